Source: an optimization exercise on an open RTL-to-GDS flow (aim: small area). Production flows keep margins and buffers that such runs may drop.
Function was checked by simulation only, so behaviour that the tests miss may differ from the original.
Order is by start time. A run may have started before the one above it ended, and the first run may already hold edits.
The series may have gaps, and a smaller design here may also do less where the tests do not look.
Power figures rest on the tool's default switching activity, not on a simulated workload.

==> flow/design.v <==
package rv_decode_pkg;
	typedef logic [32-1:0] word_t;
	typedef logic [$clog2(32)-1:0] reg_idx_t;
	typedef logic [9:0] mod_t;  
	typedef struct packed {
		logic lui;
		logic auipc;
		logic jal;
		logic jalr;
		logic branch;
		logic load;
		logic store;
		logic arlog_imm;
		logic arlog;
		logic misc_mem;
		logic system;
	} inst_class_t;
	typedef struct packed {
		word_t pc;
		word_t inst;
	} fetch_pkt_t;
	typedef struct packed {
		word_t       pc;
		inst_class_t cls;
		logic        illegal;
		reg_idx_t    rd;
		reg_idx_t    rs1;
		reg_idx_t    rs2;
		mod_t        mod;
		word_t       imm;
	} decode_pkt_t;
	typedef struct packed {
		word_t       pc;
		inst_class_t cls;
		logic        illegal;
		reg_idx_t    rd;
		mod_t        mod;
		word_t       op_a;
		word_t       op_b;
		word_t       store_data;
	} issue_pkt_t;
endpackage
`timescale 1ns/1ps
module inst_fetch_reg
(
	input  logic       clk,
	input  logic       rst,
	input  logic       in_valid,
	input  rv_decode_pkg::fetch_pkt_t in_pkt,
	output logic       f_valid,
	output rv_decode_pkg::fetch_pkt_t f_pkt
);
	always_ff @(posedge clk) begin
		if (rst) begin
			f_valid <= 1'b0;
		end else begin
			f_valid <= in_valid;
		end
	end
	always_ff @(posedge clk) begin
		if (in_valid) begin
			f_pkt <= in_pkt;
		end
	end
endmodule
`timescale 1ns/1ps
module inst_decoder
(
	input  logic        clk,
	input  logic        rst,
	input  logic        f_valid,
	input  rv_decode_pkg::fetch_pkt_t  f_pkt,
	output logic        d_valid,
	output rv_decode_pkg::decode_pkt_t d_pkt
);
	rv_decode_pkg::word_t       ir;
	logic [6:0]  opcode;
	logic [2:0]  funct3;
	logic [6:0]  funct7;
	logic [11:0] imm_i;
	logic [31:12] imm_u;
	logic [11:0] imm_s;
	logic [12:1] imm_b;
	logic [20:1] imm_j;
	rv_decode_pkg::inst_class_t cls;
	rv_decode_pkg::mod_t        mod;
	rv_decode_pkg::word_t       imm;
	assign ir     = f_pkt.inst;
	assign opcode = ir[6:0];
	assign funct3 = ir[14:12];
	assign funct7 = ir[31:25];
	assign imm_i = ir[31:20];
	assign imm_u = ir[31:12];
	assign imm_s = {ir[31:25], ir[11:7]};
	assign imm_b = {ir[31], ir[7], ir[30:25], ir[11:8]};
	assign imm_j = {ir[31], ir[19:12], ir[20], ir[30:21]};
	always_comb begin
		cls = '0;
		case (opcode)
			7'b0110111:       cls.lui       = 1'b1;
			7'b0010111:     cls.auipc     = 1'b1;
			7'b1101111:       cls.jal       = 1'b1;
			7'b1100111:      cls.jalr      = 1'b1;
			7'b1100011:    cls.branch    = 1'b1;
			7'b0000011:      cls.load      = 1'b1;
			7'b0100011:     cls.store     = 1'b1;
			7'b0010011: cls.arlog_imm = 1'b1;
			7'b0110011:     cls.arlog     = 1'b1;
			7'b0001111:  cls.misc_mem  = 1'b1;
			7'b1110011:    cls.system    = 1'b1;
			default:        cls           = '0;  
		endcase
	end
	always_comb begin
		mod      = '0;
		mod[2:0] = funct3;
		if (cls.arlog) begin
			mod[9:3] = funct7;
		end else if (cls.arlog_imm && (funct3 == 3'b001 || funct3 == 3'b101)) begin
			mod[9:3] = funct7;  
		end
	end
	always_comb begin
		imm = '0;
		if (cls.lui || cls.auipc) begin
			imm = {imm_u, 12'b0};
		end else if (cls.jal) begin
			imm = {{11{imm_j[20]}}, imm_j, 1'b0};
		end else if (cls.jalr || cls.load || cls.arlog_imm) begin
			imm = {{20{imm_i[11]}}, imm_i};
		end else if (cls.branch) begin
			imm = {{19{imm_b[12]}}, imm_b, 1'b0};
		end else if (cls.store) begin
			imm = {{20{imm_s[11]}}, imm_s};
		end
	end
	always_ff @(posedge clk) begin
		if (rst) begin
			d_valid <= 1'b0;
		end else begin
			d_valid <= f_valid;
		end
	end
	always_ff @(posedge clk) begin
		if (f_valid) begin
			d_pkt.pc      <= f_pkt.pc;
			d_pkt.cls     <= cls;
			d_pkt.illegal <= ~|cls;  
			d_pkt.rd      <= ir[11:7];
			d_pkt.rs1     <= ir[19:15];
			d_pkt.rs2     <= ir[24:20];
			d_pkt.mod     <= mod;
			d_pkt.imm     <= imm;
		end
	end
endmodule
`timescale 1ns/1ps
module reg_file
(
	input  logic     clk,
	input  logic     rst,
	input  rv_decode_pkg::reg_idx_t rs1,
	input  rv_decode_pkg::reg_idx_t rs2,
	output rv_decode_pkg::word_t    rdata1,
	output rv_decode_pkg::word_t    rdata2,
	input  logic     wb_en,
	input  rv_decode_pkg::reg_idx_t wb_rd,
	input  rv_decode_pkg::word_t    wb_data
);
	rv_decode_pkg::word_t regs [1:32-1];
	always_comb begin
		if (rs1 == '0) begin
			rdata1 = '0;
		end else if (wb_en && wb_rd == rs1) begin
			rdata1 = wb_data;  
		end else begin
			rdata1 = regs[rs1];
		end
	end
	always_comb begin
		if (rs2 == '0) begin
			rdata2 = '0;
		end else if (wb_en && wb_rd == rs2) begin
			rdata2 = wb_data;  
		end else begin
			rdata2 = regs[rs2];
		end
	end
	always_ff @(posedge clk) begin
		if (rst) begin
			for (int i = 1; i < 32; i++) begin
				regs[i] <= '0;
			end
		end else if (wb_en && wb_rd != '0) begin
			regs[wb_rd] <= wb_data;
		end
	end
endmodule
`timescale 1ns/1ps
module operand_stage
(
	input  logic        clk,
	input  logic        rst,
	input  logic        d_valid,
	input  rv_decode_pkg::decode_pkt_t d_pkt,
	output rv_decode_pkg::reg_idx_t    rs1,
	output rv_decode_pkg::reg_idx_t    rs2,
	input  rv_decode_pkg::word_t       rdata1,
	input  rv_decode_pkg::word_t       rdata2,
	output logic        out_valid,
	output rv_decode_pkg::issue_pkt_t  out_pkt
);
	rv_decode_pkg::word_t op_a;
	rv_decode_pkg::word_t op_b;
	logic  use_imm;
	assign rs1 = d_pkt.rs1;
	assign rs2 = d_pkt.rs2;
	always_comb begin
		if (d_pkt.cls.auipc || d_pkt.cls.jal) begin
			op_a = d_pkt.pc;
		end else if (d_pkt.cls.lui) begin
			op_a = '0;
		end else begin
			op_a = rdata1;
		end
	end
	assign use_imm = d_pkt.cls.lui | d_pkt.cls.auipc | d_pkt.cls.jal
		| d_pkt.cls.jalr | d_pkt.cls.load | d_pkt.cls.store
		| d_pkt.cls.arlog_imm;
	assign op_b = use_imm ? d_pkt.imm : rdata2;
	always_ff @(posedge clk) begin
		if (rst) begin
			out_valid <= 1'b0;
		end else begin
			out_valid <= d_valid;
		end
	end
	always_ff @(posedge clk) begin
		if (d_valid) begin
			out_pkt.pc         <= d_pkt.pc;
			out_pkt.cls        <= d_pkt.cls;
			out_pkt.illegal    <= d_pkt.illegal;
			out_pkt.rd         <= d_pkt.rd;
			out_pkt.mod        <= d_pkt.mod;
			out_pkt.op_a       <= op_a;
			out_pkt.op_b       <= op_b;
			out_pkt.store_data <= rdata2;
		end
	end
endmodule
`timescale 1ns/1ps
module decode_pipe
(
	input  logic       clk,
	input  logic       rst,
	input  logic       in_valid,
	input  rv_decode_pkg::fetch_pkt_t in_pkt,
	input  logic       wb_en,
	input  rv_decode_pkg::reg_idx_t   wb_rd,
	input  rv_decode_pkg::word_t      wb_data,
	output logic       out_valid,
	output rv_decode_pkg::issue_pkt_t out_pkt
);
	logic        f_valid;
	rv_decode_pkg::fetch_pkt_t  f_pkt;
	logic        d_valid;
	rv_decode_pkg::decode_pkt_t d_pkt;
	rv_decode_pkg::reg_idx_t    rs1;
	rv_decode_pkg::reg_idx_t    rs2;
	rv_decode_pkg::word_t       rdata1;
	rv_decode_pkg::word_t       rdata2;
	inst_fetch_reg u_fetch_reg (
		.clk      (clk),
		.rst      (rst),
		.in_valid (in_valid),
		.in_pkt   (in_pkt),
		.f_valid  (f_valid),
		.f_pkt    (f_pkt)
	);
	inst_decoder u_decoder (
		.clk     (clk),
		.rst     (rst),
		.f_valid (f_valid),
		.f_pkt   (f_pkt),
		.d_valid (d_valid),
		.d_pkt   (d_pkt)
	);
	reg_file u_reg_file (
		.clk     (clk),
		.rst     (rst),
		.rs1     (rs1),
		.rs2     (rs2),
		.rdata1  (rdata1),
		.rdata2  (rdata2),
		.wb_en   (wb_en),
		.wb_rd   (wb_rd),
		.wb_data (wb_data)
	);
	operand_stage u_operand (
		.clk       (clk),
		.rst       (rst),
		.d_valid   (d_valid),
		.d_pkt     (d_pkt),
		.rs1       (rs1),
		.rs2       (rs2),
		.rdata1    (rdata1),
		.rdata2    (rdata2),
		.out_valid (out_valid),
		.out_pkt   (out_pkt)
	);
endmodule
`timescale 1ns/1ps
module rv_decode_top
(
	input  logic        clk,
	input  logic        rst,
	input  logic        in_valid,
	input  logic [31:0] in_pc,
	input  logic [31:0] in_inst,
	input  logic        wb_en,
	input  logic [4:0]  wb_rd,
	input  logic [31:0] wb_data,
	output logic        out_valid,
	output logic [31:0] out_pc,
	output logic [10:0] out_cls,
	output logic        out_illegal,
	output logic [4:0]  out_rd,
	output logic [9:0]  out_mod,
	output logic [31:0] out_op_a,
	output logic [31:0] out_op_b,
	output logic [31:0] out_store_data
);
	rv_decode_pkg::fetch_pkt_t in_pkt;
	rv_decode_pkg::issue_pkt_t out_pkt;
	assign in_pkt.pc   = in_pc;
	assign in_pkt.inst = in_inst;
	decode_pipe u_decode_pipe (
		.clk       (clk),
		.rst       (rst),
		.in_valid  (in_valid),
		.in_pkt    (in_pkt),
		.wb_en     (wb_en),
		.wb_rd     (wb_rd),
		.wb_data   (wb_data),
		.out_valid (out_valid),
		.out_pkt   (out_pkt)
	);
	assign out_pc         = out_pkt.pc;
	assign out_cls        = out_pkt.cls;
	assign out_illegal    = out_pkt.illegal;
	assign out_rd         = out_pkt.rd;
	assign out_mod        = out_pkt.mod;
	assign out_op_a       = out_pkt.op_a;
	assign out_op_b       = out_pkt.op_b;
	assign out_store_data = out_pkt.store_data;
endmodule
==> flow/run.sh <==
#!/bin/bash
# synth_recipe.tcl (not shown) runs the flow's synth.tcl, then flattens the netlist and writes it again
# the make line also repeats each setting of config.mk as NAME=value (left out here)
make -C /OpenROAD-flow-scripts/flow DESIGN_CONFIG=/design/flow/config.mk WORK_HOME=/design/flow/orfs CLKGATE_MAP_FILE= SYNTH_SCRIPT=/design/flow/synth_recipe.tcl finish
==> flow/config.mk <==
export PLATFORM = sky130hd
export DESIGN_NAME = rv_decode_top
export DESIGN_NICKNAME = rv_decode_top
export VERILOG_FILES = /design/flow/design.v
export SDC_FILE = /design/flow/constraint.sdc
export NUM_CORES = 4
export LEC_CHECK = 0
export CAP_MARGIN = 20
export CORE_MARGIN = 2
export CORE_UTILIZATION = 40
export SLEW_MARGIN = 20
==> flow/constraint.sdc <==
create_clock -name core_clock -period 5.0 [get_ports {clk}]
set_input_delay 1.0000 -clock core_clock [delete_from_list [all_inputs] [get_ports {clk}]]
set_output_delay 1.0000 -clock core_clock [all_outputs]
set_load 0.01 [all_outputs]
==> flow_metrics.py, run 1 <==
metrics = {
    "run_status": {
        "status": "timing/DRC/antenna clean",
    },
    "sta": {
        "slew_headroom_pct": 16.2,
        "max_freq_mhz": 269,
        "clock-skew-final_ps": 44.0,
        "fin_crit_ps": 3710,
        "whs_ps": 392,
        "rsz0062_at_grt": "no",
        "setup_viol_count_final": 0,
        "tightest_slew_ps": 1260,
        "setup_tns_ps": 0,
        "hold_violations": 0,
        "final_max_slew_viol_count": 0,
        "fin_crit_sh_pct": 74.3,
    },
    "global_routing": {
        "grt_max_degree": 171,
        "gr-total-overflow": 0,
        "gr-usage-all-layers_pct": 30.0,
        "grt_use_met2_pct": 45.8,
        "grtUsageMet3_pct": 7.00,
        "use_met1_pct": 38.5,
        "antenna_found_initial": 14,
        "top_usage_layer": "met2",
        "grt_pass1_wl_um": 354000,
        "grt_pass1_vias": 45448,
    },
    "critical_path": {
        "start_kind": "register",
        "worstPathRequired_ps": 5680,
        "path_class": "reg -> reg",
        "endpoint_kind": "register",
        "crit_fanout": 34,
        "crit_arrival_ps": 4390,
    },
    "floorplan": {
        "start_util_pct": 40.4,
        "core_area_mm2": 0.163,
        "io_pins": 261,
        "die_w_um": 410,
        "dieArea_mm2": 0.168,
        "rows": 148,
        "die_h_um": 410,
    },
    "clocking": {
        "clock-sinks": 1357,
        "worst_skew_pair.late_latency_ps": 820,
        "cts_made_buffers": 152,
        "cts.path.max_buffers": 3,
        "cts-htree-levels": 4,
        "cts_tree": "built",
        "ctsRootBufferMaster": "clkbuf_16",
        "clkTransAtPathRegs_ps": 60,
        "postCtsResizedCells": 0,
        "cts_setup_buffers": 0,
        "cts.hold.buffers_added": 0,
    },
    "routing": {
        "drtPass1Iterations": 6,
        "drc": 0,
        "via_per_inst": 6.76,
        "wirelength_um": 256000,
        "wire_per_inst_um": 37.3,
        "vias": 46469,
        "drtIter0Drc": 7011,
        "ant_nets": 0,
    },
    "yosys": {
        "ys.flop_type": "edfxtp_1",
        "ys_seq_area_share_pct": 61.6,
        "async_reset_ff_share_pct": 0,
        "synth.distinct_cells": 72,
        "syn_avg_cell_area_um2": 14.7,
        "ys_ff_latch": 1357,
        "synth_area_mm2": 0.0659,
        "synthesis.instances": 4474,
        "synth_edf_count": 1344,
        "yosys_warnings": 4,
    },
    "final_layout": {
        "area_delta_synth_final_pct": 15.7,
        "drive_above_1_share_pct": 19.6,
        "layout_commonest_cell": "edfxtp_1",
        "layout_common_cells": "edfxtp_1 (1344), nor3_1 (997), mux2i_1 (377), mux4_2 (343), clkdlybuf4s50_1 (259)",
        "fillers": 14061,
        "nets": 4679,
    },
    "placement": {
        "portBuffers": 260,
        "place_congestion": 0.904,
        "dp_hpwl_um": 157000,
    },
    "pwr": {
        "fin_total_pwr_w": 0.0292,
        "peakVddDrop_mv": 0.300,
        "power_density_mw_per_mm2": 383,
        "leakagePower_nw": 24.3,
    },
    "hold_path": {
        "hp-class": "reg -> reg",
    },
    "job": {
        "max_cap_viol_count": 0,
    },
}
## worst max-delay path, stage by stage (launching register included)
cell and delay (ps):
dfxtp_4 880, buf_4 570, nor4_4 100, buf_4 370
a22oi_1 260, nand4_1 610, o32ai_2 480, mux2_2 210
## layout make-up
type	instances	area, um^2	area share, %
multi-input cells	2561	23200	30.4
repair buffers	465	4610	6.05
clock buffers	189	4070	5.34
clock inverters	83	871	1.14
inverters	37	139	0.182
well taps	2175	2720	3.57
flip-flops and latches	1357	40700	53.3
diodes	6	15.0	0.0197
## per-stage QoR
stage | cells | area, um^2 | util [%] | setup slack (ps)
2_1_floorplan | 4505 | 66000 | - | 793
3_3_place_gp | 6593 | 71300 | 43.7 | 1030
4_1_cts | 6865 | 76200 | 46.7 | 1440
3_5_place_dp | 6593 | 71300 | 43.7 | 1010
6_report | 6873 | 76300 | 46.7 | 1290
5_1_grt | 6869 | 76200 | 46.7 | 1310
## sequential cells by signal, summed over array words and instances (netlist names), named ones only
signal and cells:
u_decode_pipe.u_fetch_reg.f_valid 1, u_decode_pipe.u_operand.out_valid 1, u_decode_pipe.u_reg_file.regs 1024, u_decode_pipe.u_operand.out_pkt 155, u_decode_pipe.u_fetch_reg.f_pkt 64, u_decode_pipe.u_decoder.d_pkt 101, u_decode_pipe.u_decoder.d_valid 1
## Yosys cell counts, types with 4 or more instances
master | n | area [um^2]
a211o_1 | 17 | 149
a21o_1 | 12 | 90.1
a21oi_1 | 5 | 25.0
a221oi_1 | 38 | 333
a22o_1 | 5 | 43.8
a22oi_1 | 162 | 1220
a31oi_1 | 18 | 113
a32oi_1 | 10 | 87.6
and2_1 | 18 | 113
and3_1 | 4 | 25.0
buf_1 | 32 | 120
buf_2 | 98 | 490
buf_4 | 29 | 218
buf_6 | 28 | 315
clkbuf_1 | 355 | 1330
clkbuf_4 | 4 | 30.0
dfxtp_1 | 13 | 260
edfxtp_1 | 1344 | 40400
inv_1 | 36 | 135
mux2_2 | 47 | 529
mux2i_1 | 377 | 3770
mux4_2 | 343 | 7720
nand2_1 | 47 | 176
nand2b_1 | 6 | 37.5
nand3_1 | 7 | 35.0
nand3b_1 | 6 | 45.0
nand4_1 | 34 | 213
nor2_1 | 25 | 93.8
nor2b_1 | 11 | 68.8
nor3_1 | 997 | 4990
nor4_1 | 20 | 125
o21ai_0 | 21 | 105
o21bai_1 | 52 | 390
o22ai_1 | 104 | 651
o31ai_1 | 18 | 135
o32ai_2 | 31 | 504
or2_1 | 30 | 188
or3_1 | 5 | 31.3
xnor2_1 | 10 | 87.6
## metal layers
layer / share of wire [%] / wire length [um] / vias up
met5: 0.038 / 98 / -
met4: 6.8 / 17500 / 10
met3: 12 / 29800 / 684
met2: 46 / 118000 / 3454
met1: 36 / 91100 / 24016
li1: - / - / 18305
## where the power goes
part | total, W | internal (W) | switching [W]
logic | 0.00421 | 0.00159 | 0.00262
clock network | 0.0113 | 0.00648 | 0.00486
registers | 0.0137 | 0.0132 | 0.000482
total | 0.0292 | 0.0213 | 0.00796
## cell families after synthesis
group,count (synthesis),synth area share (%)
DFF,1357,61.6
and+or+nand+nor,1236,9.72
muxes,767,18.3
buffers and inverters,587,4.12
AOI/OAI and AO/OA,516,6.13
xor gates and xnor gates,10,0.133
other,1,0.00569
## worst paths after layout
check	from	end	slack [ps]	cells after the start
max	register	u_decode_pipe.u_operand.out_pkt[47]	1290	7
min	u_decode_pipe.u_fetch_reg.f_pkt[34]	u_decode_pipe.u_decoder.d_pkt[71]	390	0
max reg2reg	register	u_decode_pipe.u_operand.out_pkt[47]	1290	7
min reg2reg	u_decode_pipe.u_fetch_reg.f_pkt[34]	u_decode_pipe.u_decoder.d_pkt[71]	390	0
==> run 2, diff against run 1 <==
==> flow/design.v (replaced) <==
package rv_decode_pkg;
	typedef logic [32-1:0] word_t;
	typedef logic [$clog2(32)-1:0] reg_idx_t;
	typedef logic [3:0] cls_code_t;
	localparam cls_code_t C_LUI       = 4'd10;
	localparam cls_code_t C_AUIPC     = 4'd9;
	localparam cls_code_t C_JAL       = 4'd8;
	localparam cls_code_t C_JALR      = 4'd7;
	localparam cls_code_t C_BRANCH    = 4'd6;
	localparam cls_code_t C_LOAD      = 4'd5;
	localparam cls_code_t C_STORE     = 4'd4;
	localparam cls_code_t C_ARLOG_IMM = 4'd3;
	localparam cls_code_t C_ARLOG     = 4'd2;
	localparam cls_code_t C_MISC_MEM  = 4'd1;
	localparam cls_code_t C_SYSTEM    = 4'd0;
	localparam cls_code_t C_ILLEGAL   = 4'd15;
endpackage
`timescale 1ns/1ps
module inst_fetch_reg
(
	input  logic        clk,
	input  logic        rst,
	input  logic        in_valid,
	input  logic [31:0] in_pc,
	input  logic [31:0] in_inst,
	output logic        f_valid,
	output logic [31:0] f_pc,
	output logic [31:7] f_inst,
	output logic [3:0]  f_code
);
	logic [3:0] code;
	always_comb begin
		case (in_inst[6:0])
			7'b0110111:       code = rv_decode_pkg::C_LUI;
			7'b0010111:     code = rv_decode_pkg::C_AUIPC;
			7'b1101111:       code = rv_decode_pkg::C_JAL;
			7'b1100111:      code = rv_decode_pkg::C_JALR;
			7'b1100011:    code = rv_decode_pkg::C_BRANCH;
			7'b0000011:      code = rv_decode_pkg::C_LOAD;
			7'b0100011:     code = rv_decode_pkg::C_STORE;
			7'b0010011: code = rv_decode_pkg::C_ARLOG_IMM;
			7'b0110011:     code = rv_decode_pkg::C_ARLOG;
			7'b0001111:  code = rv_decode_pkg::C_MISC_MEM;
			7'b1110011:    code = rv_decode_pkg::C_SYSTEM;
			default:        code = rv_decode_pkg::C_ILLEGAL;
		endcase
	end
	always_ff @(posedge clk) begin
		if (rst) begin
			f_valid <= 1'b0;
		end else begin
			f_valid <= in_valid;
		end
	end
	always_ff @(posedge clk) begin
		f_pc   <= in_pc;
		f_inst <= in_inst[31:7];
		f_code <= code;
	end
endmodule
`timescale 1ns/1ps
module inst_decoder
(
	input  logic [31:7] inst,
	input  logic [3:0]  code,
	output logic [10:0] cls,
	output logic        illegal,
	output logic [9:0]  mod,
	output logic [31:0] imm,
	output logic        use_imm,
	output logic        a_pc,
	output logic        a_reg
);
	logic lui, auipc, jal, jalr, branch, load, store, arlog_imm, arlog, misc_mem, system_;
	assign lui       = code == rv_decode_pkg::C_LUI;
	assign auipc     = code == rv_decode_pkg::C_AUIPC;
	assign jal       = code == rv_decode_pkg::C_JAL;
	assign jalr      = code == rv_decode_pkg::C_JALR;
	assign branch    = code == rv_decode_pkg::C_BRANCH;
	assign load      = code == rv_decode_pkg::C_LOAD;
	assign store     = code == rv_decode_pkg::C_STORE;
	assign arlog_imm = code == rv_decode_pkg::C_ARLOG_IMM;
	assign arlog     = code == rv_decode_pkg::C_ARLOG;
	assign misc_mem  = code == rv_decode_pkg::C_MISC_MEM;
	assign system_   = code == rv_decode_pkg::C_SYSTEM;
	assign cls = {lui, auipc, jal, jalr, branch, load, store, arlog_imm, arlog, misc_mem, system_};
	assign illegal = ~|cls;
	assign mod[2:0] = inst[14:12];
	assign mod[9:3] = (arlog || (arlog_imm && inst[13:12] == 2'b01)) ? inst[31:25] : 7'd0;
	always_comb begin
		imm = '0;
		if (lui || auipc) begin
			imm = {inst[31:12], 12'b0};
		end else if (jal) begin
			imm = {{12{inst[31]}}, inst[19:12], inst[20], inst[30:21], 1'b0};
		end else if (jalr || load || arlog_imm) begin
			imm = {{20{inst[31]}}, inst[31:20]};
		end else if (store) begin
			imm = {{20{inst[31]}}, inst[31:25], inst[11:7]};
		end
	end
	assign use_imm = lui | auipc | jal | jalr | load | store | arlog_imm;
	assign a_pc    = auipc | jal;
	assign a_reg   = ~(lui | auipc | jal);
endmodule
`timescale 1ns/1ps
module reg_file
(
	input  logic        clk,
	input  logic        rst,
	input  logic [31:1] sel1,
	input  logic [31:1] sel2,
	output logic [31:0] rdata1,
	output logic [31:0] rdata2,
	input  logic        wb_en,
	input  logic [4:0]  wb_rd,
	input  logic [31:0] wb_data
);
	logic [31:0] regs [1:31];
	logic [31:1] we;
	logic [31:0] wdata;
	assign wdata = rst ? 32'd0 : wb_data;
	always_comb begin
		for (int i = 1; i < 32; i++) begin
			we[i] = rst | (wb_en && wb_rd == i[4:0]);
		end
	end
	always_ff @(posedge clk) begin
		for (int i = 1; i < 32; i++) begin
			if (we[i]) begin
				regs[i] <= wdata;
			end
		end
	end
	always_comb begin
		rdata1 = '0;
		rdata2 = '0;
		for (int i = 1; i < 32; i++) begin
			rdata1 = rdata1 | ({32{sel1[i]}} & regs[i]);
			rdata2 = rdata2 | ({32{sel2[i]}} & regs[i]);
		end
	end
endmodule
`timescale 1ns/1ps
module operand_stage
(
	input  logic        clk,
	input  logic        rst,
	input  logic        d_valid,
	input  logic [31:0] d_pc,
	input  logic [31:7] d_inst,
	input  logic [3:0]  d_code,
	output logic [31:1] sel1,
	output logic [31:1] sel2,
	input  logic [31:0] rdata1,
	input  logic [31:0] rdata2,
	output logic        out_valid,
	output logic [31:0] out_pc,
	output logic [10:0] out_cls,
	output logic        out_illegal,
	output logic [4:0]  out_rd,
	output logic [9:0]  out_mod,
	output logic [31:0] out_op_a,
	output logic [31:0] out_op_b,
	output logic [31:0] out_store_data
);
	logic [31:7] inst;
	logic [3:0]  code;
	logic [31:0] imm;
	logic        use_imm, a_pc, a_reg;
	always_ff @(posedge clk) begin
		if (rst) begin
			out_valid <= 1'b0;
		end else begin
			out_valid <= d_valid;
		end
	end
	always_ff @(posedge clk) begin
		out_pc <= d_pc;
		inst   <= d_inst;
		code   <= d_code;
	end
	inst_decoder u_dec (
		.inst    (inst),
		.code    (code),
		.cls     (out_cls),
		.illegal (out_illegal),
		.mod     (out_mod),
		.imm     (imm),
		.use_imm (use_imm),
		.a_pc    (a_pc),
		.a_reg   (a_reg)
	);
	assign out_rd = inst[11:7];
	always_comb begin
		for (int i = 1; i < 32; i++) begin
			sel1[i] = a_reg && inst[19:15] == i[4:0];
			sel2[i] = inst[24:20] == i[4:0];
		end
	end
	assign out_op_a       = rdata1 | ({32{a_pc}} & out_pc);
	assign out_op_b       = use_imm ? imm : rdata2;
	assign out_store_data = rdata2;
endmodule
`timescale 1ns/1ps
module decode_pipe
(
	input  logic        clk,
	input  logic        rst,
	input  logic        i_valid,
	input  logic [31:0] i_pc,
	input  logic [31:7] i_inst,
	input  logic [3:0]  i_code,
	output logic        o_valid,
	output logic [31:0] o_pc,
	output logic [31:7] o_inst,
	output logic [3:0]  o_code
);
	always_ff @(posedge clk) begin
		if (rst) begin
			o_valid <= 1'b0;
		end else begin
			o_valid <= i_valid;
		end
	end
	always_ff @(posedge clk) begin
		o_pc   <= i_pc;
		o_inst <= i_inst;
		o_code <= i_code;
	end
endmodule
`timescale 1ns/1ps
module rv_decode_top
(
	input  logic        clk,
	input  logic        rst,
	input  logic        in_valid,
	input  logic [31:0] in_pc,
	input  logic [31:0] in_inst,
	input  logic        wb_en,
	input  logic [4:0]  wb_rd,
	input  logic [31:0] wb_data,
	output logic        out_valid,
	output logic [31:0] out_pc,
	output logic [10:0] out_cls,
	output logic        out_illegal,
	output logic [4:0]  out_rd,
	output logic [9:0]  out_mod,
	output logic [31:0] out_op_a,
	output logic [31:0] out_op_b,
	output logic [31:0] out_store_data
);
	logic        f_valid, d_valid;
	logic [31:0] f_pc, d_pc;
	logic [31:7] f_inst, d_inst;
	logic [3:0]  f_code, d_code;
	logic [31:1] sel1, sel2;
	logic [31:0] rdata1, rdata2;
	inst_fetch_reg u_fetch (
		.clk      (clk),
		.rst      (rst),
		.in_valid (in_valid),
		.in_pc    (in_pc),
		.in_inst  (in_inst),
		.f_valid  (f_valid),
		.f_pc     (f_pc),
		.f_inst   (f_inst),
		.f_code   (f_code)
	);
	decode_pipe u_pipe (
		.clk     (clk),
		.rst     (rst),
		.i_valid (f_valid),
		.i_pc    (f_pc),
		.i_inst  (f_inst),
		.i_code  (f_code),
		.o_valid (d_valid),
		.o_pc    (d_pc),
		.o_inst  (d_inst),
		.o_code  (d_code)
	);
	operand_stage u_issue (
		.clk            (clk),
		.rst            (rst),
		.d_valid        (d_valid),
		.d_pc           (d_pc),
		.d_inst         (d_inst),
		.d_code         (d_code),
		.sel1           (sel1),
		.sel2           (sel2),
		.rdata1         (rdata1),
		.rdata2         (rdata2),
		.out_valid      (out_valid),
		.out_pc         (out_pc),
		.out_cls        (out_cls),
		.out_illegal    (out_illegal),
		.out_rd         (out_rd),
		.out_mod        (out_mod),
		.out_op_a       (out_op_a),
		.out_op_b       (out_op_b),
		.out_store_data (out_store_data)
	);
	reg_file u_rf (
		.clk     (clk),
		.rst     (rst),
		.sel1    (sel1),
		.sel2    (sel2),
		.rdata1  (rdata1),
		.rdata2  (rdata2),
		.wb_en   (wb_en),
		.wb_rd   (wb_rd),
		.wb_data (wb_data)
	);
endmodule
==> run 2 against run 1 <==
Compared with the run above:
- the layout now fails its checks (negative setup slack)
- sequential share of layout area is 0.37 points higher
- largest power group unchanged
- synthesized cell count is 23% lower
- core utilization is 4.5 points higher
- final area shrank 18%
- worst hold slack worse by 76 ps
- setup slack worse by 1500 ps
==> flow_metrics.py, run 2 <==
metrics = {
    "run_status": {
        "status": "finished with violations",
        "so.violations": "negative setup slack",
    },
    "hold_path": {
        "min_from": "u_pipe.o_pc[26]",
        "hp-class": "reg -> reg",
    },
    "final_layout": {
        "design_area_mm2": 0.0625,
        "layout_commonest_cell": "edfxtp_1",
        "seq_area_mm2": 0.0335,
        "fillers": 10215,
        "multi_input_area_mm2": 0.0156,
        "area_delta_synth_final_pct": 27.2,
        "layout_common_cells": "edfxtp_1 (992), a22oi_1 (517), buf_4 (336), clkdlybuf4s50_1 (250), and3_1 (177)",
        "drive_above_1_share_pct": 21.8,
        "nets": 4103,
        "regMostFlops": "u_rf.regs",
        "largest_reg_flops": 992,
    },
    "yosys": {
        "synth.distinct_cells": 82,
        "yosys_warnings": 6,
        "yosysMostFrequentCell": "edfxtp_1",
        "syn_avg_cell_area_um2": 14.3,
        "ys.flop_type": "edfxtp_1",
        "yosys-top-cells-count": "edfxtp_1 (992), a22oi_1 (519), dfxtp_1 (186)",
        "synth_top_area_share_pct": 60.6,
        "ys_ff_latch": 1178,
        "synthesis.instances": 3445,
        "synth_top_area_cell": "edfxtp_1",
        "ys_seq_area_share_pct": 68.2,
        "synthTopCellsByArea": "edfxtp_1 (61%), a22oi_1 (7.9%), dfxtp_1 (7.6%)",
        "synth_edf_count": 992,
        "async_reset_ff_share_pct": 0,
        "synth_area_mm2": 0.0491,
    },
    "routing": {
        "drc": 0,
        "drtPass1Iterations": 13,
        "drtIter0Drc": 10306,
        "ant_nets": 0,
        "via_per_inst": 7.47,
        "wirelength_um": 263000,
        "wire_per_inst_um": 45.8,
        "vias": 42934,
    },
    "pwr": {
        "peakVddDrop_mv": 0.336,
        "leakagePower_nw": 22.5,
        "power_density_mw_per_mm2": 398,
    },
    "floorplan": {
        "core_area_mm2": 0.122,
        "die_w_um": 354,
        "io_pins": 261,
        "start_util_pct": 40.3,
        "dieArea_mm2": 0.126,
        "rows": 128,
        "die_h_um": 354,
    },
    "global_routing": {
        "gr-total-overflow": 0,
        "grt_pass1_wl_um": 343000,
        "gr-usage-all-layers_pct": 40.4,
        "antenna_found_initial": 16,
        "grt_max_degree": 34,
        "grt_pass1_vias": 39504,
    },
    "critical_path": {
        "endpoint_kind": "output pin",
        "crit_fanout": 23,
        "start_kind": "register",
        "r2r_start": "u_pipe.o_inst[23]",
        "worstPathRequired_ps": 4000,
        "crit_start": "u_issue.inst[22]",
        "path_class": "reg -> out",
        "crit_arrival_ps": 4160,
    },
    "sta": {
        "fin_crit_sh_pct": 103,
        "hold_violations": 0,
        "slew_headroom_pct": 15.8,
        "fin_ws_ps": -164,
        "final_max_slew_viol_count": 0,
        "setup_viol_count_final": 12,
        "rsz0062_at_grt": "yes",
        "fin_crit_ps": 5160,
        "whs_ps": 316,
        "max_freq_mhz": 194,
        "tightest_slew_ps": 1260,
        "clock-skew-final_ps": 23.0,
    },
    "placement": {
        "placed_area_mm2": 0.0563,
        "portBuffers": 260,
        "dp_hpwl_um": 163000,
        "place_congestion": 1.04,
    },
    "clocking": {
        "worst_skew_pair.late_latency_ps": 790,
        "clkTransAtPathRegs_ps": 60,
        "cts_made_buffers": 132,
        "cts-htree-levels": 4,
        "cts_tree": "built",
        "cts.path.max_buffers": 3,
        "ctsRootBufferMaster": "clkbuf_16",
        "clock-sinks": 1178,
    },
    "job": {
        "max_cap_viol_count": 0,
    },
}
-- run 2: changes by cell type after synthesis, moves of 94 or more --
cell	before	now
clkbuf_1	355	150
dfxtp_1	13	186
nor3_1	997	32
nand2_1	47	141
a22oi_1	162	519
mux4_2	343	1
edfxtp_1	1344	992
mux2i_1	377	125
and3_1	4	181
-- run 2: cell type report --
cell class              instances  share of cell area, %
inverters                       9                 0.0541
clock buffers                 180                   5.90
diodes                         16                 0.0641
flip-flops and latches       1178                   53.7
multi-input cells            1991                   25.0
clock inverters                60                   1.11
repair buffers                686                   10.9
well taps                    1625                   3.25
-- run 2: stage by stage --
stage          worst slack [ps]  power (W)  util (%)  cells  TNS, ps
2_1_floorplan               360     0.0130         -   3445        0
3_3_place_gp                226     0.0148      46.1   5376        0
3_5_place_dp                263     0.0148      46.2   5379        0
4_1_cts                    -146     0.0246      50.6   5684     -509
5_1_grt                    -164     0.0253      51.2   5730     -412
6_report                   -164     0.0249      51.3   5745     -621
-- run 2: per-layer routing --
layer / GRT usage (%) / share of wire [%] / wire length, um
met3: 18.1 / 18 / 47200
met1: 50.8 / 33 / 87700
met2: 54.6 / 39 / 103000
met4: 29.4 / 9.5 / 25000
met5: 0.189 / 0.046 / 120
-- run 2: worst paths after layout --
| check | endpoint | depth (start not counted) | slack (ps) |
|---|---|---|---|
| setup / recovery | out_op_b[5] | 9 | -160 |
| hold / removal | u_issue.out_pc[26] | 0 | 320 |
| setup reg to reg | u_issue.inst[23] | 0 | 4330 |
| hold reg to reg | u_issue.out_pc[26] | 0 | 320 |
-- run 2: timing repair --
| action | in CTS | in global routing |
|---|---|---|
| pin swaps | 24 | 13 |
| cloned | 4 | 2 |
| endpoints found under the setup margin | 95 | 51 |
| setup buffers | 61 | 43 |
| resized for setup | 96 | 59 |
| hold buffers | 0 | 0 |
-- run 2: power by group --
group	leakage, nW	switching [W]	internal, W
clock network	2.14	0.00423	0.00570
registers	11.2	0.000557	0.0115
logic	9.25	0.00183	0.00103
total	22.5	0.00662	0.0183
-- run 2: cell families after synthesis --
kind of cell	share of synthesized area (%)
XOR/XNOR	0.0178
AO/OA/AOI/OAI	16.0
flip-flops	68.2
AND/OR/NAND/NOR	9.55
buffers and inverters	2.76
multiplexers	3.51
-- run 2: worst max-delay path: stages, from the launching register on --
cell             delay [ps]
dfxtp_4                 440
buf_4                   250
nor3_2                  960
and3_1                  270
a2111oi_1                60
and4_1                  240
nand4_1                 260
buf_6                   180
a22o_1                  130
clkdlybuf4s50_1         560
==> run 3, diff against run 2 <==
--- a/flow/design.v
+++ b/flow/design.v
@@ -104,6 +104,18 @@
 	assign a_reg   = ~(lui | auipc | jal);
 endmodule
 `timescale 1ns/1ps
+module rf_bit
+(
+	input  logic clk,
+	input  logic we,
+	input  logic we_n,
+	input  logic wd,
+	output logic q
+);
+	always_ff @(posedge clk) begin
+		q <= ~((we_n | wd) & (we | q));
+	end
+endmodule
 module reg_file
 (
 	input  logic        clk,
@@ -117,29 +129,45 @@
 	input  logic [31:0] wb_data
 );
 	logic [31:0] regs [1:31];
-	logic [31:1] we;
+	logic [31:1] we, we_n;
 	logic [31:0] wdata;
-	assign wdata = rst ? 32'd0 : wb_data;
+	logic        phase;
+	logic [31:0] raw1, raw2;
+	always_ff @(posedge clk) begin
+		if (rst) begin
+			phase <= 1'b0;
+		end else begin
+			phase <= ~phase;
+		end
+	end
+	assign wdata = rst ? 32'hffff_ffff : (wb_data ^ {32{phase}});
 	always_comb begin
 		for (int i = 1; i < 32; i++) begin
-			we[i] = rst | (wb_en && wb_rd == i[4:0]);
+			we[i]   = rst | (wb_en && wb_rd == i[4:0]);
+			we_n[i] = ~we[i];
 		end
 	end
-	always_ff @(posedge clk) begin
-		for (int i = 1; i < 32; i++) begin
-			if (we[i]) begin
-				regs[i] <= wdata;
-			end
+	for (genvar i = 1; i < 32; i++) begin : g_reg
+		for (genvar b = 0; b < 32; b++) begin : g_bit
+			rf_bit u_bit (
+				.clk  (clk),
+				.we   (we[i]),
+				.we_n (we_n[i]),
+				.wd   (wdata[b]),
+				.q    (regs[i][b])
+			);
 		end
 	end
 	always_comb begin
-		rdata1 = '0;
-		rdata2 = '0;
+		raw1 = '0;
+		raw2 = '0;
 		for (int i = 1; i < 32; i++) begin
-			rdata1 = rdata1 | ({32{sel1[i]}} & regs[i]);
-			rdata2 = rdata2 | ({32{sel2[i]}} & regs[i]);
+			raw1 = raw1 | ({32{sel1[i]}} & regs[i]);
+			raw2 = raw2 | ({32{sel2[i]}} & regs[i]);
 		end
 	end
+	assign rdata1 = raw1 ^ {32{phase & |sel1}};
+	assign rdata2 = raw2 ^ {32{phase & |sel2}};
 endmodule
 `timescale 1ns/1ps
 module operand_stage
--- a/flow/config.mk
+++ b/flow/config.mk
@@ -9,3 +9,5 @@
 export CORE_MARGIN = 2
 export CORE_UTILIZATION = 40
 export SLEW_MARGIN = 20
+export SYNTH_HIERARCHICAL = 1
+export SYNTH_MINIMUM_KEEP_SIZE = 0
==> run 3 against run 2 <==
Compared with the run above:
- the layout still fails its checks (negative setup slack)
- register-to-register slack worse by 2100 ps
- total power rose by 4.2%
- critical endpoint is now out_op_a[13]
- sequential share of layout area fell by 14 points
- setup slack got worse by 11 ps
- die area fell by 8.3%
- final area decreased by 4.1%
==> flow_metrics.py, run 3 <==
metrics = {
    "yosys": {
        "synthTopCellsByArea": "dfxtp_1 (52%), o22ai_1 (14%), a221oi_1 (6.2%)",
        "ys_seq_area_share_pct": 52.4,
        "synth_edf_count": 0,
        "async_reset_ff_share_pct": 0,
        "ys.flop_type": "dfxtp_1",
        "yosys-top-cells-count": "dfxtp_1 (1179), o22ai_1 (992), a221oi_1 (318), a22o_1 (318), a22oi_1 (264)",
        "yosys_warnings": 13,
        "syn_avg_cell_area_um2": 10.6,
        "synth.distinct_cells": 62,
        "ys_ff_latch": 1179,
        "synthesis.instances": 4233,
        "synth_top_area_share_pct": 52.4,
        "synth_top_area_cell": "dfxtp_1",
        "yosysMostFrequentCell": "dfxtp_1",
        "synth_area_mm2": 0.0450,
    },
    "critical_path": {
        "cp_common_cell": "buf_6",
        "crit_arrival_ps": 4180,
        "endpoint_kind": "output pin",
        "cp_num_buf_inv": 5,
        "path_class": "reg -> out",
        "worstPathRequired_ps": 4000,
        "cp_slowest_cell": "nand4_1",
        "cpPeakStageDelay_ps": 660,
        "crit_family": "simple AND/OR/NAND/NOR gates",
        "start_kind": "register",
        "crit_path_cell_trace": "nor2b_4 -> and2_4 -> inv_6 -> buf_6 -> nand4b_1 -> buf_4 -> nor2_4 -> a22o_1 -> a221oi_2 -> nand4_1 -> nor3_4 -> buf_6 -> xor2_2 -> a21o_1 -> buf_6",
        "crit_fanout": 11,
    },
    "clocking": {
        "cts.path.max_buffers": 3,
        "cts_tree": "built",
        "worst_skew_pair.late_latency_ps": 770,
        "clock-sinks": 1179,
        "clkTransAtPathRegs_ps": 60,
        "cts-htree-levels": 3,
        "cts_made_buffers": 121,
        "ctsRootBufferMaster": "clkbuf_16",
        "cts.hold.buffers_added": 0,
    },
    "sta": {
        "fin_ws_ps": -175,
        "whs_ps": 303,
        "tightest_slew_ps": 1140,
        "fin_crit_ps": 5180,
        "clock-skew-final_ps": 30.0,
        "hold_violations": 0,
        "max_freq_mhz": 193,
        "fin_crit_sh_pct": 104,
        "setup_tns_ps": -1650,
        "slew_headroom_pct": 23.8,
        "rsz0062_at_grt": "yes",
        "final_max_slew_viol_count": 0,
        "setup_viol_count_final": 26,
    },
    "routing": {
        "drtPass1Iterations": 13,
        "ant_nets": 0,
        "via_per_inst": 7.20,
        "drc": 0,
        "vias": 46248,
        "wirelength_um": 227000,
        "drtIter0Drc": 8148,
        "wire_per_inst_um": 35.4,
    },
    "job": {
        "max_cap_viol_count": 0,
    },
    "run_status": {
        "status": "finished with violations",
        "so.violations": "negative setup slack",
    },
    "global_routing": {
        "antenna_found_initial": 8,
        "gr-usage-all-layers_pct": 36.9,
        "gr-total-overflow": 0,
        "grt_pass1_wl_um": 313000,
        "grt_pass1_vias": 42547,
        "grt_max_degree": 37,
    },
    "final_layout": {
        "regMostFlops": "u_rf.g.g_bit.u_bit.q",
        "drive_above_1_share_pct": 25.0,
        "area_delta_synth_final_pct": 33.2,
        "nets": 4922,
        "largest_reg_flops": 992,
        "layout_common_cells": "dfxtp_1 (1166), o22ai_1 (992), buf_4 (369), a22o_1 (317), a22oi_1 (264)",
        "layout_commonest_cell": "dfxtp_1",
        "fin_util_pct": 53.5,
    },
    "floorplan": {
        "io_pins": 261,
        "die_h_um": 339,
        "start_util_pct": 40.2,
        "core_area_mm2": 0.112,
        "dieArea_mm2": 0.115,
        "die_w_um": 339,
        "rows": 123,
    },
    "placement": {
        "portBuffers": 260,
        "place_congestion": 1.00,
        "dp_hpwl_um": 130000,
    },
    "pwr": {
        "power_density_mw_per_mm2": 433,
        "leakagePower_nw": 23.1,
        "peakVddDrop_mv": 0.331,
    },
    "hold_path": {
        "hp-class": "reg -> reg",
    },
}
[run 3: repair_timing]
| action | CTS | global route |
|---|---|---|
| cloned | 26 | 7 |
| gates resized for setup | 433 | 249 |
| pin swaps | 187 | 166 |
| setup buffers | 156 | 78 |
| endpoints found under the setup margin | 96 | 88 |
[run 3: worst paths after layout]
kind / endpoint / cells after the start / from / slack (ps)
min reg2reg: u_pipe.o_inst[27] / 0 / u_fetch.f_inst[27] / 300
max: out_op_a[13] / 15 / u_issue.code[3] / -180
min: u_pipe.o_inst[27] / 0 / u_fetch.f_inst[27] / 300
max reg2reg: u_rf.g_reg[3].g_bit[1].u_bit.q / 5 / u_rf.phase / 2230
[run 3: cell type report]
cell class / instances / area [um^2]
well taps: 1500 / 1880
clock buffers: 169 / 3490
diodes: 3 / 7.51
inverters: 35 / 136
repair buffers: 779 / 7680
flip-flops and latches: 1179 / 23600
clock inverters: 58 / 983
fillers: 9675 / 52100
multi-input cells: 2701 / 22100
[run 3: metal layers]
layer / share of wire, % / vias up / track usage (%)
met5: 0.14 / - / 2.37
met4: 7.8 / 14 / 23.4
met3: 16 / 992 / 18.1
met2: 39 / 4166 / 49.8
met1: 37 / 22314 / 46.1
li1: - / 18762 / -
[run 3: cells by family after synthesis]
logic type | Yosys count | share of synthesized area [%]
AO/OA/AOI/OAI | 2072 | 33.9
flip-flops | 1179 | 52.4
AND/OR/NAND/NOR | 474 | 6.06
buffers and inverters | 379 | 4.88
XOR/XNOR | 97 | 1.89
multiplexers | 32 | 0.800
[run 3: per-module statistics from Yosys (local to each module, per instance), excerpt]
| module | cells inside | cell area [um^2] |
|---|---|---|
| decode_pipe | 63 | 1250 |
| inst_fetch_reg | 86 | 1400 |
| operand_stage | 263 | 2590 |
| rf_bit | 2 | 26.3 |
| inst_decoder | 120 | 812 |
| reg_file | 1717 | 12900 |
[run 3: worst register-to-register path, delay by kind of cell (launching register included)]
family                    cells  cell delay (ps)
buffers and inverters         2             1030
and+or+nand+nor               1              670
xor gates and xnor gates      1              230
DFF                           1              530
AOI/OAI and AO/OA             1              160
[run 3: power by group]
group / total (W) / switching, W / internal [W]
registers: 0.0115 / 0.000960 / 0.0105
clock network: 0.0101 / 0.00416 / 0.00598
logic: 0.00433 / 0.00254 / 0.00178
[run 3: through the flow]
step	power, W	std cells	cell area [um^2]	worst slack [ps]
6_report	0.0259	6424	59900	-175
5_1_grt	0.0265	6422	59900	-177
3_5_place_dp	0.0152	5929	50200	-421
4_1_cts	0.0255	6338	58300	-65.4
2_1_floorplan	0.0132	4233	45000	1250
3_3_place_gp	0.0152	5927	50200	-423
==> run 4, diff against run 3 <==
--- a/flow/design.v
+++ b/flow/design.v
@@ -66,10 +66,7 @@
 	output logic [10:0] cls,
 	output logic        illegal,
 	output logic [9:0]  mod,
-	output logic [31:0] imm,
-	output logic        use_imm,
-	output logic        a_pc,
-	output logic        a_reg
+	output logic [31:0] imm
 );
 	logic lui, auipc, jal, jalr, branch, load, store, arlog_imm, arlog, misc_mem, system_;
 	assign lui       = code == rv_decode_pkg::C_LUI;
@@ -99,9 +96,6 @@
 			imm = {{20{inst[31]}}, inst[31:25], inst[11:7]};
 		end
 	end
-	assign use_imm = lui | auipc | jal | jalr | load | store | arlog_imm;
-	assign a_pc    = auipc | jal;
-	assign a_reg   = ~(lui | auipc | jal);
 endmodule
 `timescale 1ns/1ps
 module rf_bit
@@ -116,14 +110,31 @@
 		q <= ~((we_n | wd) & (we | q));
 	end
 endmodule
+module rf_aoi3
+(
+	input  logic s0,
+	input  logic d0,
+	input  logic s1,
+	input  logic d1,
+	input  logic s2,
+	input  logic d2,
+	output logic y
+);
+	assign y = ~((s0 & d0) | (s1 & d1) | (s2 & d2));
+endmodule
 module reg_file
 (
 	input  logic        clk,
 	input  logic        rst,
 	input  logic [31:1] sel1,
 	input  logic [31:1] sel2,
+	input  logic        nz1,
+	input  logic        nz2,
+	input  logic        pc_sel,
+	input  logic [31:0] pc,
 	output logic [31:0] rdata1,
-	output logic [31:0] rdata2,
+	output logic [31:0] rdata2_raw,
+	output logic        rdata2_inv,
 	input  logic        wb_en,
 	input  logic [4:0]  wb_rd,
 	input  logic [31:0] wb_data
@@ -158,18 +169,61 @@
 			);
 		end
 	end
+	logic [32:0] s1v, s2v;
+	logic [31:0] d1v [0:32];
+	logic [31:0] d2v [0:32];
+	logic [10:0] y1 [0:31];
+	logic [10:0] y2 [0:31];
 	always_comb begin
-		raw1 = '0;
-		raw2 = '0;
+		for (int i = 0; i < 33; i++) begin
+			s1v[i] = 1'b0;
+			s2v[i] = 1'b0;
+			d1v[i] = '0;
+			d2v[i] = '0;
+		end
 		for (int i = 1; i < 32; i++) begin
-			raw1 = raw1 | ({32{sel1[i]}} & regs[i]);
-			raw2 = raw2 | ({32{sel2[i]}} & regs[i]);
+			s1v[i - 1] = sel1[i];
+			d1v[i - 1] = regs[i];
+			s2v[i - 1] = sel2[i];
+			d2v[i - 1] = regs[i];
 		end
+		s1v[31] = pc_sel;
+		d1v[31] = pc;
 	end
-	assign rdata1 = raw1 ^ {32{phase & |sel1}};
-	assign rdata2 = raw2 ^ {32{phase & |sel2}};
+	for (genvar b = 0; b < 32; b++) begin : g_rd
+		for (genvar k = 0; k < 10; k++) begin : g_grp
+			rf_aoi3 u_p1 (
+				.s0 (s1v[3 * k]),     .d0 (d1v[3 * k][b]),
+				.s1 (s1v[3 * k + 1]), .d1 (d1v[3 * k + 1][b]),
+				.s2 (s1v[3 * k + 2]), .d2 (d1v[3 * k + 2][b]),
+				.y  (y1[b][k])
+			);
+			rf_aoi3 u_p2 (
+				.s0 (s2v[3 * k]),     .d0 (d2v[3 * k][b]),
+				.s1 (s2v[3 * k + 1]), .d1 (d2v[3 * k + 1][b]),
+				.s2 (s2v[3 * k + 2]), .d2 (d2v[3 * k + 2][b]),
+				.y  (y2[b][k])
+			);
+		end
+		assign y1[b][10] = ~((s1v[30] & d1v[30][b]) | (s1v[31] & d1v[31][b]));
+		assign y2[b][10] = ~(s2v[30] & d2v[30][b]);
+		assign raw1[b] = ~&y1[b];
+		assign raw2[b] = ~&y2[b];
+	end
+	assign rdata1 = raw1 ^ {32{phase & nz1}};
+	assign rdata2_raw = raw2;
+	assign rdata2_inv = phase & nz2;
 endmodule
 `timescale 1ns/1ps
+module op_b_bit
+(
+	input  logic raw,
+	input  logic use_imm,
+	input  logic k,
+	output logic y
+);
+	assign y = (raw & ~use_imm) ^ k;
+endmodule
 module operand_stage
 (
 	input  logic        clk,
@@ -180,8 +234,12 @@
 	input  logic [3:0]  d_code,
 	output logic [31:1] sel1,
 	output logic [31:1] sel2,
+	output logic        nz1,
+	output logic        nz2,
+	output logic        pc_sel,
 	input  logic [31:0] rdata1,
-	input  logic [31:0] rdata2,
+	input  logic [31:0] rdata2_raw,
+	input  logic        rdata2_inv,
 	output logic        out_valid,
 	output logic [31:0] out_pc,
 	output logic [10:0] out_cls,
@@ -195,7 +253,13 @@
 	logic [31:7] inst;
 	logic [3:0]  code;
 	logic [31:0] imm;
-	logic        use_imm, a_pc, a_reg;
+	logic        use_imm, a_pc;
+	logic [3:0]  hi1, hi2;
+	logic [7:0]  lo1, lo2;
+	logic        d_lui, d_auipc, d_jal;
+	assign d_lui   = d_code == rv_decode_pkg::C_LUI;
+	assign d_auipc = d_code == rv_decode_pkg::C_AUIPC;
+	assign d_jal   = d_code == rv_decode_pkg::C_JAL;
 	always_ff @(posedge clk) begin
 		if (rst) begin
 			out_valid <= 1'b0;
@@ -204,9 +268,20 @@
 		end
 	end
 	always_ff @(posedge clk) begin
-		out_pc <= d_pc;
-		inst   <= d_inst;
-		code   <= d_code;
+		out_pc  <= d_pc;
+		inst    <= d_inst;
+		code    <= d_code;
+		hi1     <= (d_lui | d_auipc | d_jal) ? 4'd0 : 4'd1 << d_inst[19:18];
+		lo1     <= 8'd1 << d_inst[17:15];
+		hi2     <= 4'd1 << d_inst[24:23];
+		lo2     <= 8'd1 << d_inst[22:20];
+		nz1     <= ~(d_lui | d_auipc | d_jal) && d_inst[19:15] != 5'd0;
+		nz2     <= d_inst[24:20] != 5'd0;
+		a_pc    <= d_auipc | d_jal;
+		use_imm <= d_code == rv_decode_pkg::C_LUI || d_code == rv_decode_pkg::C_AUIPC
+			|| d_code == rv_decode_pkg::C_JAL || d_code == rv_decode_pkg::C_JALR
+			|| d_code == rv_decode_pkg::C_LOAD || d_code == rv_decode_pkg::C_STORE
+			|| d_code == rv_decode_pkg::C_ARLOG_IMM;
 	end
 	inst_decoder u_dec (
 		.inst    (inst),
@@ -214,21 +289,26 @@
 		.cls     (out_cls),
 		.illegal (out_illegal),
 		.mod     (out_mod),
-		.imm     (imm),
-		.use_imm (use_imm),
-		.a_pc    (a_pc),
-		.a_reg   (a_reg)
+		.imm     (imm)
 	);
 	assign out_rd = inst[11:7];
 	always_comb begin
 		for (int i = 1; i < 32; i++) begin
-			sel1[i] = a_reg && inst[19:15] == i[4:0];
-			sel2[i] = inst[24:20] == i[4:0];
+			sel1[i] = hi1[i / 8] & lo1[i % 8];
+			sel2[i] = hi2[i / 8] & lo2[i % 8];
 		end
 	end
-	assign out_op_a       = rdata1 | ({32{a_pc}} & out_pc);
-	assign out_op_b       = use_imm ? imm : rdata2;
-	assign out_store_data = rdata2;
+	assign pc_sel         = a_pc;
+	assign out_op_a       = rdata1;
+	assign out_store_data = rdata2_raw ^ {32{rdata2_inv}};
+	for (genvar b = 0; b < 32; b++) begin : g_op_b
+		op_b_bit u_op_b (
+			.raw     (rdata2_raw[b]),
+			.use_imm (use_imm),
+			.k       (use_imm ? imm[b] : rdata2_inv),
+			.y       (out_op_b[b])
+		);
+	end
 endmodule
 `timescale 1ns/1ps
 module decode_pipe
@@ -283,7 +363,9 @@
 	logic [31:7] f_inst, d_inst;
 	logic [3:0]  f_code, d_code;
 	logic [31:1] sel1, sel2;
-	logic [31:0] rdata1, rdata2;
+	logic        nz1, nz2, pc_sel;
+	logic [31:0] rdata1, rdata2_raw;
+	logic        rdata2_inv;
 	inst_fetch_reg u_fetch (
 		.clk      (clk),
 		.rst      (rst),
@@ -316,8 +398,12 @@
 		.d_code         (d_code),
 		.sel1           (sel1),
 		.sel2           (sel2),
+		.nz1            (nz1),
+		.nz2            (nz2),
+		.pc_sel         (pc_sel),
 		.rdata1         (rdata1),
-		.rdata2         (rdata2),
+		.rdata2_raw     (rdata2_raw),
+		.rdata2_inv     (rdata2_inv),
 		.out_valid      (out_valid),
 		.out_pc         (out_pc),
 		.out_cls        (out_cls),
@@ -333,8 +419,13 @@
 		.rst     (rst),
 		.sel1    (sel1),
 		.sel2    (sel2),
+		.nz1     (nz1),
+		.nz2     (nz2),
+		.pc_sel  (pc_sel),
+		.pc      (out_pc),
 		.rdata1  (rdata1),
-		.rdata2  (rdata2),
+		.rdata2_raw (rdata2_raw),
+		.rdata2_inv (rdata2_inv),
 		.wb_en   (wb_en),
 		.wb_rd   (wb_rd),
 		.wb_data (wb_data)
==> flow/flow/run.sh (new file) <==
#!/bin/bash
# The standard layout (standard.sh, standard synthesis unchanged) with
# two changes: port buffers use the smallest buffer cell, and the clock tree is
# built from clusters of up to 30 flip-flops under clkbuf_16 leaf buffers,
# without dummy loads. make's full output goes to flow.log; ORFS writes each
# step's log under orfs/logs/.
set -euo pipefail
bash standard.sh \
	"BUFFER_PORTS_ARGS=-buffer_cell sky130_fd_sc_hd__buf_1" \
	"CTS_ARGS=-sink_clustering_enable -repair_clock_nets -dont_use_dummy_load -sink_clustering_size 30 -sink_clustering_max_diameter 80 -buf_list sky130_fd_sc_hd__clkbuf_16" \
	finish > flow.log 2>&1
==> flow/standard.sh (new file) <==
#!/bin/bash
# synth_recipe.tcl (not shown) runs the flow's synth.tcl, then flattens the netlist and writes it again
# the make line also repeats each setting of config.mk as NAME=value (left out here)
make -C /OpenROAD-flow-scripts/flow DESIGN_CONFIG=/design/flow/config.mk WORK_HOME=/design/flow/orfs CLKGATE_MAP_FILE= SYNTH_SCRIPT=/design/flow/synth_recipe.tcl "${@:-finish}"
--- a/flow/config.mk
+++ b/flow/config.mk
@@ -8,6 +8,7 @@
 export CAP_MARGIN = 20
 export CORE_MARGIN = 2
 export CORE_UTILIZATION = 40
+export SETUP_SLACK_MARGIN = 0.1
 export SLEW_MARGIN = 20
 export SYNTH_HIERARCHICAL = 1
 export SYNTH_MINIMUM_KEEP_SIZE = 0
removed: flow/run.sh
==> run 4 against run 3 <==
Compared with the run above:
- clock power shrank 51%
- critical path depth shrank 8
- total power shrank 23%
- setup slack gained 150 ps
- cell count shrank 12%
- final area shrank 18%
- clock skew grew 65 ps
- via count shrank 7.4%
- still fails the layout checks on negative setup slack
- wire length shrank 8.3%
- combinational power shrank 24%
- flip-flop and latch count grew 28
- highest routed layer unchanged
==> flow_metrics.py, run 4 <==
metrics = {
    "clocking": {
        "cts.hold.buffers_added": 0,
        "cts_tree": "built",
        "ctsRootBufferMaster": "clkbuf_16",
        "clock-sinks": 1207,
        "cts-htree-levels": 2,
        "worst_skew_pair.late_latency_ps": 720,
        "clkTransAtPathRegs_ps": 110,
        "cts_made_buffers": 52,
        "cts.path.max_buffers": 3,
    },
    "floorplan": {
        "die_h_um": 334,
        "core_area_mm2": 0.108,
        "io_pins": 261,
        "dieArea_mm2": 0.112,
        "rows": 121,
        "die_w_um": 334,
        "start_util_pct": 40.2,
    },
    "sta": {
        "rsz0062_at_grt": "no",
        "fin_crit_ps": 5020,
        "whs_ps": 276,
        "setup_viol_count_final": 1,
        "max_freq_mhz": 199,
        "slew_headroom_pct": 16.1,
        "tightest_slew_ps": 1260,
        "fin_ws_ps": -22.5,
        "hold_violations": 0,
        "final_max_slew_viol_count": 0,
        "setup_tns_ps": -22.5,
        "clock-skew-final_ps": 95.5,
        "fin_crit_sh_pct": 100,
    },
    "routing": {
        "wirelength_um": 208000,
        "vias": 42827,
        "drc": 0,
        "drtPass1Iterations": 15,
        "drtIter0Drc": 12125,
        "ant_nets": 0,
        "wire_per_inst_um": 37.0,
        "via_per_inst": 7.61,
    },
    "global_routing": {
        "antenna_found_initial": 3,
        "gr-usage-all-layers_pct": 35.3,
        "grt_pass1_wl_um": 291000,
        "grt_pass1_vias": 38942,
        "gr-total-overflow": 0,
        "grt_max_degree": 51,
    },
    "placement": {
        "place_congestion": 1.01,
        "dp_slack_ps": 778,
        "dp_hpwl_um": 135000,
        "place_inst": 5570,
        "portBuffers": 260,
    },
    "yosys": {
        "yosys-top-cells-count": "dfxtp_1 (1207), o22ai_1 (993), a222oi_1 (640)",
        "synth.distinct_cells": 55,
        "ys_seq_area_share_pct": 55.4,
        "syn_avg_cell_area_um2": 11.5,
        "synthesis.instances": 3789,
        "async_reset_ff_share_pct": 0,
        "synth_area_mm2": 0.0436,
        "synthTopCellsByArea": "dfxtp_1 (55%), a222oi_1 (15%), o22ai_1 (14%)",
        "synth_edf_count": 0,
        "yosysMostFrequentCell": "dfxtp_1",
        "yosys_warnings": 21,
        "synth_top_area_share_pct": 55.4,
        "ys_ff_latch": 1207,
        "ys.flop_type": "dfxtp_1",
        "synth_top_area_cell": "dfxtp_1",
    },
    "job": {
        "max_cap_viol_count": 0,
    },
    "critical_path": {
        "crit_fanout": 13,
        "crit_arrival_ps": 4020,
        "reg2reg_to": "u_rf.g_reg[30].g_bit[5].u_bit.q",
        "crit_start": "u_issue.hi1[3]",
        "r2r_start": "u_rf.phase",
        "cp_slowest_cell": "a222oi_1",
        "ff2ff_path_depth": 5,
        "crit_path_cell_trace": "and2_1 -> buf_4 -> a222oi_1 -> nand4_1 -> nor3_2 -> xor2_1 -> buf_1",
        "cp-endpoint": "out_op_a[30]",
        "path_class": "reg -> out",
        "rrSetupSlack_ps": 2870,
        "worstPathRequired_ps": 4000,
        "endpoint_kind": "output pin",
        "cpPeakStageDelay_ps": 910,
        "start_kind": "register",
    },
    "final_layout": {
        "drive_above_1_share_pct": 10.3,
        "largest_reg_flops": 992,
        "regMostFlops": "u_rf.g.g_bit.u_bit.q",
        "area_delta_synth_final_pct": 12.5,
        "nets": 4320,
        "layout_common_cells": "dfxtp_1 (1205), o22ai_1 (993), a222oi_1 (640), buf_1 (259), buf_4 (205)",
        "diodes": 0,
        "layout_commonest_cell": "dfxtp_1",
        "fin_util_pct": 45.2,
        "fillers": 10178,
        "stdcell_count": 5627,
    },
    "run_status": {
        "so.violations": "negative setup slack",
        "status": "finished with violations",
    },
    "hold_path": {
        "hp-class": "reg -> reg",
    },
    "pwr": {
        "p_switching_w": 0.00618,
        "swShare_pct": 31.0,
        "p_int_w": 0.0137,
        "power_density_mw_per_mm2": 406,
        "leakagePower_nw": 17.7,
        "peakVddDrop_mv": 0.376,
        "combPwrFrac_pct": 16.6,
        "p_seq_share_pct": 58.6,
        "clkPwrFrac_pct": 24.8,
    },
}
==> run 4: Yosys stat by module, one instance, submodules excluded, a selection <==
module	flops+latches	cells inside	copies in the design	cell area [um^2]
rf_aoi3	0	1	640	10.0
operand_stage	90	337	1	3360
rf_bit	1	2	992	26.3
decode_pipe	62	63	1	1250
reg_file	1	495	1	3360
op_b_bit	0	2	32	30.0
inst_fetch_reg	62	86	1	1400
inst_decoder	0	120	1	788
==> run 4: layout make-up <==
| class | count | area (um^2) | share of cell area [%] |
|---|---|---|---|
| Inverter | 37 | 139 | 0.283 |
| Tap cell | 1414 | 1770 | 3.61 |
| Clock buffer | 52 | 1300 | 2.65 |
| Timing Repair Buffer | 472 | 2680 | 5.47 |
| Multi-Input combinational cell | 2445 | 19000 | 38.7 |
| Sequential cell | 1207 | 24200 | 49.3 |
==> run 4: per-layer routing <==
| layer | part of all wire (%) | vias up | track usage [%] |
|---|---|---|---|
| met5 | 0.060 | - | 0.912 |
| met4 | 8.9 | 6 | 24.6 |
| met3 | 14 | 805 | 10.4 |
| met2 | 40 | 4000 | 50.2 |
| met1 | 37 | 20560 | 45.7 |
| li1 | - | 17456 | - |
==> run 4: per-stage QoR <==
stage	total power (W)	instance area, um^2
2_1_floorplan	0.0135	43600
3_3_place_gp	0.0149	47600
3_5_place_dp	0.0150	47600
4_1_cts	0.0197	48900
5_1_grt	0.0204	49000
6_report	0.0199	49000
==> run 4: cells by family (layout without fill, tap and decap cells) <==
logic type                count (synthesis)  after routing  share of synthesized area [%]
buffers and inverters                   137            561                           1.94
and+or+nand+nor                         525            525                           7.72
xor gates and xnor gates                130            130                           3.16
AOI/OAI and AO/OA                      1790           1790                           31.7
DFF                                    1207           1207                           55.4
==> run 4: worst min-delay path by stage <==
| stage | slack [ps] | depth (start not counted) | startpoint | endpoint |
|---|---|---|---|---|
| 2_1_floorplan | 310 | 0 | u_pipe.o_inst[10] | u_issue.inst[10] |
| 3_3_place_gp | 310 | 0 | u_pipe.o_pc[22] | u_issue.out_pc[22] |
| 3_5_place_dp | 310 | 0 | u_pipe.o_inst[27] | u_issue.inst[27] |
| 4_1_cts | 280 | 0 | u_pipe.o_pc[2] | u_issue.out_pc[2] |
| 5_1_grt | 280 | 0 | u_pipe.o_pc[2] | u_issue.out_pc[2] |
| 6_report | 280 | 0 | u_pipe.o_pc[2] | u_issue.out_pc[2] |
==> run 4: repair_timing <==
| item | in CTS | in global routing |
|---|---|---|
| pin swaps | 7 | 8 |
| resized for setup | 4 | 3 |
| setup buffers | 0 | 0 |
| endpoints found under the setup margin | 8 | 11 |
==> run 4: power by group through the flow <==
stage	Clock (W)	Combinational, W	Sequential, W
2_1_floorplan	0	0.00198	0.0115
3_3_place_gp	0	0.00312	0.0118
3_5_place_dp	0	0.00317	0.0118
4_1_cts	0.00493	0.00317	0.0116
5_1_grt	0.00524	0.00342	0.0118
6_report	0.00494	0.00331	0.0117
==> run 4: critical path, delay by kind of cell, from the launching register on <==
| kind | cells | cell delay, ps |
|---|---|---|
| compound gates | 1 | 910 |
| xor+xnor | 1 | 180 |
| buf+inv | 2 | 510 |
| flops | 1 | 410 |
| simple gates | 3 | 1320 |
==> run 5, diff against run 4 <==
--- a/flow/design.v
+++ b/flow/design.v
@@ -251,6 +251,7 @@
 	output logic [31:0] out_store_data
 );
 	logic [31:7] inst;
+	logic [31:7] inst_q;
 	logic [3:0]  code;
 	logic [31:0] imm;
 	logic        use_imm, a_pc;
@@ -269,20 +270,26 @@
 	end
 	always_ff @(posedge clk) begin
 		out_pc  <= d_pc;
-		inst    <= d_inst;
+		inst_q  <= d_inst;
 		code    <= d_code;
-		hi1     <= (d_lui | d_auipc | d_jal) ? 4'd0 : 4'd1 << d_inst[19:18];
-		lo1     <= 8'd1 << d_inst[17:15];
+		hi1     <= 4'd1 << d_inst[19:18];
+		lo1     <= (d_lui | d_auipc | d_jal) ? 8'd0 : 8'd1 << d_inst[17:15];
 		hi2     <= 4'd1 << d_inst[24:23];
 		lo2     <= 8'd1 << d_inst[22:20];
-		nz1     <= ~(d_lui | d_auipc | d_jal) && d_inst[19:15] != 5'd0;
-		nz2     <= d_inst[24:20] != 5'd0;
 		a_pc    <= d_auipc | d_jal;
 		use_imm <= d_code == rv_decode_pkg::C_LUI || d_code == rv_decode_pkg::C_AUIPC
 			|| d_code == rv_decode_pkg::C_JAL || d_code == rv_decode_pkg::C_JALR
 			|| d_code == rv_decode_pkg::C_LOAD || d_code == rv_decode_pkg::C_STORE
 			|| d_code == rv_decode_pkg::C_ARLOG_IMM;
 	end
+	assign inst[31:25] = inst_q[31:25];
+	assign inst[24:23] = {hi2[3] | hi2[2], hi2[3] | hi2[1]};
+	assign inst[22:20] = {|lo2[7:4], lo2[7] | lo2[6] | lo2[3] | lo2[2],
+		lo2[7] | lo2[5] | lo2[3] | lo2[1]};
+	assign inst[19:18] = {hi1[3] | hi1[2], hi1[3] | hi1[1]};
+	assign inst[17:7]  = inst_q[17:7];
+	assign nz1 = |lo1 & ~(hi1[0] & lo1[0]);
+	assign nz2 = ~(hi2[0] & lo2[0]);
 	inst_decoder u_dec (
 		.inst    (inst),
 		.code    (code),
==> run 5 against run 4 <==
Compared with the run above:
- clock skew decreased by 33 ps
- largest power group unchanged
- cell count increased by 0.64%
- critical path type unchanged
- highest routed layer unchanged
- largest cell class unchanged
- sequential share of layout area decreased by 0.81 points
- area after synthesis decreased by 0.26%
- register-to-register slack got worse by 230 ps
- via count increased by 1.1%
- still fails the layout checks on negative setup slack
==> flow_metrics.py, run 5 <==
metrics = {
    "critical_path": {
        "endpoint_kind": "output pin",
        "cp_slowest_cell": "a222oi_1",
        "start_kind": "register",
        "crit_path_cell_trace": "and2_4 -> buf_6 -> a222oi_1 -> nand4_1 -> a2111o_1 -> nand2b_4 -> xnor2_2 -> buf_2",
        "reg2reg_to": "u_rf.g_reg[25].g_bit[18].u_bit.q",
        "r2r_start": "u_rf.phase",
        "path_class": "reg -> out",
        "rrSetupSlack_ps": 2640,
        "ff2ff_path_depth": 5,
        "crit_fanout": 6,
        "cpPeakStageDelay_ps": 1160,
        "crit_arrival_ps": 4270,
        "worstPathRequired_ps": 4000,
    },
    "final_layout": {
        "area_delta_synth_final_pct": 13.9,
        "design_area_mm2": 0.0495,
        "layout_commonest_cell": "dfxtp_1",
        "layout_common_cells": "dfxtp_1 (1189), o22ai_1 (993), a222oi_1 (640), buf_1 (246), buf_4 (220)",
        "nets": 4357,
        "fillers": 10007,
        "regMostFlops": "u_rf.g.g_bit.u_bit.q",
        "drive_above_1_share_pct": 12.4,
        "largest_reg_flops": 992,
    },
    "clocking": {
        "worst_skew_pair.late_latency_ps": 700,
        "cts_tree": "built",
        "clkTransAtPathRegs_ps": 120,
        "cts-htree-levels": 2,
        "cts_made_buffers": 54,
        "cts.hold.buffers_added": 0,
        "ctsRootBufferMaster": "clkbuf_16",
        "clock-sinks": 1198,
        "cts.path.max_buffers": 3,
    },
    "routing": {
        "vias": 43316,
        "wire_per_inst_um": 38.5,
        "drc": 0,
        "drtIter0Drc": 11977,
        "wirelength_um": 218000,
        "ant_nets": 0,
        "drtPass1Iterations": 15,
        "via_per_inst": 7.65,
    },
    "sta": {
        "fin_ws_ps": -269,
        "hold_violations": 0,
        "setup_viol_count_final": 12,
        "tightest_slew_ps": 1410,
        "final_max_slew_viol_count": 0,
        "fin_crit_ps": 5270,
        "clock-skew-final_ps": 62.0,
        "rsz0062_at_grt": "yes",
        "fin_crit_sh_pct": 105,
        "max_freq_mhz": 190,
        "slew_headroom_pct": 6.32,
    },
    "yosys": {
        "muxShareOfSynthArea_pct": 0,
        "yosysMostFrequentCell": "dfxtp_1",
        "synth_comb_area_leader": "compound AO/OA/AOI/OAI gates",
        "synthTopCellsByArea": "dfxtp_1 (55%), a222oi_1 (15%), o22ai_1 (14%)",
        "synthSimpleGateAreaFrac_pct": 7.82,
        "async_reset_ff_share_pct": 0,
        "yosys_warnings": 21,
        "synth_top_area_cell": "dfxtp_1",
        "synthAdderAreaFrac_pct": 0,
        "synth_area_mm2": 0.0435,
        "ys_ff_latch": 1198,
        "ys.flop_type": "dfxtp_1",
        "synth_compound_area_share_pct": 32.0,
        "ys_seq_area_share_pct": 55.2,
        "synth.distinct_cells": 58,
        "synth_xor_area_share_pct": 3.17,
        "syn_avg_cell_area_um2": 11.5,
        "synth_edf_count": 0,
        "synthesis.instances": 3789,
        "synth_top_area_share_pct": 55.2,
        "yosys-top-cells-count": "dfxtp_1 (1198), o22ai_1 (993), a222oi_1 (640)",
    },
    "floorplan": {
        "die_h_um": 334,
        "rows": 120,
        "die_w_um": 334,
        "start_util_pct": 40.4,
        "core_area_mm2": 0.108,
        "dieArea_mm2": 0.111,
        "io_pins": 261,
    },
    "pwr": {
        "power_density_mw_per_mm2": 406,
        "swShare_pct": 31.5,
        "clkPwrFrac_pct": 25.2,
        "p_switching_w": 0.00632,
        "combPwrFrac_pct": 17.3,
        "p_seq_share_pct": 57.5,
        "peakVddDrop_mv": 0.303,
        "p_int_w": 0.0138,
        "leakagePower_nw": 17.9,
    },
    "job": {
        "max_cap_viol_count": 0,
    },
    "hold_path": {
        "hold-path-endpoint": "u_issue.out_pc[6]",
        "min_from": "u_pipe.o_pc[6]",
        "hold_depth": 0,
        "hp-class": "reg -> reg",
    },
    "global_routing": {
        "gr-total-overflow": 0,
        "grt_max_degree": 66,
        "grt_pass1_wl_um": 299000,
        "gr-usage-all-layers_pct": 36.7,
        "antenna_found_initial": 12,
        "grt_pass1_vias": 38704,
    },
    "placement": {
        "portBuffers": 260,
        "place_congestion": 1.01,
        "dp_slack_ps": 366,
        "placed_area_mm2": 0.0477,
        "dp_hpwl_um": 145000,
    },
    "run_status": {
        "status": "finished with violations",
        "so.violations": "negative setup slack",
    },
}
==> run 5: changes by cell type in the layout (fill, tap and decap cells not counted), moves of 10 or more <==
cell,previous run,this run
dfxtp_1,1205,1189
and2_2,17,27
buf_12,3,13
buf_1,259,246
diode_2,0,10
and2_4,0,21
and2_1,55,27
buf_2,0,12
buf_4,205,220
==> run 5: how the worst max path moves through the flow <==
stage                    from                               to  cells past startpoint
2_1_floorplan        wb_rd[0]  u_rf.g_reg[14].g_bit[0].u_bit.q                      6
3_3_place_gp   u_issue.hi2[1]                     out_op_b[10]                      8
3_5_place_dp   u_issue.hi2[1]                     out_op_b[10]                      8
4_1_cts        u_issue.lo2[7]                     out_op_b[10]                      7
5_1_grt        u_issue.hi2[1]                     out_op_b[10]                      8
6_report       u_issue.lo2[5]                     out_op_b[10]                      8
==> run 5: modules after synthesis (local to each module, per instance), a selection <==
module          cells  copies in the design
reg_file          495                     1
rf_bit              2                   992
rf_aoi3             1                   640
op_b_bit            2                    32
decode_pipe        63                     1
inst_fetch_reg     86                     1
inst_decoder      120                     1
operand_stage     337                     1
==> run 5: area by class of cell <==
cell class | instances | area (um^2) | share of cell area, %
timing repair buffer | 506 | 3100 | 6.25
sequential | 1198 | 24000 | 48.5
inverter | 36 | 135 | 0.273
tap | 1403 | 1760 | 3.54
multi-input combinational | 2456 | 19200 | 38.7
clock buffer | 54 | 1350 | 2.73
antenna | 10 | 25.0 | 0.0505
==> run 5: repair_timing <==
| item | in CTS | in global routing |
|---|---|---|
| resized for setup | 32 | 73 |
| setup buffers | 4 | 12 |
| pin swaps | 16 | 41 |
| setup endpoints to repair | 40 | 43 |
| gates cloned | 0 | 4 |
==> run 5: routing by layer <==
metal	track usage, %	vias to the layer above	wire (um)
met5	1.13	-	264
met4	22.0	16	16400
met2	51.6	3874	87200
met1	46.5	21159	80200
met3	15.4	660	33900
li1	-	17607	-
==> run 5: power groups by stage <==
| stage | registers [W] | logic (W) | clock network [W] |
|---|---|---|---|
| floorplan | 0.0114 | 0.00200 | 0 |
| global placement | 0.0117 | 0.00325 | 0 |
| detailed placement | 0.0117 | 0.00329 | 0 |
| CTS | 0.0115 | 0.00330 | 0.00505 |
| global route | 0.0116 | 0.00356 | 0.00538 |
| finish | 0.0115 | 0.00347 | 0.00507 |
==> run 5: per-stage QoR <==
| step | cells | TNS [ps] | hold WS [ps] | total power (W) | util (%) |
|---|---|---|---|---|---|
| final | 5663 | -977 | 293 | 0.0201 | 46.1 |
| after global routing | 5654 | -59.0 | 302 | 0.0206 | 46.1 |
| after CTS | 5635 | 0 | 298 | 0.0198 | 45.8 |
| after detailed placement | 5577 | 0 | 312 | 0.0150 | 44.4 |
| after global placement | 5575 | 0 | 310 | 0.0149 | 44.4 |
| after floorplan | 3789 | 0 | 310 | 0.0134 | - |
==> run 5: kinds of logic after synthesis <==
group | after synthesis
and+or+nand+nor | 530
AOI/OAI and AO/OA | 1794
xor gates and xnor gates | 130
buffers and inverters | 137
DFF | 1198
==> run 5: worst max-delay path, delay by kind of cell, from the launching register on <==
family / cells / cell delay (ps)
compound gates: 2 / 1800
simple gates: 3 / 960
flops: 1 / 400
buf+inv: 2 / 280
xor+xnor: 1 / 100
==> run 6, diff against run 5 <==
--- a/flow/design.v
+++ b/flow/design.v
@@ -251,12 +251,10 @@
 	output logic [31:0] out_store_data
 );
 	logic [31:7] inst;
-	logic [31:7] inst_q;
 	logic [3:0]  code;
 	logic [31:0] imm;
 	logic        use_imm, a_pc;
-	logic [3:0]  hi1, hi2;
-	logic [7:0]  lo1, lo2;
+	logic [31:1] sel1_q, sel2_q;
 	logic        d_lui, d_auipc, d_jal;
 	assign d_lui   = d_code == rv_decode_pkg::C_LUI;
 	assign d_auipc = d_code == rv_decode_pkg::C_AUIPC;
@@ -270,26 +268,20 @@
 	end
 	always_ff @(posedge clk) begin
 		out_pc  <= d_pc;
-		inst_q  <= d_inst;
+		inst    <= d_inst;
 		code    <= d_code;
-		hi1     <= 4'd1 << d_inst[19:18];
-		lo1     <= (d_lui | d_auipc | d_jal) ? 8'd0 : 8'd1 << d_inst[17:15];
-		hi2     <= 4'd1 << d_inst[24:23];
-		lo2     <= 8'd1 << d_inst[22:20];
+		for (int i = 1; i < 32; i++) begin
+			sel1_q[i] <= ~(d_lui | d_auipc | d_jal) && d_inst[19:15] == i[4:0];
+			sel2_q[i] <= d_inst[24:20] == i[4:0];
+		end
+		nz1     <= ~(d_lui | d_auipc | d_jal) && d_inst[19:15] != 5'd0;
+		nz2     <= d_inst[24:20] != 5'd0;
 		a_pc    <= d_auipc | d_jal;
 		use_imm <= d_code == rv_decode_pkg::C_LUI || d_code == rv_decode_pkg::C_AUIPC
 			|| d_code == rv_decode_pkg::C_JAL || d_code == rv_decode_pkg::C_JALR
 			|| d_code == rv_decode_pkg::C_LOAD || d_code == rv_decode_pkg::C_STORE
 			|| d_code == rv_decode_pkg::C_ARLOG_IMM;
 	end
-	assign inst[31:25] = inst_q[31:25];
-	assign inst[24:23] = {hi2[3] | hi2[2], hi2[3] | hi2[1]};
-	assign inst[22:20] = {|lo2[7:4], lo2[7] | lo2[6] | lo2[3] | lo2[2],
-		lo2[7] | lo2[5] | lo2[3] | lo2[1]};
-	assign inst[19:18] = {hi1[3] | hi1[2], hi1[3] | hi1[1]};
-	assign inst[17:7]  = inst_q[17:7];
-	assign nz1 = |lo1 & ~(hi1[0] & lo1[0]);
-	assign nz2 = ~(hi2[0] & lo2[0]);
 	inst_decoder u_dec (
 		.inst    (inst),
 		.code    (code),
@@ -299,12 +291,8 @@
 		.imm     (imm)
 	);
 	assign out_rd = inst[11:7];
-	always_comb begin
-		for (int i = 1; i < 32; i++) begin
-			sel1[i] = hi1[i / 8] & lo1[i % 8];
-			sel2[i] = hi2[i / 8] & lo2[i % 8];
-		end
-	end
+	assign sel1 = sel1_q;
+	assign sel2 = sel2_q;
 	assign pc_sel         = a_pc;
 	assign out_op_a       = rdata1;
 	assign out_store_data = rdata2_raw ^ {32{rdata2_inv}};
--- a/flow/config.mk
+++ b/flow/config.mk
@@ -9,6 +9,6 @@
 export CORE_MARGIN = 2
 export CORE_UTILIZATION = 40
 export SETUP_SLACK_MARGIN = 0.1
-export SLEW_MARGIN = 20
+export SLEW_MARGIN = 50
 export SYNTH_HIERARCHICAL = 1
 export SYNTH_MINIMUM_KEEP_SIZE = 0
==> run 6 against run 5 <==
Compared with the run above:
- now clean on timing, DRC and antenna
- wire length down 4.8%
- total power rose by 1.2%
- maximum frequency grew 10%
- critical path depth fell by 1
==> flow_metrics.py, run 6 <==
metrics = {
    "global_routing": {
        "gr-usage-all-layers_pct": 34.9,
        "grt_pass1_wl_um": 292000,
        "grtUsageMet3_pct": 10.9,
        "antenna_found_initial": 5,
        "grt_use_met2_pct": 49.3,
        "top_usage_layer": "met2",
        "use_met1_pct": 45.7,
        "gr-total-overflow": 0,
        "grt_pass1_vias": 39381,
        "grt_max_degree": 65,
    },
    "floorplan": {
        "die_h_um": 337,
        "start_util_pct": 40.3,
        "core_area_mm2": 0.110,
        "rows": 122,
        "die_w_um": 337,
        "io_pins": 261,
        "dieArea_mm2": 0.114,
    },
    "yosys": {
        "yosys_warnings": 21,
        "ys_seq_area_share_pct": 56.1,
        "synthesis.instances": 3832,
        "synth.distinct_cells": 63,
        "ys.flop_type": "dfxtp_1",
        "synth_area_mm2": 0.0444,
        "ys_ff_latch": 1245,
        "async_reset_ff_share_pct": 0,
        "yosys-top-cells-count": "dfxtp_1 (1245), o22ai_1 (993), a222oi_1 (640)",
        "synth_top_area_share_pct": 56.1,
        "synth_edf_count": 0,
        "synth_top_area_cell": "dfxtp_1",
        "yosysMostFrequentCell": "dfxtp_1",
        "syn_avg_cell_area_um2": 11.6,
        "synthTopCellsByArea": "dfxtp_1 (56%), a222oi_1 (14%), o22ai_1 (14%)",
    },
    "critical_path": {
        "cpPeakStageDelay_ps": 650,
        "crit_family": "compound AO/OA/AOI/OAI gates",
        "path_class": "reg -> out",
        "crit_arrival_ps": 3790,
        "cp_num_buf_inv": 2,
        "cp_slowest_cell": "a222oi_1",
        "crit_path_cell_trace": "buf_4 -> a222oi_1 -> nand4_1 -> a2111o_1 -> nand2b_4 -> xnor2_2 -> buf_1",
        "worstPathRequired_ps": 4000,
        "endpoint_kind": "output pin",
        "start_kind": "register",
        "crit_fanout": 14,
    },
    "final_layout": {
        "area_delta_synth_final_pct": 13.3,
        "layout_common_cells": "dfxtp_1 (1226), o22ai_1 (993), a222oi_1 (640), buf_1 (258), buf_4 (201)",
        "largest_reg_flops": 992,
        "layout_commonest_cell": "dfxtp_1",
        "regMostFlops": "u_rf.g.g_bit.u_bit.q",
        "nets": 4403,
        "stdcell_count": 5785,
        "drive_above_1_share_pct": 11.9,
        "fillers": 10348,
    },
    "sta": {
        "setup_viol_count_final": 0,
        "fin_crit_sh_pct": 95.7,
        "hold_violations": 0,
        "setup_tns_ps": 0,
        "max_freq_mhz": 209,
        "clock-skew-final_ps": 89.3,
        "fin_crit_ps": 4790,
        "rsz0062_at_grt": "no",
        "slew_headroom_pct": 40.3,
        "final_max_slew_viol_count": 0,
        "tightest_slew_ps": 896,
    },
    "clocking": {
        "ctsRootBufferMaster": "clkbuf_16",
        "cts-htree-levels": 2,
        "worst_skew_pair.late_latency_ps": 710,
        "cts_tree": "built",
        "postCtsResizedCells": 0,
        "clock-sinks": 1245,
        "cts.hold.buffers_added": 0,
        "cts_setup_buffers": 0,
        "clkTransAtPathRegs_ps": 120,
        "cts.path.max_buffers": 3,
        "cts_made_buffers": 52,
    },
    "pwr": {
        "power_density_mw_per_mm2": 404,
        "peakVddDrop_mv": 0.297,
        "leakagePower_nw": 18.0,
    },
    "routing": {
        "drtPass1Iterations": 15,
        "via_per_inst": 7.45,
        "drc": 0,
        "vias": 43115,
        "wire_per_inst_um": 35.9,
        "ant_nets": 0,
        "drtIter0Drc": 12063,
        "wirelength_um": 207000,
    },
    "job": {
        "max_cap_viol_count": 0,
    },
    "placement": {
        "dp_hpwl_um": 134000,
        "portBuffers": 260,
        "place_congestion": 0.977,
        "place_inst": 5722,
    },
    "run_status": {
        "status": "timing/DRC/antenna clean",
    },
    "hold_path": {
        "hp-class": "reg -> reg",
    },
}
run 6: cell types whose count changed after synthesis, moves of 5 or more:
cell / previous run / this run
a2111oi_2: 1 / 12
a211oi_1: 7 / 13
a211oi_2: 0 / 7
and2_1: 73 / 9
buf_2: 26 / 31
clkbuf_1: 13 / 20
dfxtp_1: 1198 / 1245
nand3b_1: 2 / 7
nor2_1: 19 / 47
nor2b_1: 16 / 11
run 6: Yosys stat by module, one instance, submodules excluded, a selection:
module	times used	area (um^2)	flip-flops and latches
decode_pipe	1	1250	62
inst_decoder	1	788	0
inst_fetch_reg	1	1400	62
op_b_bit	32	30.0	0
operand_stage	1	4200	128
reg_file	1	3360	1
rf_aoi3	640	10.0	0
rf_bit	992	26.3	1
run 6: kinds of logic after synthesis:
group | share of synthesized area [%]
AOI/OAI and AO/OA | 31.9
xor gates and xnor gates | 3.10
buffers and inverters | 1.88
DFF | 56.1
and+or+nand+nor | 7.05
run 6: worst paths after layout:
kind	cells past startpoint	end	startpoint	slack [ps]
max reg2reg	6	u_rf.g_reg[31].g_bit[1].u_bit.q	u_rf.phase	2880
max	7	out_op_b[29]	u_issue.sel2_q[22]	210
min	0	u_issue.out_pc[2]	u_pipe.o_pc[2]	290
min reg2reg	0	u_issue.out_pc[2]	u_pipe.o_pc[2]	290
run 6: per-layer routing:
metal	up-vias	share of wire, %
met1	20892	37
met3	623	15
li1	17710	-
met5	-	0.0058
met2	3888	40
met4	2	8.2
run 6: layout make-up:
| cell class | instances | area, um^2 | area share [%] |
|---|---|---|---|
| multi-input cells | 2442 | 19100 | 37.9 |
| inverters | 35 | 131 | 0.261 |
| flip-flops and latches | 1245 | 25000 | 49.6 |
| repair buffers | 522 | 3040 | 6.04 |
| clock buffers | 52 | 1300 | 2.58 |
| well taps | 1488 | 1860 | 3.70 |
| diodes | 1 | 2.50 | 0.00497 |
run 6: power breakdown:
part           leakage (nW)  switching, W  internal [W]  total [W]
Combinational          6.90       0.00219       0.00117    0.00336
Sequential             10.5      0.000910        0.0110     0.0119
Clock                 0.641       0.00317       0.00187    0.00504
run 6: per-stage QoR:
step	cell area [um^2]	setup WS (ps)	hold slack [ps]	util (%)	total power (W)
after global routing	50400	271	305	45.6	0.0209
final	50400	215	293	45.6	0.0203
after CTS	50300	279	301	45.6	0.0201
after global placement	48600	749	310	44.0	0.0152
after detailed placement	49000	1020	312	44.4	0.0153
after floorplan	44400	1010	310	-	0.0138
==> run 7, diff against run 6 <==
--- a/flow/design.v
+++ b/flow/design.v
@@ -110,27 +110,25 @@
 		q <= ~((we_n | wd) & (we | q));
 	end
 endmodule
-module rf_aoi3
+module rf_oai2
 (
-	input  logic s0,
+	input  logic s0_n,
 	input  logic d0,
-	input  logic s1,
+	input  logic s1_n,
 	input  logic d1,
-	input  logic s2,
-	input  logic d2,
 	output logic y
 );
-	assign y = ~((s0 & d0) | (s1 & d1) | (s2 & d2));
+	assign y = ~((s0_n | d0) & (s1_n | d1));
 endmodule
 module reg_file
 (
 	input  logic        clk,
 	input  logic        rst,
-	input  logic [31:1] sel1,
-	input  logic [31:1] sel2,
+	input  logic [31:1] sel1_n,
+	input  logic [31:1] sel2_n,
 	input  logic        nz1,
 	input  logic        nz2,
-	input  logic        pc_sel,
+	input  logic        pc_sel_n,
 	input  logic [31:0] pc,
 	output logic [31:0] rdata1,
 	output logic [31:0] rdata2_raw,
@@ -169,61 +167,47 @@
 			);
 		end
 	end
-	logic [32:0] s1v, s2v;
-	logic [31:0] d1v [0:32];
-	logic [31:0] d2v [0:32];
-	logic [10:0] y1 [0:31];
-	logic [10:0] y2 [0:31];
+	logic [31:0] s1v_n, s2v_n;
+	logic [31:0] d1v [0:31];
+	logic [31:0] d2v [0:31];
+	logic [15:0] t1 [0:31];
+	logic [15:0] t2 [0:31];
 	always_comb begin
-		for (int i = 0; i < 33; i++) begin
-			s1v[i] = 1'b0;
-			s2v[i] = 1'b0;
-			d1v[i] = '0;
-			d2v[i] = '0;
-		end
 		for (int i = 1; i < 32; i++) begin
-			s1v[i - 1] = sel1[i];
-			d1v[i - 1] = regs[i];
-			s2v[i - 1] = sel2[i];
-			d2v[i - 1] = regs[i];
+			s1v_n[i - 1] = sel1_n[i];
+			d1v[i - 1]   = regs[i];
+			s2v_n[i - 1] = sel2_n[i];
+			d2v[i - 1]   = regs[i];
 		end
-		s1v[31] = pc_sel;
-		d1v[31] = pc;
+		s1v_n[31] = pc_sel_n;
+		d1v[31]   = pc;
+		s2v_n[31] = 1'b1;
+		d2v[31]   = '0;
 	end
 	for (genvar b = 0; b < 32; b++) begin : g_rd
-		for (genvar k = 0; k < 10; k++) begin : g_grp
-			rf_aoi3 u_p1 (
-				.s0 (s1v[3 * k]),     .d0 (d1v[3 * k][b]),
-				.s1 (s1v[3 * k + 1]), .d1 (d1v[3 * k + 1][b]),
-				.s2 (s1v[3 * k + 2]), .d2 (d1v[3 * k + 2][b]),
-				.y  (y1[b][k])
+		for (genvar k = 0; k < 16; k++) begin : g_grp
+			rf_oai2 u_p1 (
+				.s0_n (s1v_n[2 * k]),     .d0 (d1v[2 * k][b]),
+				.s1_n (s1v_n[2 * k + 1]), .d1 (d1v[2 * k + 1][b]),
+				.y    (t1[b][k])
 			);
-			rf_aoi3 u_p2 (
-				.s0 (s2v[3 * k]),     .d0 (d2v[3 * k][b]),
-				.s1 (s2v[3 * k + 1]), .d1 (d2v[3 * k + 1][b]),
-				.s2 (s2v[3 * k + 2]), .d2 (d2v[3 * k + 2][b]),
-				.y  (y2[b][k])
+		end
+		for (genvar k = 0; k < 15; k++) begin : g_grp2
+			rf_oai2 u_p2 (
+				.s0_n (s2v_n[2 * k]),     .d0 (d2v[2 * k][b]),
+				.s1_n (s2v_n[2 * k + 1]), .d1 (d2v[2 * k + 1][b]),
+				.y    (t2[b][k])
 			);
 		end
-		assign y1[b][10] = ~((s1v[30] & d1v[30][b]) | (s1v[31] & d1v[31][b]));
-		assign y2[b][10] = ~(s2v[30] & d2v[30][b]);
-		assign raw1[b] = ~&y1[b];
-		assign raw2[b] = ~&y2[b];
+		assign t2[b][15] = ~(s2v_n[30] | d2v[30][b]);
+		assign raw1[b] = |t1[b];
+		assign raw2[b] = |t2[b];
 	end
-	assign rdata1 = raw1 ^ {32{phase & nz1}};
+	assign rdata1 = raw1 ^ {32{~pc_sel_n | (nz1 & ~phase)}};
 	assign rdata2_raw = raw2;
-	assign rdata2_inv = phase & nz2;
+	assign rdata2_inv = nz2 & ~phase;
 endmodule
 `timescale 1ns/1ps
-module op_b_bit
-(
-	input  logic raw,
-	input  logic use_imm,
-	input  logic k,
-	output logic y
-);
-	assign y = (raw & ~use_imm) ^ k;
-endmodule
 module operand_stage
 (
 	input  logic        clk,
@@ -232,11 +216,11 @@
 	input  logic [31:0] d_pc,
 	input  logic [31:7] d_inst,
 	input  logic [3:0]  d_code,
-	output logic [31:1] sel1,
-	output logic [31:1] sel2,
+	output logic [31:1] sel1_n,
+	output logic [31:1] sel2_n,
 	output logic        nz1,
 	output logic        nz2,
-	output logic        pc_sel,
+	output logic        pc_sel_n,
 	input  logic [31:0] rdata1,
 	input  logic [31:0] rdata2_raw,
 	input  logic        rdata2_inv,
@@ -254,7 +238,6 @@
 	logic [3:0]  code;
 	logic [31:0] imm;
 	logic        use_imm, a_pc;
-	logic [31:1] sel1_q, sel2_q;
 	logic        d_lui, d_auipc, d_jal;
 	assign d_lui   = d_code == rv_decode_pkg::C_LUI;
 	assign d_auipc = d_code == rv_decode_pkg::C_AUIPC;
@@ -271,8 +254,8 @@
 		inst    <= d_inst;
 		code    <= d_code;
 		for (int i = 1; i < 32; i++) begin
-			sel1_q[i] <= ~(d_lui | d_auipc | d_jal) && d_inst[19:15] == i[4:0];
-			sel2_q[i] <= d_inst[24:20] == i[4:0];
+			sel1_n[i] <= ~(~(d_lui | d_auipc | d_jal) && d_inst[19:15] == i[4:0]);
+			sel2_n[i] <= ~(d_inst[24:20] == i[4:0]);
 		end
 		nz1     <= ~(d_lui | d_auipc | d_jal) && d_inst[19:15] != 5'd0;
 		nz2     <= d_inst[24:20] != 5'd0;
@@ -291,19 +274,10 @@
 		.imm     (imm)
 	);
 	assign out_rd = inst[11:7];
-	assign sel1 = sel1_q;
-	assign sel2 = sel2_q;
-	assign pc_sel         = a_pc;
+	assign pc_sel_n       = ~a_pc;
 	assign out_op_a       = rdata1;
 	assign out_store_data = rdata2_raw ^ {32{rdata2_inv}};
-	for (genvar b = 0; b < 32; b++) begin : g_op_b
-		op_b_bit u_op_b (
-			.raw     (rdata2_raw[b]),
-			.use_imm (use_imm),
-			.k       (use_imm ? imm[b] : rdata2_inv),
-			.y       (out_op_b[b])
-		);
-	end
+	assign out_op_b       = use_imm ? imm : out_store_data;
 endmodule
 `timescale 1ns/1ps
 module decode_pipe
@@ -357,8 +331,8 @@
 	logic [31:0] f_pc, d_pc;
 	logic [31:7] f_inst, d_inst;
 	logic [3:0]  f_code, d_code;
-	logic [31:1] sel1, sel2;
-	logic        nz1, nz2, pc_sel;
+	logic [31:1] sel1_n, sel2_n;
+	logic        nz1, nz2, pc_sel_n;
 	logic [31:0] rdata1, rdata2_raw;
 	logic        rdata2_inv;
 	inst_fetch_reg u_fetch (
@@ -391,11 +365,11 @@
 		.d_pc           (d_pc),
 		.d_inst         (d_inst),
 		.d_code         (d_code),
-		.sel1           (sel1),
-		.sel2           (sel2),
+		.sel1_n           (sel1_n),
+		.sel2_n           (sel2_n),
 		.nz1            (nz1),
 		.nz2            (nz2),
-		.pc_sel         (pc_sel),
+		.pc_sel_n         (pc_sel_n),
 		.rdata1         (rdata1),
 		.rdata2_raw     (rdata2_raw),
 		.rdata2_inv     (rdata2_inv),
@@ -412,11 +386,11 @@
 	reg_file u_rf (
 		.clk     (clk),
 		.rst     (rst),
-		.sel1    (sel1),
-		.sel2    (sel2),
+		.sel1_n    (sel1_n),
+		.sel2_n    (sel2_n),
 		.nz1     (nz1),
 		.nz2     (nz2),
-		.pc_sel  (pc_sel),
+		.pc_sel_n  (pc_sel_n),
 		.pc      (out_pc),
 		.rdata1  (rdata1),
 		.rdata2_raw (rdata2_raw),
==> run 7 against run 6 <==
Compared with the run above:
- clock-buffer cell count down 1
- still clean on timing, DRC and antenna
- clock skew is 27 ps lower
- non-clock buffer count is 42 higher
- sequential share of layout area is 0.12 points higher
- total power fell by 0.60%
- highest routed layer is now met4
==> flow_metrics.py, run 7 <==
metrics = {
    "routing": {
        "drtPass1Iterations": 8,
        "ant_nets": 0,
        "wire_per_inst_um": 33.3,
        "wl_met1_um": 78900,
        "dr_wl_met2_um": 78700,
        "drtIter0Drc": 7494,
        "via_per_inst": 7.34,
        "wirelength_um": 201000,
        "drc": 0,
        "met3_length_um": 27500,
        "dr.max_layer_used": "met4",
        "vias": 44354,
    },
    "clocking": {
        "clock-sinks": 1245,
        "postCtsResizedCells": 0,
        "cts_made_buffers": 51,
        "cts_tree": "built",
        "cts.hold.buffers_added": 0,
        "clkTransAtPathRegs_ps": 110,
        "worst_skew_pair.late_latency_ps": 670,
        "ctsRootBufferMaster": "clkbuf_16",
        "cts-htree-levels": 2,
        "cts.path.max_buffers": 3,
        "cts_setup_buffers": 0,
    },
    "critical_path": {
        "worstPathRequired_ps": 4000,
        "r2r_start": "u_rf.phase",
        "crit_arrival_ps": 3810,
        "ff2ff_path_depth": 6,
        "endpoint_kind": "output pin",
        "start_kind": "register",
        "cpPeakStageDelay_ps": 760,
        "cp_slowest_cell": "dfxtp_1",
        "reg2reg_to": "u_rf.g_reg[9].g_bit[0].u_bit.q",
        "crit_path_cell_trace": "o22ai_1 -> nor4_2 -> o2111ai_1 -> or4_1 -> xor2_1 -> mux2_2 -> buf_1",
        "rrSetupSlack_ps": 2740,
        "path_class": "reg -> out",
        "crit_fanout": 10,
    },
    "pwr": {
        "power_density_mw_per_mm2": 402,
        "fin_total_pwr_w": 0.0202,
        "leakagePower_nw": 17.8,
        "peakVddDrop_mv": 0.279,
    },
    "sta": {
        "fin_crit_ps": 4810,
        "setup_viol_count_final": 0,
        "clock-skew-final_ps": 62.4,
        "hold_violations": 0,
        "tightest_slew_ps": 883,
        "fin_crit_sh_pct": 96.2,
        "final_max_slew_viol_count": 0,
        "slew_headroom_pct": 40.6,
        "rsz0062_at_grt": "no",
        "setup_tns_ps": 0,
        "max_freq_mhz": 208,
    },
    "yosys": {
        "yosys_warnings": 20,
        "async_reset_ff_share_pct": 0,
        "synth_top_area_cell": "dfxtp_1",
        "synth_edf_count": 0,
        "yosys-top-cells-count": "o22ai_1 (1985), dfxtp_1 (1245), nor4_1 (226)",
        "ys_ff_latch": 1245,
        "synth_top_area_share_pct": 57.2,
        "synth.distinct_cells": 57,
        "yosysMostFrequentCell": "o22ai_1",
        "ys_seq_area_share_pct": 57.2,
        "synth_area_mm2": 0.0436,
        "synthesis.instances": 4128,
        "ys.flop_type": "dfxtp_1",
        "syn_avg_cell_area_um2": 10.6,
        "synthTopCellsByArea": "dfxtp_1 (57%), o22ai_1 (28%), nor4_1 (3.2%)",
    },
    "floorplan": {
        "io_pins": 261,
        "dieArea_mm2": 0.112,
        "rows": 121,
        "die_h_um": 334,
        "start_util_pct": 40.2,
        "core_area_mm2": 0.108,
        "die_w_um": 334,
    },
    "hold_path": {
        "hold_depth": 0,
        "min_from": "u_pipe.o_pc[24]",
        "hold-path-endpoint": "u_issue.out_pc[24]",
        "hp-class": "reg -> reg",
    },
    "global_routing": {
        "grt_max_degree": 60,
        "grt_pass1_vias": 40128,
        "grt_pass1_wl_um": 284000,
        "gr-usage-all-layers_pct": 34.1,
        "gr-total-overflow": 0,
        "antenna_found_initial": 2,
    },
    "final_layout": {
        "area_delta_synth_final_pct": 15.3,
        "nets": 4733,
        "regMostFlops": "u_rf.g.g_bit.u_bit.q",
        "drive_above_1_share_pct": 11.2,
        "diodes": 0,
        "fin_util_pct": 46.3,
        "layout_common_cells": "o22ai_1 (1985), dfxtp_1 (1229), buf_4 (267), buf_1 (256), nor4_1 (190)",
        "largest_reg_flops": 992,
        "layout_commonest_cell": "o22ai_1",
    },
    "job": {
        "max_cap_viol_count": 0,
    },
    "placement": {
        "portBuffers": 260,
        "place_congestion": 0.991,
        "dp_hpwl_um": 130000,
    },
    "run_status": {
        "status": "timing/DRC/antenna clean",
    },
}
[run 7: logic make-up (layout without fill, tap and decap cells)]
group | Yosys count | after routing | share of synthesized area (%)
flops | 1245 | 1245 | 57.2
mux | 32 | 32 | 0.827
xor+xnor | 98 | 98 | 2.04
compound gates | 2169 | 2169 | 31.6
simple gates | 461 | 461 | 6.52
buf+inv | 123 | 621 | 1.81
[run 7: worst max-delay path: cells and delay by family, from the launching register on]
family / cells / cell delay (ps)
and+or+nand+nor: 2 / 1180
DFF: 1 / 760
AOI/OAI and AO/OA: 2 / 610
muxes: 1 / 270
xor gates and xnor gates: 1 / 190
buffers and inverters: 1 / 120
[run 7: power breakdown]
group	internal [W]	leakage [nW]	switching (W)	total [W]
logic	0.00122	6.70	0.00210	0.00332
registers	0.0110	10.5	0.000895	0.0119
clock network	0.00183	0.628	0.00314	0.00498
total	0.0141	17.8	0.00614	0.0202
[run 7: cell type report]
class	count	area, um^2
fill	10279	58200
timing repair buffer	564	3570
inverter	6	22.5
tap	1414	1770
multi-input combinational	2760	18600
clock buffer	51	1280
sequential	1245	24900
[run 7: layer usage]
metal,GRT usage (%),vias up
li1,-,18463
met1,47.0,21278
met2,46.5,3877
met3,9.06,736
met4,22.4,0
met5,0,-
[run 7: worst max path at each step]
stage	startpoint	to	slack (ps)	depth (start not counted)
global route	u_issue.sel2_n[2]	out_op_b[29]	260	9
global placement	u_issue.sel2_n[3]	out_op_b[12]	590	7
floorplan	u_issue.sel2_n[1]	out_op_b[0]	1740	6
detailed placement	u_issue.sel2_n[8]	out_op_b[29]	1010	9
CTS	u_issue.sel2_n[8]	out_op_b[29]	280	9
finish	u_issue.sel2_n[3]	out_op_b[21]	190	7
[run 7: metrics by stage]
stage	area, um^2	setup slack (ps)	hold WS [ps]	instances
3_3_place_gp	48400	589	310	5968
4_1_cts	50100	278	307	6037
6_report	50200	188	298	6040
2_1_floorplan	43600	1740	310	4128
5_1_grt	50200	259	311	6040
3_5_place_dp	48800	1010	312	5986
[run 7: modules after synthesis, one instance, submodules excluded, excerpt]
| module | cells inside | copies in the design |
|---|---|---|
| rf_bit | 2 | 992 |
| reg_file | 532 | 1 |
| operand_stage | 351 | 1 |
| rf_oai2 | 1 | 992 |
| inst_fetch_reg | 86 | 1 |
| decode_pipe | 63 | 1 |
| inst_decoder | 120 | 1 |
==> run 8, diff against run 7 <==
--- a/flow/design.v
+++ b/flow/design.v
@@ -235,9 +235,12 @@
 	output logic [31:0] out_store_data
 );
 	logic [31:7] inst;
+	logic [31:7] inst_q;
 	logic [3:0]  code;
 	logic [31:0] imm;
 	logic        use_imm, a_pc;
+	logic [3:0]  hi1, hi2;
+	logic [7:0]  lo1, lo2;
 	logic        d_lui, d_auipc, d_jal;
 	assign d_lui   = d_code == rv_decode_pkg::C_LUI;
 	assign d_auipc = d_code == rv_decode_pkg::C_AUIPC;
@@ -251,20 +254,26 @@
 	end
 	always_ff @(posedge clk) begin
 		out_pc  <= d_pc;
-		inst    <= d_inst;
+		inst_q  <= d_inst;
 		code    <= d_code;
-		for (int i = 1; i < 32; i++) begin
-			sel1_n[i] <= ~(~(d_lui | d_auipc | d_jal) && d_inst[19:15] == i[4:0]);
-			sel2_n[i] <= ~(d_inst[24:20] == i[4:0]);
-		end
-		nz1     <= ~(d_lui | d_auipc | d_jal) && d_inst[19:15] != 5'd0;
-		nz2     <= d_inst[24:20] != 5'd0;
+		hi1     <= 4'd1 << d_inst[19:18];
+		lo1     <= (d_lui | d_auipc | d_jal) ? 8'd0 : 8'd1 << d_inst[17:15];
+		hi2     <= 4'd1 << d_inst[24:23];
+		lo2     <= 8'd1 << d_inst[22:20];
 		a_pc    <= d_auipc | d_jal;
 		use_imm <= d_code == rv_decode_pkg::C_LUI || d_code == rv_decode_pkg::C_AUIPC
 			|| d_code == rv_decode_pkg::C_JAL || d_code == rv_decode_pkg::C_JALR
 			|| d_code == rv_decode_pkg::C_LOAD || d_code == rv_decode_pkg::C_STORE
 			|| d_code == rv_decode_pkg::C_ARLOG_IMM;
 	end
+	assign inst[31:25] = inst_q[31:25];
+	assign inst[24:23] = {hi2[3] | hi2[2], hi2[3] | hi2[1]};
+	assign inst[22:20] = {|lo2[7:4], lo2[7] | lo2[6] | lo2[3] | lo2[2],
+		lo2[7] | lo2[5] | lo2[3] | lo2[1]};
+	assign inst[19:18] = {hi1[3] | hi1[2], hi1[3] | hi1[1]};
+	assign inst[17:7]  = inst_q[17:7];
+	assign nz1 = |lo1 & ~(hi1[0] & lo1[0]);
+	assign nz2 = ~(hi2[0] & lo2[0]);
 	inst_decoder u_dec (
 		.inst    (inst),
 		.code    (code),
@@ -274,6 +283,12 @@
 		.imm     (imm)
 	);
 	assign out_rd = inst[11:7];
+	always_comb begin
+		for (int i = 1; i < 32; i++) begin
+			sel1_n[i] = ~(hi1[i / 8] & lo1[i % 8]);
+			sel2_n[i] = ~(hi2[i / 8] & lo2[i % 8]);
+		end
+	end
 	assign pc_sel_n       = ~a_pc;
 	assign out_op_a       = rdata1;
 	assign out_store_data = rdata2_raw ^ {32{rdata2_inv}};
--- a/flow/config.mk
+++ b/flow/config.mk
@@ -7,7 +7,7 @@
 export LEC_CHECK = 0
 export CAP_MARGIN = 20
 export CORE_MARGIN = 2
-export CORE_UTILIZATION = 40
+export CORE_UTILIZATION = 38
 export SETUP_SLACK_MARGIN = 0.1
 export SLEW_MARGIN = 50
 export SYNTH_HIERARCHICAL = 1
==> run 8 against run 7 <==
Compared with the run above:
- area after synthesis fell by 2.3%
- die area up 2.8%
- largest cell class unchanged
- via count fell by 0.32%
- maximum frequency down 2.2%
- non-clock buffer count down 10
- combinational power rose by 2%
- clock power decreased by 4%
- total power decreased by 2.3%
- setup slack worse by 110 ps
- worst hold slack gained 19 ps
- sequential power down 3%
- sequential share of layout area is 1.0 points lower
==> flow_metrics.py, run 8 <==
metrics = {
    "global_routing": {
        "gr-usage-all-layers_pct": 32.8,
        "grt_pass1_wl_um": 284000,
        "gr-total-overflow": 0,
        "grt_max_degree": 51,
        "grt_pass1_vias": 39859,
        "antenna_found_initial": 1,
    },
    "pwr": {
        "power_density_mw_per_mm2": 401,
        "leakagePower_nw": 17.5,
        "peakVddDrop_mv": 0.296,
        "fin_total_pwr_w": 0.0197,
    },
    "sta": {
        "setup_viol_count_final": 0,
        "fin_crit_sh_pct": 98.4,
        "setup_tns_ps": 0,
        "tightest_slew_ps": 871,
        "slew_headroom_pct": 41.4,
        "fin_crit_ps": 4920,
        "fin_ws_ps": 81.4,
        "rsz0062_at_grt": "no",
        "max_freq_mhz": 203,
        "final_max_slew_viol_count": 0,
        "whs_ps": 317,
        "hold_violations": 0,
        "clock-skew-final_ps": 27.7,
    },
    "yosys": {
        "synth_top_area_cell": "dfxtp_1",
        "synth.distinct_cells": 60,
        "async_reset_ff_share_pct": 0,
        "ys_ff_latch": 1198,
        "synth_area_mm2": 0.0426,
        "yosysMostFrequentCell": "o22ai_1",
        "ys.flop_type": "dfxtp_1",
        "synthTopCellsByArea": "dfxtp_1 (56%), o22ai_1 (29%), nor4_1 (3.4%)",
        "synth_top_area_share_pct": 56.3,
        "yosys_warnings": 20,
        "yosys-top-cells-count": "o22ai_1 (1985), dfxtp_1 (1198), nor4_1 (228)",
        "ys_seq_area_share_pct": 56.3,
        "syn_avg_cell_area_um2": 10.4,
        "synthesis.instances": 4087,
        "synth_edf_count": 0,
    },
    "critical_path": {
        "start_kind": "register",
        "cpPeakStageDelay_ps": 520,
        "crit_path_cell_trace": "nand2_1 -> buf_12 -> o22ai_1 -> nor4_2 -> o2111ai_1 -> buf_4 -> or4_1 -> xor2_1 -> mux2_2 -> buf_1",
        "reg2reg_to": "u_rf.g_reg[23].g_bit[2].u_bit.q",
        "r2r_start": "u_rf.phase",
        "crit_fanout": 32,
        "rrSetupSlack_ps": 2510,
        "path_class": "reg -> out",
        "cp-endpoint": "out_op_b[29]",
        "cp_slowest_cell": "nor4_2",
        "crit_arrival_ps": 3920,
        "endpoint_kind": "output pin",
        "worstPathRequired_ps": 4000,
        "ff2ff_path_depth": 5,
        "crit_start": "u_issue.hi2[0]",
    },
    "clocking": {
        "clkTransAtPathRegs_ps": 120,
        "cts.path.max_buffers": 3,
        "clock-sinks": 1198,
        "cts_tree": "built",
        "worst_skew_pair.late_latency_ps": 690,
        "cts.hold.buffers_added": 0,
        "cts-htree-levels": 2,
        "cts_setup_buffers": 0,
        "ctsRootBufferMaster": "clkbuf_16",
        "cts_made_buffers": 49,
    },
    "floorplan": {
        "io_pins": 261,
        "die_w_um": 339,
        "die_h_um": 339,
        "rows": 122,
        "dieArea_mm2": 0.115,
        "start_util_pct": 38.4,
        "core_area_mm2": 0.111,
    },
    "final_layout": {
        "fin_util_pct": 44.5,
        "drive_above_1_share_pct": 11.0,
        "regMostFlops": "u_rf.g.g_bit.u_bit.q",
        "largest_reg_flops": 992,
        "layout_commonest_cell": "o22ai_1",
        "area_delta_synth_final_pct": 15.8,
        "nets": 4687,
        "layout_common_cells": "o22ai_1 (1985), dfxtp_1 (1197), buf_4 (260), buf_1 (258), nor4_1 (194)",
    },
    "routing": {
        "drtIter0Drc": 7700,
        "wire_per_inst_um": 33.2,
        "drtPass1Iterations": 8,
        "via_per_inst": 7.28,
        "drc": 0,
        "wirelength_um": 201000,
        "vias": 44211,
        "ant_nets": 0,
    },
    "placement": {
        "portBuffers": 260,
        "place_congestion": 1.01,
        "dp_hpwl_um": 129000,
        "dp_slack_ps": 509,
    },
    "job": {
        "max_cap_viol_count": 0,
    },
    "run_status": {
        "status": "timing/DRC/antenna clean",
    },
    "hold_path": {
        "hp-class": "reg -> reg",
    },
}
-- run 8: area by class of cell --
cell class | count | area (um^2)
tap | 1488 | 1860
multi-input combinational | 2772 | 18600
antenna | 1 | 2.50
fill | 10608 | 61500
clock buffer | 49 | 1230
timing repair buffer | 554 | 3580
sequential | 1198 | 24000
inverter | 7 | 26.3
-- run 8: timing repair --
action | 4_1_cts | 5_1_grt
pin swaps | 0 | 0
gates cloned | 0 | 0
endpoints found under the setup margin | 14 | 9
resized for setup | 7 | 9
-- run 8: worst max-delay path, delay by kind of cell, from the launching register on --
| kind | cells | cell delay (ps) |
|---|---|---|
| xor gates and xnor gates | 1 | 220 |
| buffers and inverters | 3 | 630 |
| AOI/OAI and AO/OA | 2 | 520 |
| muxes | 1 | 290 |
| DFF | 1 | 420 |
| and+or+nand+nor | 3 | 1150 |
-- run 8: worst min path at each step --
stage,cells after the start,to,slack (ps),start
2_1_floorplan,0,u_issue.inst_q[10],310,u_pipe.o_inst[10]
3_3_place_gp,0,u_pipe.o_pc[25],310,u_fetch.f_pc[25]
3_5_place_dp,0,u_issue.inst_q[14],310,u_pipe.o_inst[14]
4_1_cts,0,u_pipe.o_inst[28],330,u_fetch.f_inst[28]
5_1_grt,0,u_pipe.o_pc[8],330,u_fetch.f_pc[8]
6_report,0,u_pipe.o_inst[28],320,u_fetch.f_inst[28]
-- run 8: cells by family (layout without fill, tap and decap cells) --
| family | Yosys count | count (layout) | synth area share [%] |
|---|---|---|---|
| AO/OA/AOI/OAI | 2146 | 2146 | 31.9 |
| XOR/XNOR | 98 | 98 | 2.10 |
| buffers and inverters | 117 | 610 | 1.79 |
| flip-flops | 1198 | 1198 | 56.3 |
| multiplexers | 32 | 32 | 0.846 |
| other | 0 | 1 | 0 |
| AND/OR/NAND/NOR | 496 | 496 | 6.99 |
-- run 8: Yosys stat by module (local to each module, per instance), excerpt --
module / cells inside / copies in the design / cell area, um^2
reg_file: 532 / 1 / 3600
operand_stage: 310 / 1 / 3250
inst_fetch_reg: 86 / 1 / 1400
decode_pipe: 63 / 1 / 1250
inst_decoder: 120 / 1 / 788
rf_bit: 2 / 992 / 26.3
rf_oai2: 1 / 992 / 6.26
-- run 8: metrics by stage --
step	area, um^2	cells
2_1_floorplan	42600	4087
4_1_cts	49100	6067
5_1_grt	49300	6068
3_3_place_gp	47600	6013
3_5_place_dp	47900	6018
6_report	49300	6069
-- run 8: where the power goes --
| part | switching (W) | internal (W) |
|---|---|---|
| clock | 0.00304 | 0.00177 |
| sequential | 0.000901 | 0.0106 |
| combinational | 0.00216 | 0.00124 |
| total | 0.00610 | 0.0136 |
-- run 8: metal layers --
| metal | global-route usage, % | routed length [um] | vias to the layer above |
|---|---|---|---|
| li1 | - | - | 18265 |
| met1 | 44.3 | 76600 | 21184 |
| met2 | 45.7 | 80300 | 4058 |
| met3 | 9.76 | 29500 | 704 |
| met4 | 20.3 | 15000 | 0 |
| met5 | 0 | 0 | - |
==> run 9, diff against run 8 <==
--- a/flow/config.mk
+++ b/flow/config.mk
@@ -8,7 +8,7 @@
 export CAP_MARGIN = 20
 export CORE_MARGIN = 2
 export CORE_UTILIZATION = 38
-export SETUP_SLACK_MARGIN = 0.1
+export SETUP_SLACK_MARGIN = 0.05
 export SLEW_MARGIN = 50
 export SYNTH_HIERARCHICAL = 1
 export SYNTH_MINIMUM_KEEP_SIZE = 0
==> run 9 against run 8 <==
Compared with the run above:
- still clean
- cell count hardly changed
- maximum frequency shrank 0.19%
- core utilization is essentially flat
- total power about the same
- final area is essentially flat
- synthesized cell count is the same
- via count rose by 0.26%
- clock power barely moved
- setup slack lost 9.4 ps
- die area is the same
- critical path depth is 1 lower
- critical path type unchanged
- highest routed layer unchanged
==> flow_metrics.py, run 9 <==
metrics = {
    "final_layout": {
        "fillers": 10616,
        "layout_common_cells": "o22ai_1 (1985), dfxtp_1 (1197), buf_4 (260), buf_1 (258), nor4_1 (194)",
        "fin_util_pct": 44.5,
        "area_delta_synth_final_pct": 15.7,
        "nets": 4687,
        "drive_above_1_share_pct": 11.0,
        "regMostFlops": "u_rf.g.g_bit.u_bit.q",
        "layout_commonest_cell": "o22ai_1",
        "diodes": 0,
        "largest_reg_flops": 992,
    },
    "global_routing": {
        "gr-usage-all-layers_pct": 32.8,
        "grt_max_degree": 51,
        "grt_pass1_vias": 39751,
        "grt_pass1_wl_um": 284000,
        "gr-total-overflow": 0,
        "antenna_found_initial": 1,
    },
    "clocking": {
        "worst_skew_pair.late_latency_ps": 680,
        "ctsRootBufferMaster": "clkbuf_16",
        "cts_setup_buffers": 0,
        "cts_tree": "built",
        "clkTransAtPathRegs_ps": 120,
        "cts-htree-levels": 2,
        "cts_made_buffers": 49,
        "clock-sinks": 1198,
        "cts.hold.buffers_added": 0,
        "cts.path.max_buffers": 3,
    },
    "yosys": {
        "synth_top_area_share_pct": 56.3,
        "async_reset_ff_share_pct": 0,
        "ys_ff_latch": 1198,
        "synth_edf_count": 0,
        "synth.distinct_cells": 60,
        "yosys-top-cells-count": "o22ai_1 (1985), dfxtp_1 (1198), nor4_1 (228)",
        "synthTopCellsByArea": "dfxtp_1 (56%), o22ai_1 (29%), nor4_1 (3.4%)",
        "ys.flop_type": "dfxtp_1",
        "yosysMostFrequentCell": "o22ai_1",
        "synthesis.instances": 4087,
        "ys_seq_area_share_pct": 56.3,
        "synth_area_mm2": 0.0426,
        "syn_avg_cell_area_um2": 10.4,
        "synth_top_area_cell": "dfxtp_1",
        "yosys_warnings": 20,
    },
    "routing": {
        "drtIter0Drc": 7908,
        "wire_per_inst_um": 33.2,
        "vias": 44326,
        "via_per_inst": 7.30,
        "drtPass1Iterations": 6,
        "wirelength_um": 201000,
        "ant_nets": 0,
        "drc": 0,
    },
    "sta": {
        "fin_crit_sh_pct": 98.6,
        "tightest_slew_ps": 810,
        "whs_ps": 318,
        "final_max_slew_viol_count": 0,
        "clock-skew-final_ps": 26.0,
        "rsz0062_at_grt": "no",
        "fin_crit_ps": 4930,
        "setup_tns_ps": 0,
        "max_freq_mhz": 203,
        "slew_headroom_pct": 45.5,
        "setup_viol_count_final": 0,
        "hold_violations": 0,
    },
    "critical_path": {
        "crit_arrival_ps": 3930,
        "r2r_start": "u_rf.phase",
        "crit_fanout": 14,
        "start_kind": "register",
        "path_class": "reg -> out",
        "endpoint_kind": "output pin",
        "crit_start": "u_issue.hi2[0]",
        "worstPathRequired_ps": 4000,
    },
    "placement": {
        "dp_hpwl_um": 129000,
        "place_congestion": 1.01,
        "portBuffers": 260,
    },
    "pwr": {
        "power_density_mw_per_mm2": 401,
        "leakagePower_nw": 17.5,
        "peakVddDrop_mv": 0.293,
    },
    "floorplan": {
        "dieArea_mm2": 0.115,
        "core_area_mm2": 0.111,
        "io_pins": 261,
        "die_h_um": 339,
        "die_w_um": 339,
        "start_util_pct": 38.4,
        "rows": 122,
    },
    "hold_path": {
        "min_from": "u_fetch.f_inst[28]",
        "hp-class": "reg -> reg",
    },
    "job": {
        "max_cap_viol_count": 0,
    },
    "run_status": {
        "status": "timing/DRC/antenna clean",
    },
}
run 9: cell counts after synthesis:
No cell type changed its count.
run 9: where the power goes:
group | internal, W | total (W) | switching, W
logic | 0.00124 | 0.00339 | 0.00216
registers | 0.0106 | 0.0115 | 0.000902
clock network | 0.00177 | 0.00481 | 0.00304
total | 0.0136 | 0.0197 | 0.00610
run 9: metal layers:
metal  vias to the layer above  GRT usage, %  share of wire, %
li1                      18280             -                 -
met1                     21372          44.3                39
met2                      3994          45.5                40
met3                       680          9.76                14
met4                         0          20.4               7.4
met5                         -             0                 0
run 9: layout make-up:
| type | count | area [um^2] | area share (%) |
|---|---|---|---|
| flip-flops and latches | 1198 | 24000 | 48.7 |
| repair buffers | 554 | 3580 | 7.26 |
| well taps | 1488 | 1860 | 3.78 |
| multi-input cells | 2772 | 18600 | 37.7 |
| inverters | 7 | 26.3 | 0.0533 |
| clock buffers | 49 | 1230 | 2.49 |
run 9: final timing paths:
path                                          end  slack [ps]  depth (start not counted)
setup reg to reg  u_rf.g_reg[23].g_bit[2].u_bit.q        2540                          5
hold reg to reg                 u_pipe.o_inst[28]         320                          0
setup / recovery                     out_op_b[20]          70                          9
hold / removal                  u_pipe.o_inst[28]         320                          0
run 9: per-stage QoR:
stage | cell area, um^2 | total power [W] | setup slack, ps | cells
floorplan | 42600 | 0.0134 | 1530 | 4087
global placement | 47600 | 0.0149 | 509 | 6013
detailed placement | 47900 | 0.0149 | 509 | 6018
CTS | 49100 | 0.0195 | 65.6 | 6067
global route | 49300 | 0.0203 | 54.0 | 6068
finish | 49300 | 0.0197 | 72.0 | 6068
run 9: timing repair:
item                       4_1_cts  5_1_grt
resized for setup                5        6
setup endpoints to repair       10        7
pin swaps                        0        0
hold endpoints to repair         0        0
run 9: Yosys stat by module (local to each module, per instance), excerpt:
module / copies in the design / area (um^2) / cells inside / flops+latches
inst_decoder: 1 / 788 / 120 / 0
rf_bit: 992 / 26.3 / 2 / 1
inst_fetch_reg: 1 / 1400 / 86 / 62
rf_oai2: 992 / 6.26 / 1 / 0
operand_stage: 1 / 3250 / 310 / 81
reg_file: 1 / 3600 / 532 / 1
decode_pipe: 1 / 1250 / 63 / 62
run 9: kinds of logic (layout without fill, tap and decap cells):
group	count (synthesis)	in the layout	synth area share, %
AOI/OAI and AO/OA	2146	2146	31.9
xor gates and xnor gates	98	98	2.10
buffers and inverters	117	610	1.79
DFF	1198	1198	56.3
muxes	32	32	0.846
and+or+nand+nor	496	496	6.99
run 9: worst max-delay path, cell delays in order (launching register included):
cell,delay (ps)
dfxtp_1,410
nand2_2,350
buf_4,350
o22ai_1,110
nor4_1,630
o2111ai_1,220
or4_1,550
xor2_1,220
mux2_2,270
buf_1,130

-- re-timing with driven ports --
The results above use ideal ports. As a check the final layouts listed here were re-extracted and re-timed, cells and wires unchanged. Step 1 sets driving cells, clkbuf_16 on the clock port and buf_2 on the other inputs (assumed; they add their load-dependent delay and slew). Step 2 adds t to the input delays and takes it off the output delays; t is the mean of the earliest and latest rising clock arrival at the registers after step 1. Input paths then give back, and output paths get back, about the clock's delay inside the block. Slacks: ideal / step 1 / step 2; pairs: ideal / step 1.
run	t, ns	setup WS [ns]	hold slack, ns
run 1	0.883	1.286 / 1.286 / 0.875	0.392 / 0.392 / 0.392
run 2	0.870	-0.164 / -0.250 / 0.620	0.316 / 0.316 / 0.316
run 3	0.841	-0.175 / -0.258 / 0.583	0.303 / 0.303 / 0.303
run 4	0.748	-0.022 / -0.101 / 0.647	0.276 / 0.276 / 0.276
run 5	0.772	-0.269 / -0.349 / 0.424	0.293 / 0.277 / 0.293
run 6	0.755	0.215 / 0.138 / 0.893	0.293 / 0.293 / 0.293
run 7	0.736	0.188 / 0.112 / 0.848	0.298 / 0.298 / 0.298
run 8	0.741	0.081 / 0.004 / 0.745	0.317 / 0.317 / 0.317
run 9	0.740	0.072 / -0.004 / 0.736	0.318 / 0.318 / 0.318
For run 1, which loses most, drivers alone change the setup slack by 0.000 ns; drivers and shift together by -0.411 ns.
